This design comes from an exercise in tuning for small area on the open sky130 flow, not from production work.
RTL that was checked went through simulation tests only; none was proved equivalent to the original.
The runs stand in the order in which they began. Some may have run side by side, so a run need not build on the results above it, and the first need not be the original design.
The series may have gaps, and a smaller design here may also do less where the tests do not look.
No functional check of the RTL was part of run 2.
Power is estimated from default activity; no workload was simulated.

## config.mk

```make
export PLATFORM = sky130hd
export DESIGN_NAME = cpu_id_ex_top
export DESIGN_NICKNAME = cpu_id_ex_top
export VERILOG_FILES = /design/flow/design.v
export SDC_FILE = /design/flow/constraint.sdc
export NUM_CORES = 4
export LEC_CHECK = 0
export CAP_MARGIN = 20
export CORE_MARGIN = 2
export CORE_UTILIZATION = 40
export SLEW_MARGIN = 20
export SYNTH_HIERARCHICAL = 1
```

## constraint.sdc

```tcl
create_clock -name core_clock -period 9.5 [get_ports {clk}]
set_input_delay 1.9000 -clock core_clock [delete_from_list [all_inputs] [get_ports {clk}]]
set_output_delay 1.9000 -clock core_clock [all_outputs]
set_load 0.01 [all_outputs]
```

## design.v

```verilog
package mips_pkg;
    localparam int REG_ADDR_W = 5;
    localparam int NUM_REGS   = 32;
    localparam int LINK_REG   = 31;            
    localparam int OPCODE_W  = 6;
    localparam int FUNCT_W   = 6;
    localparam int SHAMT_W   = 5;
    localparam int IMM_W     = 16;
    localparam int TARGET_W  = 26;
    localparam int OP_LSB    = 26;
    localparam int RS_LSB    = 21;
    localparam int RT_LSB    = 16;
    localparam int RD_LSB    = 11;
    localparam int SHAMT_LSB = 6;
    localparam int FUNCT_LSB = 0;
    localparam int IMM_LSB   = 0;
    typedef enum logic [OPCODE_W-1:0] {
        OP_RTYPE = 6'h00,
        OP_J     = 6'h02,
        OP_JAL   = 6'h03,
        OP_BEQ   = 6'h04,
        OP_BNE   = 6'h05,
        OP_ADDI  = 6'h08,
        OP_ADDIU = 6'h09,
        OP_SLTI  = 6'h0a,
        OP_ANDI  = 6'h0c,
        OP_ORI   = 6'h0d,
        OP_XORI  = 6'h0e,
        OP_LUI   = 6'h0f,
        OP_LW    = 6'h23,
        OP_SW    = 6'h2b
    } opcode_t;
    typedef enum logic [FUNCT_W-1:0] {
        F_SLL  = 6'h00,
        F_SRL  = 6'h02,
        F_SRA  = 6'h03,
        F_ADD  = 6'h20,
        F_ADDU = 6'h21,
        F_SUB  = 6'h22,
        F_SUBU = 6'h23,
        F_AND  = 6'h24,
        F_OR   = 6'h25,
        F_XOR  = 6'h26,
        F_NOR  = 6'h27,
        F_SLT  = 6'h2a,
        F_SLTU = 6'h2b
    } funct_t;
    typedef enum logic [3:0] {
        ALU_ADD, ALU_SUB, ALU_AND, ALU_OR, ALU_XOR, ALU_NOR,
        ALU_SLT, ALU_SLTU, ALU_SLL, ALU_SRL, ALU_SRA, ALU_LUI
    } alu_op_t;
endpackage
`timescale 1ns/1ns
module rf_write (
    input  logic        rst,
    input  logic        wb_en,
    input  logic [4:0]  wb_addr,
    input  logic [31:0] wb_data,
    output logic [31:1] we,
    output logic [31:0] wdata
);
    logic [4:0] an;
    logic [3:0] lon;      
    logic [7:0] hin;      
    logic       rstn;
    c_inv i_rstn (.a (rst), .y (rstn));
    for (genvar j = 0; j < 5; j++) begin : g_an
        c_inv i_inv (.a (wb_addr[j]), .y (an[j]));
    end
    for (genvar k = 0; k < 4; k++) begin : g_lo
        c_nand2 i_n (.a (k[1] ? wb_addr[1] : an[1]), .b (k[0] ? wb_addr[0] : an[0]), .y (lon[k]));
    end
    for (genvar m = 0; m < 8; m++) begin : g_hi
        c_nand4 i_n (.a (m[2] ? wb_addr[4] : an[4]), .b (m[1] ? wb_addr[3] : an[3]),
                     .c (m[0] ? wb_addr[2] : an[2]), .d (wb_en), .y (hin[m]));
    end
    for (genvar i = 1; i < 32; i++) begin : g_we
        c_o21ai i_o (.a1 (hin[i >> 2]), .a2 (lon[i & 3]), .b1 (rstn), .y (we[i]));
    end
    for (genvar j = 0; j < 32; j++) begin : g_wd
        c_and2 i_a (.a (wb_data[j]), .b (rstn), .y (wdata[j]));
    end
endmodule
module rf_byp (
    input  logic [4:0] addr,
    input  logic       wb_en,
    input  logic [4:0] wb_addr,
    output logic       byp,
    output logic       bypn
);
    assign byp  = wb_en && (wb_addr == addr) && (addr != 5'd0);
    assign bypn = !byp;
endmodule
module rf_rsel (
    input  logic [4:0]  addr,
    input  logic        wb_en,
    input  logic [4:0]  wb_addr,
    output logic [31:0] sel
);
    logic       bypn;
    logic [4:0] an;
    logic [3:0] lon;
    logic [7:0] hin;
    rf_byp i_byp (.addr, .wb_en, .wb_addr, .byp (sel[0]), .bypn);
    for (genvar j = 0; j < 5; j++) begin : g_an
        c_inv i_inv (.a (addr[j]), .y (an[j]));
    end
    for (genvar k = 0; k < 4; k++) begin : g_lo
        c_nand2 i_n (.a (k[1] ? addr[1] : an[1]), .b (k[0] ? addr[0] : an[0]), .y (lon[k]));
    end
    for (genvar m = 0; m < 8; m++) begin : g_hi
        c_nand4 i_n (.a (m[2] ? addr[4] : an[4]), .b (m[1] ? addr[3] : an[3]),
                     .c (m[0] ? addr[2] : an[2]), .d (bypn), .y (hin[m]));
    end
    for (genvar i = 1; i < 32; i++) begin : g_sel
        c_nor2 i_n (.a (hin[i >> 2]), .b (lon[i & 3]), .y (sel[i]));
    end
endmodule
module rf_rbit (
    input  logic [31:0] sel,
    input  logic [31:0] d,
    output logic        y
);
    logic [10:0] t;
    logic [2:0]  u;
    for (genvar j = 0; j < 10; j++) begin : g_a
        c_a222oi i_a (.a1 (sel[3*j]),   .a2 (d[3*j]),
                      .b1 (sel[3*j+1]), .b2 (d[3*j+1]),
                      .c1 (sel[3*j+2]), .c2 (d[3*j+2]), .y (t[j]));
    end
    c_a22oi i_b  (.a1 (sel[30]), .a2 (d[30]), .b1 (sel[31]), .b2 (d[31]), .y (t[10]));
    c_nand4 i_n0 (.a (t[0]), .b (t[1]), .c (t[2]), .d (t[3]), .y (u[0]));
    c_nand4 i_n1 (.a (t[4]), .b (t[5]), .c (t[6]), .d (t[7]), .y (u[1]));
    c_nand3 i_n2 (.a (t[8]), .b (t[9]), .c (t[10]), .y (u[2]));
    c_or3   i_o  (.a (u[0]), .b (u[1]), .c (u[2]), .y (y));
endmodule
`timescale 1ns/1ns
module id_ctrl (
    input  logic [31:0] instr,
    output logic        reg_write,
    output logic        mem_write,
    output logic        mem_to_reg,
    output logic        undefined,
    output logic        uses_rs,
    output logic        uses_rt,
    output logic [4:0]  write_addr,
    output logic        use_imm,      
    output logic        imm_hi,       
    output logic        sub,          
    output logic        uns,          
    output logic        sh_left,
    output logic        sh_arith,
    output logic        s_sum,
    output logic        s_slt,
    output logic        s_shr,
    output logic        s_shl,
    output logic        s_pc,
    output logic        s_lui,
    output logic        l_p,          
    output logic        l_g,          
    output logic        l_k,          
    output logic        is_j,
    output logic        is_br
);
    logic [5:0] op, fn;
    logic rtype, f_shift, f_addsub, f_logic, f_slt, r_ok;
    logic o_arith, o_lui, s_log;
    logic [1:0] lsel;
    assign op = instr[31:26];
    assign fn = instr[5:0];
    assign rtype    = (op == 6'h00);
    assign f_shift  = (fn == 6'h00) || (fn == 6'h02) || (fn == 6'h03);
    assign f_addsub = (fn[5:2] == 4'b1000);           
    assign f_logic  = (fn[5:2] == 4'b1001);           
    assign f_slt    = (fn[5:1] == 5'b10101);          
    assign r_ok     = f_shift || f_addsub || f_logic || f_slt;
    assign o_arith  = (op[5:3] == 3'b001) && (op != 6'h0b);
    assign o_lui    = (op == 6'h0f);
    assign is_br    = (op[5:1] == 5'b00010);          
    assign is_j     = (op[5:1] == 5'b00001);          
    assign mem_to_reg = (op == 6'h23);
    assign mem_write  = (op == 6'h2b);
    assign reg_write  = (rtype && r_ok) || o_arith || mem_to_reg || (op == 6'h03);
    assign undefined  = rtype ? !r_ok : !(o_arith || mem_to_reg || mem_write || is_br || is_j);
    assign uses_rs    = (rtype && (f_addsub || f_logic || f_slt)) ||
                        (o_arith && !o_lui) || mem_to_reg || mem_write || is_br;
    assign uses_rt    = (rtype && r_ok) || mem_write || is_br;
    assign write_addr = (op[3] || op[5]) ? instr[20:16] : (op[0] ? 5'd31 : instr[15:11]);
    assign use_imm  = op[3] || op[5];
    assign imm_hi   = !op[2] && instr[15];
    assign sub      = rtype ? (fn[1] && !fn[2]) : (!op[5] && op[3] && !op[2] && op[1]);
    assign uns      = rtype && fn[0];
    assign sh_left  = !fn[1];
    assign sh_arith = fn[0];
    assign s_sum = rtype ? (fn[5] && !fn[3] && !fn[2]) : (op[5] || (op[3] && !op[2] && !op[1]));
    assign s_slt = rtype ? (fn[5] && fn[3]) : (!op[5] && op[3] && !op[2] && op[1]);
    assign s_log = rtype ? (fn[5] && !fn[3] && fn[2]) : (!op[5] && op[3] && op[2] && !(op[1] && op[0]));
    assign s_shr = rtype && !fn[5] && fn[1];
    assign s_shl = rtype && !fn[5] && !fn[1];
    assign s_pc  = !rtype && !op[5] && !op[3];
    assign s_lui = !rtype && !op[5] && op[3] && op[2] && op[1] && op[0];
    assign lsel = rtype ? fn[1:0] : op[1:0];
    assign l_p  = s_log && (lsel[0] ^ lsel[1]);
    assign l_g  = s_log && !lsel[1];
    assign l_k  = s_log && (lsel == 2'b11);
endmodule
module id_hazard (
    input  logic [4:0] rs,
    input  logic [4:0] rt,
    input  logic       uses_rs,
    input  logic       uses_rt,
    input  logic       ex_mem_to_reg,
    input  logic [4:0] ex_write_addr,
    output logic       stall
);
    assign stall = ex_mem_to_reg && (ex_write_addr != 5'd0) &&
                   ((uses_rs && (ex_write_addr == rs)) || (uses_rt && (ex_write_addr == rt)));
endmodule
module id_take (
    input  logic is_j,
    input  logic is_br,
    input  logic bne,
    input  logic eq,
    input  logic stall,
    output logic branch_taken
);
    assign branch_taken = (is_j || (is_br && (eq ^ bne))) && !stall;
endmodule
module id_pcbr (
    input  logic [31:0] pc,
    input  logic [31:0] instr,
    output logic [31:0] pc4,
    output logic [31:0] branch_target
);
    logic [29:0] x, bt;
    logic [15:0] y;
    logic [16:0] ci;           
    logic [29:16] a1, a0;      
    logic [16:0] c, cn;        
    logic        inc, dec, jmp, jmpn;
    assign x = pc[31:2];
    assign y = instr[15:0];
    assign pc4[1:0] = pc[1:0];
    c_inv i_p0 (.a (x[0]), .y (pc4[2]));
    assign ci[1] = x[0];
    for (genvar j = 1; j < 16; j++) begin : g_inc_lo
        c_and2 i_c (.a (ci[j]), .b (x[j]), .y (ci[j+1]));
        c_xor2 i_s (.a (x[j]), .b (ci[j]), .y (pc4[j+2]));
    end
    assign a1[17] = x[16];
    c_xor2 i_p16 (.a (x[16]), .b (ci[16]), .y (pc4[18]));
    for (genvar j = 17; j < 30; j++) begin : g_inc_hi
        logic tn;
        if (j < 29) begin : g_ch
            c_and2 i_c (.a (a1[j]), .b (x[j]), .y (a1[j+1]));
        end
        c_nand2 i_t (.a (ci[16]), .b (a1[j]), .y (tn));
        c_xnor2 i_s (.a (x[j]), .b (tn), .y (pc4[j+2]));
    end
    c_xnor2 i_b0s (.a (x[0]), .b (y[0]), .y (bt[0]));
    c_nor2  i_b0c (.a (x[0]), .b (y[0]), .y (cn[1]));
    for (genvar j = 1; j < 16; j++) begin : g_badd
        logic p, gk;
        if (j % 2 == 1) begin : g_odd
            c_xor2  i_p (.a (x[j]), .b (y[j]), .y (p));
            c_nor2  i_k (.a (x[j]), .b (y[j]), .y (gk));
            c_a21oi i_c (.a1 (p), .a2 (cn[j]), .b1 (gk), .y (c[j+1]));
            c_xnor2 i_s (.a (p), .b (cn[j]), .y (bt[j]));
        end else begin : g_even
            c_ha    i_pg (.a (x[j]), .b (y[j]), .s (p), .c (gk));
            c_a21oi i_c (.a1 (p), .a2 (c[j]), .b1 (gk), .y (cn[j+1]));
            c_xor2  i_s (.a (p), .b (c[j]), .y (bt[j]));
        end
    end
    c_andn i_inc (.a (c[16]), .bn (y[15]), .y (inc));
    c_andn i_dec (.a (y[15]), .bn (c[16]), .y (dec));
    begin : g_b16
        logic tn;
        c_xnor2 i_t (.a (c[16]), .b (y[15]), .y (tn));
        c_xnor2 i_s (.a (x[16]), .b (tn), .y (bt[16]));
    end
    c_inv i_a017 (.a (x[16]), .y (a0[17]));
    for (genvar j = 17; j < 30; j++) begin : g_bhi
        logic tn;
        if (j < 29) begin : g_ch
            c_andn i_c (.a (a0[j]), .bn (x[j]), .y (a0[j+1]));
        end
        c_a22oi i_t (.a1 (inc), .a2 (a1[j]), .b1 (dec), .b2 (a0[j]), .y (tn));
        c_xnor2 i_s (.a (x[j]), .b (tn), .y (bt[j]));
    end
    assign jmp = instr[27];    
    c_inv i_jn (.a (jmp), .y (jmpn));
    c_andn i_t0 (.a (pc[0]), .bn (jmp), .y (branch_target[0]));
    c_andn i_t1 (.a (pc[1]), .bn (jmp), .y (branch_target[1]));
    for (genvar j = 0; j < 30; j++) begin : g_tgt
        c_a22o i_m (.a1 (jmp), .a2 (j < 26 ? instr[j] : pc4[j+2]), .b1 (jmpn), .b2 (bt[j]),
                    .y (branch_target[j+2]));
    end
endmodule
`timescale 1ns/1ns
module c_inv    (input logic a, output logic y);                 assign y = ~a;                            endmodule
module c_nand2  (input logic a, b, output logic y);              assign y = ~(a & b);                      endmodule
module c_nand3  (input logic a, b, c, output logic y);           assign y = ~(a & b & c);                  endmodule
module c_nand4  (input logic a, b, c, d, output logic y);        assign y = ~(a & b & c & d);              endmodule
module c_nor2   (input logic a, b, output logic y);              assign y = ~(a | b);                      endmodule
module c_nor4   (input logic a, b, c, d, output logic y);        assign y = ~(a | b | c | d);              endmodule
module c_and2   (input logic a, b, output logic y);              assign y = a & b;                         endmodule
module c_andn   (input logic a, bn, output logic y);             assign y = a & ~bn;                       endmodule
module c_or3    (input logic a, b, c, output logic y);           assign y = a | b | c;                     endmodule
module c_xor2   (input logic a, b, output logic y);              assign y = a ^ b;                         endmodule
module c_xnor2  (input logic a, b, output logic y);              assign y = ~(a ^ b);                      endmodule
module c_mux2i  (input logic s, a0, a1, output logic y);         assign y = ~(s ? a1 : a0);                endmodule
module c_a21oi  (input logic a1, a2, b1, output logic y);        assign y = ~((a1 & a2) | b1);             endmodule
module c_o21ai  (input logic a1, a2, b1, output logic y);        assign y = ~((a1 | a2) & b1);             endmodule
module c_a22oi  (input logic a1, a2, b1, b2, output logic y);    assign y = ~((a1 & a2) | (b1 & b2));      endmodule
module c_a22o   (input logic a1, a2, b1, b2, output logic y);    assign y = (a1 & a2) | (b1 & b2);         endmodule
module c_a222oi (input logic a1, a2, b1, b2, c1, c2, output logic y);
    assign y = ~((a1 & a2) | (b1 & b2) | (c1 & c2));
endmodule
module c_ha     (input logic a, b, output logic s, c);           assign s = a ^ b; assign c = a & b;      endmodule
`timescale 1ns/1ns
module alu_lt (
    input  logic uns,
    input  logic sub,
    input  logic a31,
    input  logic bopn31,
    input  logic c32,
    output logic lt
);
    assign lt = (!uns && a31) ^ ((!uns && !bopn31) ^ sub) ^ c32;
endmodule
module alu_shctl (
    input  logic [4:0] shamt,
    input  logic       sh_arith,
    input  logic       b31,
    output logic [4:0] nsh,
    output logic [4:0] shf
);
    logic fill;
    assign fill = sh_arith && b31;
    assign nsh  = ~shamt;
    for (genvar k = 0; k < 5; k++) begin : g_f
        assign shf[k] = shamt[k] && ((k % 2 == 0) ? !fill : fill);
    end
endmodule
module alu_dp (
    input  logic [31:0] a,
    input  logic [31:0] b,
    input  logic [15:0] imm,
    input  logic [4:0]  shamt,
    input  logic [31:0] pc4,
    input  logic        use_imm,
    input  logic        imm_hi,
    input  logic        sub,
    input  logic        uns,
    input  logic        sh_left,
    input  logic        sh_arith,
    input  logic        s_sum,
    input  logic        s_slt,
    input  logic        s_shr,
    input  logic        s_shl,
    input  logic        s_pc,
    input  logic        s_lui,
    input  logic        l_p,
    input  logic        l_g,
    input  logic        l_k,
    output logic [31:0] res,
    output logic        eq
);
    logic [31:0] bopn, bp, p, gk, n, s;
    logic [32:0] c, cn;      
    logic        lt;
    assign c[0] = sub;
    for (genvar i = 0; i < 32; i++) begin : g_add
        c_mux2i i_bop (.s (use_imm), .a0 (b[i]), .a1 (i < 16 ? imm[i] : imm_hi), .y (bopn[i]));
        c_xnor2 i_bp  (.a (bopn[i]), .b (sub), .y (bp[i]));
        if (i % 2 == 0) begin : g_even
            c_ha    i_pg (.a (a[i]), .b (bp[i]), .s (p[i]), .c (gk[i]));       
            c_a21oi i_c  (.a1 (p[i]), .a2 (c[i]), .b1 (gk[i]), .y (cn[i+1]));
            c_xor2  i_s  (.a (p[i]), .b (c[i]), .y (s[i]));
        end else begin : g_odd
            c_xor2  i_p  (.a (a[i]), .b (bp[i]), .y (p[i]));
            c_nor2  i_k  (.a (a[i]), .b (bp[i]), .y (gk[i]));                 
            c_a21oi i_c  (.a1 (p[i]), .a2 (cn[i]), .b1 (gk[i]), .y (c[i+1]));
            c_xnor2 i_s  (.a (p[i]), .b (cn[i]), .y (s[i]));
        end
        c_nor2 i_n (.a (p[i]), .b (gk[i]), .y (n[i]));
    end
    alu_lt i_lt (.uns, .sub, .a31 (a[31]), .bopn31 (bopn[31]), .c32 (c[32]), .lt);
    logic [7:0] z4;
    logic [1:0] zn;
    for (genvar m = 0; m < 8; m++) begin : g_z
        c_nor4 i_z (.a (p[4*m]), .b (p[4*m+1]), .c (p[4*m+2]), .d (p[4*m+3]), .y (z4[m]));
    end
    c_nand4 i_z0 (.a (z4[0]), .b (z4[1]), .c (z4[2]), .d (z4[3]), .y (zn[0]));
    c_nand4 i_z1 (.a (z4[4]), .b (z4[5]), .c (z4[6]), .d (z4[7]), .y (zn[1]));
    c_nor2  i_eq (.a (zn[0]), .b (zn[1]), .y (eq));
    logic [4:0]  nsh, shf;
    logic [31:0] v [6];      
    alu_shctl i_shctl (.shamt, .sh_arith, .b31 (b[31]), .nsh, .shf);
    for (genvar i = 0; i < 32; i++) begin : g_rev
        c_mux2i i_m (.s (sh_left), .a0 (b[i]), .a1 (b[31-i]), .y (v[0][i]));
    end
    for (genvar k = 0; k < 5; k++) begin : g_stage
        for (genvar i = 0; i < 32; i++) begin : g_bit
            if (i + (1 << k) < 32) begin : g_m
                c_mux2i i_m (.s (shamt[k]), .a0 (v[k][i]), .a1 (v[k][i + (1 << k)]), .y (v[k+1][i]));
            end else begin : g_f
                c_a21oi i_f (.a1 (nsh[k]), .a2 (v[k][i]), .b1 (shf[k]), .y (v[k+1][i]));
            end
        end
    end
    for (genvar i = 0; i < 32; i++) begin : g_res
        logic y1, y2, y3;
        c_a222oi i_y1 (.a1 (s_sum), .a2 (s[i]), .b1 (l_p), .b2 (p[i]),
                       .c1 ((i % 2 == 0) ? l_g : l_k), .c2 (gk[i]), .y (y1));
        c_a222oi i_y2 (.a1 ((i % 2 == 0) ? l_k : l_g), .a2 (n[i]), .b1 (s_shr), .b2 (v[5][i]),
                       .c1 (s_shl), .c2 (v[5][31-i]), .y (y2));
        if (i == 0) begin : g_y3_slt
            c_a22oi i_y3 (.a1 (s_pc), .a2 (pc4[i]), .b1 (s_slt), .b2 (lt), .y (y3));
        end else if (i < 16) begin : g_y3_pc
            c_nand2 i_y3 (.a (s_pc), .b (pc4[i]), .y (y3));
        end else begin : g_y3_lui
            c_a22oi i_y3 (.a1 (s_pc), .a2 (pc4[i]), .b1 (s_lui), .b2 (imm[i-16]), .y (y3));
        end
        c_nand3 i_r (.a (y1), .b (y2), .c (y3), .y (res[i]));
    end
endmodule
`timescale 1ns/1ns
module cpu_id_ex_top (
    input  logic                            clk,
    input  logic                            rst,
    input  logic                            cpu_en,
    input  logic [31:0]                     id_instruction,
    input  logic [31:0]                     id_pc,
    input  logic                            wb_en,
    input  logic [mips_pkg::REG_ADDR_W-1:0] wb_addr,
    input  logic [31:0]                     wb_data,
    output logic                            stall,
    output logic                            branch_taken,
    output logic [31:0]                     branch_target,
    output logic [31:0]                     ex_alu_result,
    output logic [31:0]                     ex_store_data,
    output logic [mips_pkg::REG_ADDR_W-1:0] ex_write_addr,
    output logic                            ex_reg_write,
    output logic                            ex_mem_write,
    output logic                            ex_mem_to_reg,
    output logic                            ex_undefined
);
    logic [31:1] we;
    logic [31:0] wdata;
    logic [31:0] q [32];               
    logic [31:0] sel_rs, sel_rt;
    logic [31:0] a, b;
    rf_write i_rf_write (.rst, .wb_en, .wb_addr, .wb_data, .we, .wdata);
    assign q[0] = wb_data;
    for (genvar i = 1; i < 32; i++) begin : g_reg
        logic [31:0] r;
        always_ff @(posedge clk) begin
            if (we[i]) r <= wdata;
        end
        assign q[i] = r;
    end
    rf_rsel i_sel_rs (.addr (id_instruction[25:21]), .wb_en, .wb_addr, .sel (sel_rs));
    rf_rsel i_sel_rt (.addr (id_instruction[20:16]), .wb_en, .wb_addr, .sel (sel_rt));
    for (genvar k = 0; k < 32; k++) begin : g_rbit
        logic [31:0] d;
        for (genvar i = 0; i < 32; i++) begin : g_d
            assign d[i] = q[i][k];
        end
        rf_rbit i_rs (.sel (sel_rs), .d, .y (a[k]));
        rf_rbit i_rt (.sel (sel_rt), .d, .y (b[k]));
    end
    logic        d_reg_write, d_mem_write, d_mem_to_reg, d_undefined;
    logic        uses_rs, uses_rt;
    logic [4:0]  d_write_addr;
    logic        use_imm, imm_hi, sub, uns, sh_left, sh_arith;
    logic        s_sum, s_slt, s_shr, s_shl, s_pc, s_lui, l_p, l_g, l_k;
    logic        is_j, is_br, eq;
    logic [31:0] pc4, res;
    id_ctrl i_ctrl (
        .instr (id_instruction), .reg_write (d_reg_write), .mem_write (d_mem_write),
        .mem_to_reg (d_mem_to_reg), .undefined (d_undefined), .uses_rs, .uses_rt,
        .write_addr (d_write_addr), .use_imm, .imm_hi, .sub, .uns, .sh_left, .sh_arith,
        .s_sum, .s_slt, .s_shr, .s_shl, .s_pc, .s_lui, .l_p, .l_g, .l_k, .is_j, .is_br
    );
    id_hazard i_hazard (
        .rs (id_instruction[25:21]), .rt (id_instruction[20:16]), .uses_rs, .uses_rt,
        .ex_mem_to_reg, .ex_write_addr, .stall
    );
    id_pcbr i_pcbr (.pc (id_pc), .instr (id_instruction), .pc4, .branch_target);
    alu_dp i_alu (
        .a, .b, .imm (id_instruction[15:0]), .shamt (id_instruction[10:6]), .pc4,
        .use_imm, .imm_hi, .sub, .uns, .sh_left, .sh_arith,
        .s_sum, .s_slt, .s_shr, .s_shl, .s_pc, .s_lui, .l_p, .l_g, .l_k, .res, .eq
    );
    id_take i_take (
        .is_j, .is_br, .bne (id_instruction[26]), .eq, .stall, .branch_taken
    );
    always_ff @(posedge clk) begin
        if (cpu_en) begin
            ex_alu_result <= res;
            ex_store_data <= b;
            ex_write_addr <= d_write_addr;
            if (rst || stall) begin
                ex_reg_write  <= 1'b0;
                ex_mem_write  <= 1'b0;
                ex_mem_to_reg <= 1'b0;
                ex_undefined  <= 1'b0;
            end else begin
                ex_reg_write  <= d_reg_write;
                ex_mem_write  <= d_mem_write;
                ex_mem_to_reg <= d_mem_to_reg;
                ex_undefined  <= d_undefined;
            end
        end
    end
endmodule
```

## run.sh

```bash
#!/bin/bash
# synth_recipe.tcl (not shown) runs the flow's synth.tcl, then flattens the netlist and writes it again
# the make line also repeats each setting of config.mk as NAME=value (left out here)
make -C /OpenROAD-flow-scripts/flow DESIGN_CONFIG=/design/flow/config.mk WORK_HOME=/design/flow/orfs CLKGATE_MAP_FILE= SYNTH_SCRIPT=/design/flow/synth_recipe.tcl finish
```

==> results of run 1 <==
==> Yosys stat by module (local to each module, per instance), excerpt <==
| module | flip-flops and latches | cells inside |
|---|---|---|
| cpu_id_ex_top | 1065 | 1069 |
| alu_shctl | 0 | 10 |
| alu_lt | 0 | 4 |
| c_nor4 | 0 | 1 |
| c_a22oi | 0 | 1 |
| c_ha | 0 | 1 |
| c_a21oi | 0 | 1 |
| c_a22o | 0 | 1 |
| c_or3 | 0 | 1 |
| c_nand3 | 0 | 1 |
| c_nand2 | 0 | 1 |
| c_inv | 0 | 1 |
==> cells in the final DEF, fill, tap and decap left out, types with 6 or more instances in the layout <==
master | netlist | routed
sky130_fd_sc_hd__clkdlybuf4s50_1 | 0 | 188
sky130_fd_sc_hd__a22o_1 | 30 | 30
sky130_fd_sc_hd__clkbuf_16 | 0 | 114
sky130_fd_sc_hd__nor2_2 | 1 | 34
sky130_fd_sc_hd__a22oi_2 | 94 | 94
sky130_fd_sc_hd__and2_1 | 63 | 52
sky130_fd_sc_hd__nand2_1 | 53 | 53
sky130_fd_sc_hd__or3_1 | 65 | 63
sky130_fd_sc_hd__nor4_2 | 10 | 10
sky130_fd_sc_hd__nor2_1 | 135 | 71
sky130_fd_sc_hd__diode_2 | 0 | 15
sky130_fd_sc_hd__mux2i_1 | 193 | 192
sky130_fd_sc_hd__inv_1 | 30 | 28
sky130_fd_sc_hd__a21oi_2 | 80 | 79
sky130_fd_sc_hd__a222oi_1 | 704 | 704
sky130_fd_sc_hd__bufinv_16 | 0 | 11
sky130_fd_sc_hd__buf_4 | 3 | 566
sky130_fd_sc_hd__nor2b_4 | 16 | 17
sky130_fd_sc_hd__clkinv_2 | 0 | 27
sky130_fd_sc_hd__buf_12 | 0 | 37
sky130_fd_sc_hd__and2_2 | 0 | 10
sky130_fd_sc_hd__dlymetal6s2s_1 | 0 | 6
sky130_fd_sc_hd__nand3_1 | 101 | 101
sky130_fd_sc_hd__ha_1 | 24 | 24
sky130_fd_sc_hd__nand4_1 | 154 | 154
sky130_fd_sc_hd__clkbuf_1 | 4 | 23
sky130_fd_sc_hd__o21ai_4 | 0 | 31
sky130_fd_sc_hd__edfxtp_1 | 1065 | 1065
sky130_fd_sc_hd__o21ai_0 | 10 | 10
sky130_fd_sc_hd__xnor2_1 | 96 | 91
sky130_fd_sc_hd__xor2_1 | 74 | 74
sky130_fd_sc_hd__clkinv_1 | 0 | 18
sky130_fd_sc_hd__nor3b_1 | 6 | 6
sky130_fd_sc_hd__nor2_4 | 0 | 31
==> metrics by stage <==
stage               setup WS [ps]  setup TNS, ps  hold slack (ps)  cell area [sq um]
CTS                         -7.90          -7.90              881              62500
global placement             -892          -5850              859              58700
floorplan                    -399           -840              666              49100
detailed placement           -970          -6640              868              58700
global route                 -659          -2610              949              62500
finish                       -122           -211              891              62500
==> cells by family after synthesis <==
logic type | synth area share
AOI/OAI and AO/OA | 0.195
xor gates and xnor gates | 0.0304
adders and majority gates | 0.00613
buffers and inverters | 0.00360
DFF | 0.653
muxes | 0.0394
and+or+nand+nor | 0.0731
==> area by class of cell <==
type	count	share of cell area
Antenna cell	15	0.000600
Clock buffer	137	0.0470
Clock inverter	68	0.0105
Inverter	30	0.00184
Multi-Input combinational cell	1990	0.283
Sequential cell	1065	0.511
Tap cell	1625	0.0325
Timing Repair Buffer	814	0.114
==> path summary, 6_finish.rpt <==
check                       to  slack (ps)  cells past startpoint             from
max          ex_alu_result[31]        -120                     48       wb_addr[0]
min reg2reg  ex_store_data[11]         890                      4  g_reg[28].r[11]
min          ex_store_data[11]         890                      4  g_reg[28].r[11]
max reg2reg  ex_alu_result[31]        2100                     41    g_reg[9].r[0]
==> report_power, final <==
group	switching, mW	internal, mW	leakage [nW]	total, mW
Sequential	0.227	5.69	10.3	5.91
Combinational	1.43	0.996	9.82	2.43
Clock	1.84	2.49	1.76	4.33
==> per-layer routing <==
layer	up-vias	track usage	wire (um)
met2	3186	0.476	89700
li1	16300	-	-
met5	-	0	27
met1	19900	0.404	72100
met4	4	0.155	11000
met3	470	0.0661	25900
==> repair_timing <==
item                                   4_1_cts  5_1_grt
hold buffers                                 0        0
endpoints found under the hold margin        0        0
setup endpoints to repair                    6       10
gates resized for setup                     11       60
pin swaps                                   20       55
setup buffers                               19        9
==> tightest hold or removal path, stage by stage, from the launching register on <==
cell and delay (ps):
sky130_fd_sc_hd__edfxtp_1 340, sky130_fd_sc_hd__a222oi_1 70, sky130_fd_sc_hd__nand3_1 70, sky130_fd_sc_hd__or3_1 150
sky130_fd_sc_hd__buf_4 150
==> impl.org, run 1 <==
** Run status
- SO Faults :: negative setup slack
- Outcome :: finished with violations

** Global routing
- Via count of the first global-routing pass :: between 30,000 and 40,000
- Grt ovf :: 0
- Global-route wire length before repair :: roughly 280,000 um
- The initial antenna violation count was 21.
- Total routing resource utilization after global routing :: 0.306
- Entering global routing, the biggest net connects 74 pins.

** Yosys
- For this run, asynchronously set or reset flops after synthesis account for 0.
- For this run, the leading register cell type out of synthesis is sky130_fd_sc_hd__edfxtp_1.
- Syn avg cell area :: approximately 16 sq um
- Biggest area consumer among synthesized cells :: sky130_fd_sc_hd__edfxtp_1
- Number of synthesized register bits :: 1,065
- Most used standard cell by instance count after synthesis :: sky130_fd_sc_hd__edfxtp_1
- Dominant cells by area after synthesis :: sky130_fd_sc_hd__edfxtp_1 (65%), sky130_fd_sc_hd__a222oi_1 (14%), sky130_fd_sc_hd__mux2i_1 (3.9%), sky130_fd_sc_hd__a22oi_2 (2.4%), sky130_fd_sc_hd__nand4_1 (2.0%)
- Synthesized netlist net count :: approximately 3,200
- Ranked by instance count, the synthesized netlist is headed by sky130_fd_sc_hd__edfxtp_1 (1,065), sky130_fd_sc_hd__a222oi_1 (704), sky130_fd_sc_hd__mux2i_1 (193).
- Top cell type's share of synthesized area :: 0.653
- Count of flip-flops with a built-in enable after synthesis :: between 1,000 and 1,500
- Post-Syn Area :: approximately 49,000 sq um
- For this run, the register share of the synthesized area comes to 0.653.
- Yosys warning total :: 10
- Number of distinct standard cells referenced by the synthesized netlist :: slightly above 50
- Synthesis produced a netlist whose cell count is between 3,000 and 4,000.

** Place
- Number of instances in the placed design :: approximately 5,500
- Once detailed placement completed, the half-perimeter wirelength came to between 100,000 and 150,000 um.
- During placement, the flow inserted port buffers numbering 211.
- Final Wtd Congestion :: about 0.98

** Timing
- Fin Clk Skew :: 31.0 ps
- Number of slew-limit violations in the final report :: 0
- Setup repair after global routing could not meet its margin everywhere.
- Smallest setup slack after layout :: -122 ps
- In this run the tightest slew margin relative to its limit is 0.294.
- The routed design could run at a clock period as short as 9620 ps.
- Number of setup violations in the final report :: 3
- Pin slew with the least headroom to its limit :: about 1100 ps
- The final hold violation count was 0.
- Ratio of final minimum period to clock period :: 1.01
- Derived from the worst setup path, the maximum achievable clock frequency is 104 MHz.

** Routing
- Avg Vias per Cell :: a little under 7
- Number of routed nets with antenna violations :: 0
- The first routing iteration left between 9,000 and 10,000 violations.
- For this block, the routed nets add up to slightly below 200,000 um of wire.
- The pre-antenna-repair detailed-routing pass consisted of 14 iterations.
- Vias after detailed routing :: between 30,000 and 40,000
- After detailed routing, the average wire length per cell comes to about 35 um.
- In the routed design, unresolved DRC markers number 0.

** Layout
- Of the cells placed in the final design, the portion with a size suffix greater than 1 is 0.272.
- Count of nets after finishing :: 4,140
- Sequential cell area :: about 32,000 sq um
- Footprint of the multi-input gates :: ~18,000 sq um
- Relative to the synthesized area, the layout overhead comes to 27.6%.
- Flip-flop count of the largest register after layout :: 992
- Largest registers ranked by flip-flop count :: g.r (992), ex_alu_result (32), ex_store_data (32)
- Number of non-filler instances in the completed layout :: around 5,700
- g.r holds more flip-flops than any other register.
- Fill cell instance count of the final layout :: 10,200
- Final core occ :: 0.514

** Die
- Die Span Y :: 354 um
- Core Area :: 122,000 sq um
- The floorplan step defined a die boundary enclosing ~130,000 sq um.
- Effective utilization at floorplan :: 0.403
- The initialized floorplan defines around 130 standard-cell rows.
- For this design the top-level I/O count stands at roughly 210.
- Measured along the x axis, the die boundary spans 354 um.

** Clocking
- The H-tree was split into 3 levels.
- Source-to-sink clock delay at the later pin of the worst-skew pair :: 710 ps
- CTS tree :: done
- Clock-pin slew of the registers on the worst-case setup and hold paths :: roughly 60 ps
- Deepest clock path buffer count :: 3
- Counting the buffers created by CTS gives 110.
- Clock root buffer :: sky130_fd_sc_hd__clkbuf_16
- Clock tree synthesis found a total of around 1,100 sinks.

** Power
- The analysis attributes to cell leakage a power of approximately 22 nW.
- VDD IR max :: ~0.20 mV
- Overall Power :: 12.7 mW
- Power density over the cells :: 203 nW/um^2

** Critical path
- Cell family contributing the most delay on the critical path :: compound AO/OA/AOI/OAI gates
- The largest individual stage delay along the critical path comes from the cell sky130_fd_sc_hd__or4_4.
- Crit Path Class :: in2reg
- Data on the critical path is required at its endpoint by 9930 ps.
- Delay contributed by the slowest stage of the critical path :: about 640 ps
- Endpoint kind of the worst setup timing path :: register
- For the worst setup path, the data arrival time is around 10,000 ps.
- The number of buffers and inverters on the critical path is 3.
- Of all nets on the critical path, the largest fanout is 7.
- Counting stages on the worst path, the most repeated cell is sky130_fd_sc_hd__a21oi_2.
- Worst setup SP type :: input pin

** Worst hold path
- The min-delay analysis places its worst path in the category reg2reg.

** Run
- Max capacitance violation total :: 0
==> inputs of run 2 (changes only) <==
--- a/design.v
+++ b/design.v
@@ -325,8 +325,8 @@
     input  logic a31,
     input  logic bopn31,
-    input  logic c32,
+    input  logic c32n,
     output logic lt
 );
-    assign lt = (!uns && a31) ^ ((!uns && !bopn31) ^ sub) ^ c32;
+    assign lt = (!uns && a31) ^ ((!uns && !bopn31) ^ sub) ^ !c32n;
 endmodule
 module alu_shctl (
@@ -369,5 +369,8 @@
 );
     logic [31:0] bopn, bp, p, gk, n, s;
-    logic [32:0] c, cn;      
+    logic [16:0] c, cn;      
+    logic [32:17] c0, cn0;   
+    logic [32:17] c1, cn1;   
+    logic [32:17] cs;        
     logic        lt;
     assign c[0] = sub;
@@ -377,15 +380,45 @@
         if (i % 2 == 0) begin : g_even
             c_ha    i_pg (.a (a[i]), .b (bp[i]), .s (p[i]), .c (gk[i]));       
-            c_a21oi i_c  (.a1 (p[i]), .a2 (c[i]), .b1 (gk[i]), .y (cn[i+1]));
-            c_xor2  i_s  (.a (p[i]), .b (c[i]), .y (s[i]));
         end else begin : g_odd
             c_xor2  i_p  (.a (a[i]), .b (bp[i]), .y (p[i]));
             c_nor2  i_k  (.a (a[i]), .b (bp[i]), .y (gk[i]));                 
-            c_a21oi i_c  (.a1 (p[i]), .a2 (cn[i]), .b1 (gk[i]), .y (c[i+1]));
-            c_xnor2 i_s  (.a (p[i]), .b (cn[i]), .y (s[i]));
         end
         c_nor2 i_n (.a (p[i]), .b (gk[i]), .y (n[i]));
     end
-    alu_lt i_lt (.uns, .sub, .a31 (a[31]), .bopn31 (bopn[31]), .c32 (c[32]), .lt);
+    for (genvar i = 0; i < 16; i++) begin : g_lo
+        if (i % 2 == 0) begin : g_even
+            c_a21oi i_c (.a1 (p[i]), .a2 (c[i]), .b1 (gk[i]), .y (cn[i+1]));
+            c_xor2  i_s (.a (p[i]), .b (c[i]), .y (s[i]));
+        end else begin : g_odd
+            c_a21oi i_c (.a1 (p[i]), .a2 (cn[i]), .b1 (gk[i]), .y (c[i+1]));
+            c_xnor2 i_s (.a (p[i]), .b (cn[i]), .y (s[i]));
+        end
+    end
+    c_xor2 i_s16 (.a (p[16]), .b (c[16]), .y (s[16]));
+    c_inv  i_c017 (.a (gk[16]), .y (cn0[17]));       
+    assign cn1[17] = n[16];                           
+    for (genvar i = 17; i < 32; i++) begin : g_hi
+        if (i % 2 == 1) begin : g_odd
+            c_a21oi i_c0 (.a1 (p[i]), .a2 (cn0[i]), .b1 (gk[i]), .y (c0[i+1]));
+            c_a21oi i_c1 (.a1 (p[i]), .a2 (cn1[i]), .b1 (gk[i]), .y (c1[i+1]));
+        end else begin : g_even
+            c_a21oi i_c0 (.a1 (p[i]), .a2 (c0[i]), .b1 (gk[i]), .y (cn0[i+1]));
+            c_a21oi i_c1 (.a1 (p[i]), .a2 (c1[i]), .b1 (gk[i]), .y (cn1[i+1]));
+        end
+    end
+    for (genvar i = 17; i < 33; i++) begin : g_sel
+        if (i % 2 == 1) begin : g_odd
+            c_mux2i i_m (.s (c[16]), .a0 (cn0[i]), .a1 (cn1[i]), .y (cs[i]));    
+            if (i < 32) begin : g_s
+                c_xor2 i_s (.a (p[i]), .b (cs[i]), .y (s[i]));
+            end
+        end else begin : g_even
+            c_mux2i i_m (.s (c[16]), .a0 (c0[i]), .a1 (c1[i]), .y (cs[i]));      
+            if (i < 32) begin : g_s
+                c_xnor2 i_s (.a (p[i]), .b (cs[i]), .y (s[i]));
+            end
+        end
+    end
+    alu_lt i_lt (.uns, .sub, .a31 (a[31]), .bopn31 (bopn[31]), .c32n (cs[32]), .lt);
     logic [7:0] z4;
     logic [1:0] zn;
==> flow/run.sh (new file) <==
#!/bin/bash
# Layout flow: the standard synthesis, then every combinational cell set
# to the smallest drive strength of its family (the repair steps that follow
# size up wherever timing, slew or capacitance need it), then the standard flow's
# standard layout steps with smaller clock-tree buffers and no CTS dummy
# loads. Each tool's output goes to a log file of its own here.
set -euo pipefail
R=orfs/results/${FLOW_PLATFORM}/cpu_id_ex_top/base
LIB=${FLOW_HOME}/platforms/${FLOW_PLATFORM}/lib/sky130_fd_sc_hd__tt_025C_1v80.lib

bash standard.sh synth > synth.log 2>&1
cp $R/1_2_yosys.v synth_netlist_orig.v
python3 flow/downsize.py $R/1_2_yosys.v $LIB > downsize.log 2>&1

export CTS_ARGS="-sink_clustering_enable -repair_clock_nets -dont_use_dummy_load -buf_list {sky130_fd_sc_hd__clkbuf_4 sky130_fd_sc_hd__clkbuf_8}"
bash standard.sh finish > layout.log 2>&1
==> flow/downsize.py (new file) <==
#!/usr/bin/env python3
"""Set every combinational cell of a mapped netlist to the smallest drive
strength of its cell family; later flow steps size up where timing, slew or
capacitance need it. Flip-flops, latches and tie cells are left alone.
usage: downsize.py NETLIST LIBERTY"""
import re
import sys

netlist, liberty = sys.argv[1], sys.argv[2]
lib = open(liberty).read()
area = {}
for m in re.finditer(r'cell\s*\(\s*"?(sky130_fd_sc_hd__\w+)"?\s*\)\s*\{(.*?)area\s*:\s*([\d.]+)', lib, re.S):
    area[m.group(1)] = float(m.group(3))

fam = {}
for c in area:
    m = re.match(r'(sky130_fd_sc_hd__\w+?)_(\d+)$', c)
    if m:
        fam.setdefault(m.group(1), []).append((area[c], 0 if m.group(2) == '1' else 1, c))

skip = re.compile(r'sky130_fd_sc_hd__(e?s?df|sedf|dl|conb|tap|fill|decap|lpflow|probe|clk|dly|diode|buf)')
text = open(netlist).read()
count = {}

def repl(m):
    cell = m.group(1)
    if skip.match(cell):
        return m.group(0)
    base = re.match(r'(sky130_fd_sc_hd__\w+?)_(\d+)$', cell)
    if not base or base.group(1) not in fam:
        return m.group(0)
    best = min(fam[base.group(1)])[2]
    if best != cell and area[best] < area[cell]:
        count[(cell, best)] = count.get((cell, best), 0) + 1
        return best + m.group(2)
    return m.group(0)

text = re.sub(r'(?m)^\s*(sky130_fd_sc_hd__\w+)(\s+\S+\s*\()', lambda m: '  ' + repl(m), text)
open(netlist, 'w').write(text)
saved = 0.0
for (a, b), n in sorted(count.items()):
    saved += n * (area[a] - area[b])
    print(f'{n:6d} {a} -> {b}')
print(f'area saved: {saved:.1f} um2')
==> standard.sh (new file) <==
#!/bin/bash
# synth_recipe.tcl (not shown) runs the flow's synth.tcl, then flattens the netlist and writes it again
# the make line also repeats each setting of config.mk as NAME=value (left out here)
make -C /OpenROAD-flow-scripts/flow DESIGN_CONFIG=/design/flow/config.mk WORK_HOME=/design/flow/orfs CLKGATE_MAP_FILE= SYNTH_SCRIPT=/design/flow/synth_recipe.tcl "${@:-finish}"
removed: run.sh
==> run 2 against run 1 <==
Compared with the run above: now clean on timing, DRC and antenna; cell area shrank 4.5%; flip-flop and latch count is the same; die area shrank 1.5%; fmax grew 2.3%; synthesized area shrank 1.5%; core utilization shrank 1.5 points; critical path type is now in2out; global-route usage grew 1.0 points; register-to-register slack gained 1200 ps.
==> impl.org, run 2 <==
** Critical path
- The count of cells along the worst register-to-register path is 28 (was 41).
- The launching point of the worst reg2reg path is g_reg[21].r[1] (was g_reg[9].r[0]).
- The data required time of the critical path came to 7600 ps (was 9930 ps).
- The endpoint type of the worst setup path is an output port (was register).
- Crit Path Class :: in2out (was in2reg)
- The peak fanout along the critical path was 27 (was 7).
- The category of the worst setup path launch point is an input pin (unchanged).
- The register-to-register setup slack is 3300 ps (was 2100 ps).
- The reg-to-reg critical path endpoint is ex_alu_result[17] (was ex_alu_result[31]).
- The arrival time of the worst setup path is 7500 ps (was 10,050 ps).

** Timing
- The maximum operating frequency was 106 MHz (was 104 MHz).
- Unrepaired setup endpoints after global routing: true (unchanged).
- The post-route clock skew was 112 ps (was 31.0 ps).
- The number of pins with negative max-slew slack in the final report was 0 (unchanged).
- The number of failing setup endpoints in the final timing report came to 0 (was 3).
- Ratio of final minimum period to clock period :: 0.990 (was 1.01)
- Hold Violations, Final :: 0 (unchanged)
- The headroom to the max-slew limit was 0.280 (was 0.294).
- The slew at the pin closest to its max-slew limit was 1080 ps (was 1060 ps).
- The setup TNS after final layout is 0 ps (was -211 ps).
- The final critical delay including setup and external delays was 9400 ps (was 9620 ps).

** Layout
- Commonest cells after routing, fill and taps aside: sky130_fd_sc_hd__edfxtp_1 (1,065), sky130_fd_sc_hd__a222oi_1 (704), sky130_fd_sc_hd__buf_4 (446) (was sky130_fd_sc_hd__edfxtp_1 (1,065), sky130_fd_sc_hd__a222oi_1 (704), sky130_fd_sc_hd__buf_4 (566)).
- Sequential cell area :: 32,000 sq um (unchanged)
- The number of flip-flops in the largest register was 992 (unchanged).
- Largest registers ranked by flip-flop count: g.r (992), ex_alu_result (32), ex_store_data (32) (unchanged).
- Footprint of the multi-input gates :: 17,000 sq um (was 17,700 sq um)
- The largest register by flop count was g.r (unchanged).
- The number of nets in the finished design was 4,118 (was 4,140).
- The share of final-layout standard cells stronger than drive strength 1 is 0.205 (was 0.272).
- Fill cell instance count of the final layout :: 10,200 (about the same)
- Most frequent standard cell in the layout excluding fill and tap cells :: sky130_fd_sc_hd__edfxtp_1 (unchanged)
- The area added between synthesis and finish came to 23.8% (was 27.6%).

** Worst hold path
- Worst hold stages :: 4 (unchanged)
- The type of the tightest min-delay check is reg2reg (unchanged).
- Worst Hold End :: ex_store_data[6] (was ex_store_data[11])
- The beginning of the worst hold path was g_reg[31].r[6] (was g_reg[28].r[11]).

** Global routing
- The overflow left after global routing came to 0 (unchanged).
- Initial antenna violation count :: 5 (was 21)
- Via count of the first global-routing pass :: 38,300 (was 38,100)
- Pin count of the biggest net entering global routing :: 56 (was 74)
- Total routing resource utilization after global routing :: 0.316 (was 0.306)
- Global-route wire length before repair :: 279,000 um (was 277,000 um)

** Die
- Number of rows created at floorplan :: 127 (was 128)
- The die area is 123,000 sq um (was 125,000 sq um).
- Die Span Y :: 351 um (was 354 um)
- Number of ports placed on the die boundary :: 212 (unchanged)
- The effective utilization at floorplan is 0.403 (about the same).
- Die width :: 351 um (was 354 um)
- Core Area :: 120,000 sq um (was 122,000 sq um)

** Power
- Power density over the cells :: 194 nW/um^2 (was 203 nW/um^2)
- The peak supply drop is 0.135 mV (was 0.202 mV).
- Overall Power :: 11.6 mW (was 12.7 mW)
- Static Leak :: 20.7 nW (was 21.9 nW)

** Clocking
- The root buffer cell is sky130_fd_sc_hd__clkbuf_8 (was sky130_fd_sc_hd__clkbuf_16).
- CTS tree :: done (unchanged)
- Total CTS buffers :: 174 (was 110)
- Source-to-sink clock delay at the later pin of the worst-skew pair :: 870 ps (was 710 ps)
- Deepest clock path buffer count :: 3 (unchanged)
- The clock net sink count was 1,065 (unchanged).
- The count of H-tree levels built during CTS was 4 (was 3).
- The register clock-pin slew on the reported worst setup and hold paths is 60 ps (about the same).

** Routing
- Total routed wirelength :: 200,000 um (was 199,000 um)
- The number of design-rule violations left by the first detailed-router iteration came to 9,884 (was 9,271).
- Post-route DRC :: 0 (unchanged)
- Vias after detailed routing :: 39,900 (was 39,800)
- Avg Vias per Cell :: 7.13 (was 6.93)
- The antenna violation net count after detailed routing came to 0 (unchanged).
- Drt pass-1 iters :: 11 (was 14)
- The final routed wire length divided by cell count came to 35.7 um (was 34.6 um).

** Run status
- Outcome: no timing/DRC/antenna violations (was finished with violations).

** Yosys
- Synthesized netlist net count :: 3,256 (was 3,225)
- The post-synthesis cell count is 3,127 (was 3,096).
- Syn avg cell area :: 15.4 sq um (was 15.8 sq um)
- The mapped cell area is 48,300 sq um (was 49,000 sq um).
- Yosys warning total :: 10 (unchanged)

** Place
- The HPWL reported at the end of detailed placement came to 136,000 um (was 139,000 um).
- The final weighted congestion in routability-driven placement came to 0.979 (was 0.982).
- The port buffer count is 211 (unchanged).

** Run
- Max capacitance violation total :: 0 (unchanged)
run 2: area by class of cell:
cell class / count / area share
diodes: 1 / 0.0000419
clock buffers: 174 / 0.0401
inverters: 31 / 0.00199
multi-input cells: 2020 / 0.284
flip-flops and latches: 1065 / 0.536
well taps: 1612 / 0.0338
repair buffers: 697 / 0.104
run 2: metal layers:
metal,vias up,global-route usage,part of all wire
met5,-,0,0.000055
met4,2,0.189,0.070
met3,612,0.0792,0.14
met2,3436,0.480,0.44
met1,19700,0.408,0.35
li1,16200,-,-
run 2: power breakdown:
group / internal, mW / switching (mW) / total, mW / leakage, nW
sequential: 5.69 / 0.218 / 5.91 / 10.3
combinational: 0.964 / 1.47 / 2.43 / 9.13
clock: 1.60 / 1.66 / 3.26 / 1.25
total: 8.26 / 3.35 / 11.6 / 20.7
run 2: stage by stage:
step | util | hold WS, ps | worst slack [ps] | cell area, sq um | instances
finish | 0.498 | 959 | 97.5 | 59700 | 5600
global route | 0.498 | 982 | -23.0 | 59700 | 5600
CTS | 0.498 | 942 | 2.40 | 59600 | 5595
detailed placement | 0.477 | 938 | -549 | 57100 | 5421
global placement | 0.476 | 917 | -613 | 57100 | 5420
floorplan | - | 683 | 55.2 | 48300 | 3127
run 2: worst max path at each step:
| stage | slack (ps) | cells past startpoint | to | startpoint |
|---|---|---|---|---|
| 6_report | 100 | 25 | branch_taken | id_instruction[19] |
| 5_1_grt | -20 | 26 | branch_taken | id_instruction[19] |
| 4_1_cts | 2 | 24 | branch_taken | id_instruction[17] |
| 3_5_place_dp | -550 | 26 | branch_taken | id_instruction[17] |
| 3_3_place_gp | -610 | 26 | branch_taken | id_instruction[17] |
| 2_1_floorplan | 60 | 32 | ex_alu_result[0] | wb_addr[0] |
run 2: critical path, cell delays in order:
cell	delay, ps
sky130_fd_sc_hd__clkdlybuf4s50_1	550
sky130_fd_sc_hd__xnor2_1	150
sky130_fd_sc_hd__nand2_1	120
sky130_fd_sc_hd__or4_1	530
sky130_fd_sc_hd__buf_4	200
sky130_fd_sc_hd__buf_4	150
sky130_fd_sc_hd__nand4_1	170
sky130_fd_sc_hd__buf_4	160
sky130_fd_sc_hd__buf_4	100
sky130_fd_sc_hd__nor2_2	40
sky130_fd_sc_hd__buf_4	260
sky130_fd_sc_hd__a222oi_1	370
sky130_fd_sc_hd__nand4_1	400
sky130_fd_sc_hd__or3_4	530
sky130_fd_sc_hd__mux2i_1	180
sky130_fd_sc_hd__xnor2_1	180
sky130_fd_sc_hd__xor2_1	180
sky130_fd_sc_hd__nor4_4	290
sky130_fd_sc_hd__buf_4	150
sky130_fd_sc_hd__nand4_1	100
sky130_fd_sc_hd__nor2_2	200
sky130_fd_sc_hd__buf_4	140
sky130_fd_sc_hd__xnor2_1	110
sky130_fd_sc_hd__o22ai_1	100
sky130_fd_sc_hd__clkbuf_2	160
run 2: timing repair:
action / 4_1_cts / 5_1_grt
gates resized for setup: 25 / 15
gates cloned: 0 / 0
pin swaps: 15 / 15
hold buffers: 0 / 0
endpoints found under the setup margin: 1 / 28
setup buffers: 0 / 3
==> inputs of run 3 (changes only) <==
--- a/design.v
+++ b/design.v
@@ -58,4 +58,5 @@
     input  logic [31:0] wb_data,
     output logic [31:1] we,
+    output logic [31:1] wdec,     
     output logic [31:0] wdata
 );
@@ -77,4 +78,5 @@
     for (genvar i = 1; i < 32; i++) begin : g_we
         c_o21ai i_o (.a1 (hin[i >> 2]), .a2 (lon[i & 3]), .b1 (rstn), .y (we[i]));
+        c_nor2  i_d (.a (hin[i >> 2]), .b (lon[i & 3]), .y (wdec[i]));
     end
     for (genvar j = 0; j < 32; j++) begin : g_wd
@@ -86,9 +88,7 @@
     input  logic       wb_en,
     input  logic [4:0] wb_addr,
-    output logic       byp,
-    output logic       bypn
+    output logic       byp
 );
-    assign byp  = wb_en && (wb_addr == addr) && (addr != 5'd0);
-    assign bypn = !byp;
+    assign byp = wb_en && (wb_addr == addr) && (addr != 5'd0);
 endmodule
 module rf_rsel (
@@ -96,11 +96,11 @@
     input  logic        wb_en,
     input  logic [4:0]  wb_addr,
+    input  logic [31:1] wdec,
     output logic [31:0] sel
 );
-    logic       bypn;
     logic [4:0] an;
     logic [3:0] lon;
     logic [7:0] hin;
-    rf_byp i_byp (.addr, .wb_en, .wb_addr, .byp (sel[0]), .bypn);
+    rf_byp i_byp (.addr, .wb_en, .wb_addr, .byp (sel[0]));
     for (genvar j = 0; j < 5; j++) begin : g_an
         c_inv i_inv (.a (addr[j]), .y (an[j]));
@@ -110,9 +110,9 @@
     end
     for (genvar m = 0; m < 8; m++) begin : g_hi
-        c_nand4 i_n (.a (m[2] ? addr[4] : an[4]), .b (m[1] ? addr[3] : an[3]),
-                     .c (m[0] ? addr[2] : an[2]), .d (bypn), .y (hin[m]));
+        c_nand3 i_n (.a (m[2] ? addr[4] : an[4]), .b (m[1] ? addr[3] : an[3]),
+                     .c (m[0] ? addr[2] : an[2]), .y (hin[m]));
     end
     for (genvar i = 1; i < 32; i++) begin : g_sel
-        c_nor2 i_n (.a (hin[i >> 2]), .b (lon[i & 3]), .y (sel[i]));
+        c_nor3 i_n (.a (hin[i >> 2]), .b (lon[i & 3]), .c (wdec[i]), .y (sel[i]));
     end
 endmodule
@@ -304,4 +304,5 @@
 module c_nand4  (input logic a, b, c, d, output logic y);        assign y = ~(a & b & c & d);              endmodule
 module c_nor2   (input logic a, b, output logic y);              assign y = ~(a | b);                      endmodule
+module c_nor3   (input logic a, b, c, output logic y);           assign y = ~(a | b | c);                  endmodule
 module c_nor4   (input logic a, b, c, d, output logic y);        assign y = ~(a | b | c | d);              endmodule
 module c_and2   (input logic a, b, output logic y);              assign y = a & b;                         endmodule
@@ -481,10 +482,10 @@
     output logic                            ex_undefined
 );
-    logic [31:1] we;
+    logic [31:1] we, wdec;
     logic [31:0] wdata;
     logic [31:0] q [32];               
     logic [31:0] sel_rs, sel_rt;
     logic [31:0] a, b;
-    rf_write i_rf_write (.rst, .wb_en, .wb_addr, .wb_data, .we, .wdata);
+    rf_write i_rf_write (.rst, .wb_en, .wb_addr, .wb_data, .we, .wdec, .wdata);
     assign q[0] = wb_data;
     for (genvar i = 1; i < 32; i++) begin : g_reg
@@ -495,6 +496,6 @@
         assign q[i] = r;
     end
-    rf_rsel i_sel_rs (.addr (id_instruction[25:21]), .wb_en, .wb_addr, .sel (sel_rs));
-    rf_rsel i_sel_rt (.addr (id_instruction[20:16]), .wb_en, .wb_addr, .sel (sel_rt));
+    rf_rsel i_sel_rs (.addr (id_instruction[25:21]), .wb_en, .wb_addr, .wdec, .sel (sel_rs));
+    rf_rsel i_sel_rt (.addr (id_instruction[20:16]), .wb_en, .wb_addr, .wdec, .sel (sel_rt));
     for (genvar k = 0; k < 32; k++) begin : g_rbit
         logic [31:0] d;
--- a/flow/run.sh
+++ b/flow/run.sh
@@ -3,6 +3,7 @@
 # to the smallest drive strength of its family (the repair steps that follow
 # size up wherever timing, slew or capacitance need it), then the standard flow's
-# standard layout steps with smaller clock-tree buffers and no CTS dummy
-# loads. Each tool's output goes to a log file of its own here.
+# standard layout steps with: sizing not tied to the cell footprint, area
+# recovery on paths with slack, buf_1 port buffers, and smaller clock-tree
+# buffers without CTS dummy loads. Each tool's output goes to a log here.
 set -euo pipefail
 R=orfs/results/${FLOW_PLATFORM}/cpu_id_ex_top/base
@@ -14,3 +15,4 @@
 
 export CTS_ARGS="-sink_clustering_enable -repair_clock_nets -dont_use_dummy_load -buf_list {sky130_fd_sc_hd__clkbuf_4 sky130_fd_sc_hd__clkbuf_8}"
-bash standard.sh finish > layout.log 2>&1
+export BUFFER_PORTS_ARGS="-buffer_cell sky130_fd_sc_hd__buf_1"
+bash standard.sh MATCH_CELL_FOOTPRINT=0 RECOVER_POWER=100 finish > layout.log 2>&1
==> run 3 against run 2 <==
Compared with the run above: critical path depth is 7 lower; hold slack worse by 71 ps; register-to-register slack worse by 700 ps; clock power hardly changed; largest cell class unchanged; synthesized area is 0.32% higher; synthesized cell count is 0.86% higher; now fails the layout checks on max-capacitance violations, max-slew violations; setup slack worse by 2.1 ps; cell area is 6.3% lower; die area is 0.32% higher; highest routed layer unchanged.
==> impl.org, run 3 <==
** Timing
- The post-route clock skew is 118 ps (was 112 ps).
- Final Hold Slack :: 888 ps (was 959 ps)
- Number of setup violations in the final report :: 0 (unchanged)
- The number of pins with negative max-slew slack in the final report is 2,044 (was 0).
- The setup TNS after final layout is 0 ps (unchanged).
- Unrepaired setup endpoints after global routing: false (was true).
- Time the worst path needs with I/O delays and setup :: 9400 ps (about the same)
- Maximum operating frequency :: 106 MHz (about the same)
- The slew at the pin closest to its max-slew limit was 3340 ps (was 1080 ps).
- The final hold violation count was 0 (unchanged).
- The final clock period utilization by the worst path was 0.990 (about the same).
- The headroom to the max-slew limit is -1.22 (was 0.280).
- The final worst slack is 95.4 ps (was 97.5 ps).

** Place
- The HPWL reported at the end of detailed placement is 135,000 um (was 136,000 um).
- Worst slack at placement :: 132 ps (was -549 ps)
- The final weighted congestion in routability-driven placement was 1.01 (was 0.979).
- The port buffer count is 211 (unchanged).
- The placed cell area came to 53,900 sq um (was 57,100 sq um).

** Clocking
- Clock-pin slew of the registers on the worst-case setup and hold paths :: 50 ps (was 60 ps)
- Deepest clock path buffer count :: 3 (unchanged)
- The root buffer cell is sky130_fd_sc_hd__clkbuf_8 (unchanged).
- The insertion delay of the later-clocked pin in the worst-skew pair came to 880 ps (was 870 ps).
- CTS tree :: done (unchanged)
- Sink Count :: 1,065 (unchanged)
- The number of buffers added by the clock tree synthesis step was 174 (unchanged).
- The count of H-tree levels built during CTS was 4 (unchanged).

** Worst hold path
- The end of the worst hold path was ex_store_data[20] (was ex_store_data[6]).
- The type of the tightest min-delay check is reg2reg (unchanged).
- Worst hold stages :: 3 (was 4)
- Hold Startpoint :: g_reg[28].r[20] (was g_reg[31].r[6])

** Critical path
- FF-to-FF Start :: g_reg[15].r[0] (was g_reg[21].r[1])
- The data required time of the critical path is 7600 ps (about the same).
- The startpoint-to-endpoint class of the critical path is in2out (unchanged).
- The arrival time of the worst setup path came to 7500 ps (about the same).
- The peak fanout along the critical path was 9 (was 27).
- Reg2Reg Capture Point :: ex_alu_result[27] (was ex_alu_result[17])
- Register-to-Register Setup Slack :: 2600 ps (was 3300 ps)
- The count of cells along the worst register-to-register path came to 27 (was 28).
- Endpoint kind of the worst setup timing path :: output port (unchanged)
- Worst Setup SP :: wb_addr[0] (was id_instruction[19])
- The category of the worst setup path launch point is an input pin (unchanged).

** Routing
- The DRC violation count after routing was 0 (unchanged).
- Drt pass-1 iters :: 14 (was 11)
- Initial detailed-routing violation count :: 10,400 (was 9,884)
- The final routed wirelength across all metal layers came to 206,000 um (was 200,000 um).
- Average wire per cell in the routed design :: 38.1 um (was 35.7 um)
- Avg Vias per Cell :: 7.39 (was 7.13)
- The antenna violation net count after detailed routing is 0 (unchanged).
- The via count of the routed design is 39,800 (was 39,900).

** Die
- The number of rows created at floorplan was 127 (unchanged).
- The die span in y came to 352 um (was 351 um).
- The width of the die came to 352 um (was 351 um).
- The placeable core region is 120,000 sq um (about the same).
- Effective utilization at floorplan :: 0.404 (was 0.403)
- Area of the die :: 124,000 sq um (was 123,000 sq um)
- Number of ports placed on the die boundary :: 212 (unchanged)

** Global routing
- Via count of the first global-routing pass :: 37,700 (was 38,300)
- Grt ovf :: 0 (unchanged)
- The initial antenna violation count is 17 (was 5).
- Pin count of the biggest net entering global routing :: 49 (was 56)
- The first-pass GRT wire length came to 284,000 um (was 279,000 um).
- The overall fraction of global-route tracks in use was 0.319 (was 0.316).

** Yosys
- Synthesized netlist net count :: 3,283 (was 3,256)
- Yosys warning total :: 10 (unchanged)
- The mapped cell area came to 48,400 sq um (was 48,300 sq um).
- The post-synthesis cell count came to 3,154 (was 3,127).
- Syn avg cell area :: 15.4 sq um (about the same)

** Layout
- Layout Area Growth over Synthesis :: 15.6% (was 23.8%)
- Commonest cells after routing, fill and taps aside :: sky130_fd_sc_hd__edfxtp_1 (1,065), sky130_fd_sc_hd__a222oi_1 (704), sky130_fd_sc_hd__mux2i_1 (209) (was sky130_fd_sc_hd__edfxtp_1 (1,065), sky130_fd_sc_hd__a222oi_1 (704), sky130_fd_sc_hd__buf_4 (446))
- Largest registers ranked by flip-flop count :: g.r (992), ex_alu_result (32), ex_store_data (32) (unchanged)
- The number of flip-flops in the largest register is 992 (unchanged).
- Largest reg by FF count :: g.r (unchanged)
- The total non-filler cell area in the finished layout came to 56,000 sq um (was 59,700 sq um).
- The number of nets in the finished design is 3,901 (was 4,118).
- Ratio of cells with drive above 1 in the final layout :: 0.122 (was 0.205)
- The most common library cell in the layout ignoring fill and taps is sky130_fd_sc_hd__edfxtp_1 (unchanged).
- The fraction of the core area covered by cells at the end of the flow came to 0.467 (was 0.498).

** Run
- The max-cap check violation count is 68 (was 0).

** Run status
- SO Faults :: max-capacitance violations, max-slew violations
- Outcome: finished with violations (was no timing/DRC/antenna violations).

** Power
- The leakage power was 18.6 nW (was 20.7 nW).
- VDD IR max :: 0.140 mV (was 0.135 mV)
- The power per cell area is 201 nW/um^2 (was 194 nW/um^2).
## run 3: layout make-up
| type | instances | area, sq um |
|---|---|---|
| inverter | 31 | 118 |
| multi-input combinational | 2048 | 17000 |
| antenna | 8 | 20.0 |
| timing repair buffer | 452 | 2400 |
| clock buffer | 174 | 2390 |
| sequential | 1065 | 32000 |
| tap | 1612 | 2020 |
| fill | 10600 | 64000 |
## run 3: how the worst max path moves through the flow
stage,endpoint,depth (start not counted)
global placement,branch_taken,19
floorplan,ex_alu_result[19],28
global route,branch_taken,19
CTS,branch_taken,19
detailed placement,branch_taken,19
finish,branch_taken,18
## run 3: per-layer routing
metal / up-vias / wire, um / GRT usage
met2: 3734 / 86800 / 0.465
li1: 15900 / - / -
met4: 14 / 15200 / 0.192
met1: 19500 / 71500 / 0.413
met3: 694 / 32100 / 0.105
met5: - / 92 / 0
## run 3: timing repair
action | 4_1_cts | 5_1_grt
hold buffers | 0 | 0
endpoints found under the setup margin | 0 | 1
setup buffers | 0 | 2
gates resized for setup | 0 | 7
## run 3: power breakdown
part	internal [mW]	total, mW	switching (mW)
clock network	1.60	3.27	1.67
registers	5.72	5.94	0.222
logic	0.612	2.01	1.40
total	7.93	11.2	3.29
## run 3: worst max-delay path, cell delays in order
cell                       delay [ps]
sky130_fd_sc_hd__buf_1            310
sky130_fd_sc_hd__inv_1            130
sky130_fd_sc_hd__nand2_1          440
sky130_fd_sc_hd__nor2_1           290
sky130_fd_sc_hd__nor3_1          1200
sky130_fd_sc_hd__a222oi_1         160
sky130_fd_sc_hd__nand4_1          440
sky130_fd_sc_hd__or3_1            290
sky130_fd_sc_hd__mux2i_1          160
sky130_fd_sc_hd__xnor2_1          380
sky130_fd_sc_hd__xor2_1           220
sky130_fd_sc_hd__nor4_2           400
sky130_fd_sc_hd__nand4_1          140
sky130_fd_sc_hd__nor2_1           360
sky130_fd_sc_hd__buf_4            180
sky130_fd_sc_hd__xnor2_1           60
sky130_fd_sc_hd__o22ai_1          200
sky130_fd_sc_hd__buf_1            220
## run 3: through the flow
step,instances,power (mW)
detailed placement,5203,7.95
CTS,5377,11.1
finish,5390,11.2
global route,5385,11.5
global placement,5202,7.93
floorplan,3154,7.00
==> inputs of run 4 (changes only) <==
--- a/config.mk
+++ b/config.mk
@@ -8,5 +8,6 @@
 export CAP_MARGIN = 20
 export CORE_MARGIN = 2
-export CORE_UTILIZATION = 40
+export CORE_UTILIZATION = 55
+export GPL_TIMING_DRIVEN = 0
 export SLEW_MARGIN = 20
 export SYNTH_HIERARCHICAL = 1
==> run 4 against run 3 <==
Compared with the run above: the layout fails its checks (max-capacitance violations, max-slew violations, negative setup slack); first-iteration DRC count shrank 7.3%; cell area increased by 4.4%; clock-buffer cell count is 5 lower; global-route usage increased by 12 points; largest cell class unchanged.
==> impl.org, run 4 <==
** Clocking
- Post-CTS Hold Fix Bufs :: 0 (unchanged)
- The count of H-tree levels built during CTS came to 4 (unchanged).
- Clock-pin slew of the registers on the worst-case setup and hold paths :: 60 ps (was 50 ps)
- The root buffer cell is sky130_fd_sc_hd__clkbuf_8 (unchanged).
- The clock tree buffer depth was 3 (unchanged).
- Source-to-sink clock delay at the later pin of the worst-skew pair :: 890 ps (was 880 ps)
- Total CTS buffers :: 169 (was 174)
- The clock net sink count was 1,065 (unchanged).
- The TritonCTS clock tree is done (unchanged).

** Power
- The peak supply drop is 0.143 mV (was 0.140 mV).
- Static Leak :: 20.0 nW (was 18.6 nW)
- The power per cell area was 192 nW/um^2 (was 201 nW/um^2).

** Run status
- Outcome: finished with violations (unchanged).
- SO Faults: max-capacitance violations, max-slew violations, negative setup slack (was max-capacitance violations, max-slew violations).

** Timing
- The number of pins with negative max-slew slack in the final report is 610 (was 2,044).
- The final clock period utilization by the worst path came to 1.01 (was 0.990).
- Final Hold Slack :: 860 ps (was 888 ps)
- The number of failing setup endpoints in the final timing report is 12 (was 0).
- The post-route clock skew is 88.1 ps (was 118 ps).
- Time the worst path needs with I/O delays and setup :: 9560 ps (was 9400 ps)
- Accumulated negative setup slack :: -492 ps (was 0 ps)
- Unrepaired setup endpoints after global routing :: true (was false)
- The final hold violation count was 0 (unchanged).
- The maximum operating frequency came to 105 MHz (was 106 MHz).
- Smallest setup slack after layout :: -56.0 ps (was 95.4 ps)
- Pin slew with the least headroom to its limit :: 4900 ps (was 3340 ps)
- The headroom to the max-slew limit was -2.27 (was -1.22).

** Global routing
- The global routing usage on met3 is 0.171 (was 0.105).
- The met2 layer usage reported by global route was 0.639 (was 0.465).
- Global routing met1 resource utilization :: 0.534 (was 0.413)
- The largest net degree at the start of global routing is 52 (was 49).
- Via count of the first global-routing pass :: 39,300 (was 37,700)
- Initial antenna violation count :: 20 (was 17)
- The overflow left after global routing was 0 (unchanged).
- The overall fraction of global-route tracks in use was 0.440 (was 0.319).
- Global-route wire length before repair :: 280,000 um (was 284,000 um)
- GRT Max-Usage Layer :: met2 (unchanged)

** Layout
- The most common library cell in the layout ignoring fill and taps is sky130_fd_sc_hd__edfxtp_1 (unchanged).
- The number of flip-flops in the largest register came to 992 (unchanged).
- Largest reg by FF count :: g.r (unchanged)
- Largest registers ranked by flip-flop count: g.r (992), ex_alu_result (32), ex_store_data (32) (unchanged).
- The number of nets in the finished design is 3,977 (was 3,901).
- Ratio of cells with drive above 1 in the final layout :: 0.170 (was 0.122)
- Layout Area Growth over Synthesis :: 20.7% (was 15.6%)
- Commonest cells after routing, fill and taps aside: sky130_fd_sc_hd__edfxtp_1 (1,065), sky130_fd_sc_hd__a222oi_1 (704), sky130_fd_sc_hd__mux2i_1 (209) (unchanged).
- Number of non-filler instances in the completed layout :: 5,013 (was 5,390)
- The fraction of the core area covered by cells at the end of the flow came to 0.672 (was 0.467).

** Routing
- The DRC violation count after routing is 0 (unchanged).
- The final routed wirelength across all metal layers came to 203,000 um (was 206,000 um).
- Average wire per cell in the routed design :: 40.5 um (was 38.1 um)
- The antenna violation net count after detailed routing came to 0 (unchanged).
- The via count of the routed design was 40,900 (was 39,800).
- The detailed-router iteration count before antenna repair was 17 (was 14).
- The vias per cell is 8.15 (was 7.39).
- Initial detailed-routing violation count :: 9,649 (was 10,400)

** Critical path
- The category of the worst setup path launch point is an input pin (unchanged).
- FF-to-FF Start :: g_reg[3].r[0] (was g_reg[15].r[0])
- Cells traversed along the worst timing path :: clkbuf_1 > clkinvlp_2 > clkbuf_1 > o21ai_0 > buf_16 > buf_16 (was buf_1 > inv_1 > nand2_1 > nor2_1 > nor3_1 > a222oi_1 > nand4_1 > or3_1 > mux2i_1 > xnor2_1 > xor2_1 > nor4_2 > nand4_1 > nor2_1 > buf_4 > xnor2_1 > o22ai_1 > buf_1)
- Crit path buf inv count :: 5 (was 4)
- The data required time of the critical path is 10,100 ps (was 7600 ps).
- The register-to-register setup slack came to 2320 ps (was 2600 ps).
- The peak fanout along the critical path came to 47 (was 9).
- Cell with the largest stage delay on the worst path :: sky130_fd_sc_hd__clkbuf_1 (was sky130_fd_sc_hd__nor3_1)
- Delay contributed by the slowest stage of the critical path :: 3460 ps (was 1200 ps)
- The arrival time of the worst setup path is 10,150 ps (was 7500 ps).
- Cell family contributing the most delay on the critical path :: buffers and inverters (was simple AND/OR/NAND/NOR gates)
- Endpoint kind of the worst setup timing path :: register (was output port)
- The count of cells along the worst register-to-register path came to 27 (unchanged).
- The startpoint-to-endpoint class of the critical path is in2reg (was in2out).
- The start point of the critical path is rst (was wb_addr[0]).
- The reg-to-reg critical path endpoint was ex_alu_result[19] (was ex_alu_result[27]).

** Worst hold path
- The end of the worst hold path is ex_store_data[22] (was ex_store_data[20]).
- The beginning of the worst hold path was g_reg[31].r[22] (was g_reg[28].r[20]).
- The type of the tightest min-delay check is reg2reg (unchanged).
- The number of cells on the worst hold path was 3 (unchanged).

** Yosys
- Cell count after synthesis :: 3,154 (unchanged)
- Syn avg cell area :: 15.4 sq um (unchanged)
- The synthesized net count is 3,283 (unchanged).
- The warning count from the yosys run was 10 (unchanged).
- The mapped cell area is 48,400 sq um (unchanged).

** Die
- The placeable core region is 87,000 sq um (was 120,000 sq um).
- The total I/O pin count came to 212 (unchanged).
- Die width :: 301 um (was 352 um)
- The die span in y is 301 um (was 352 um).
- The die area was 90,400 sq um (was 124,000 sq um).
- Effective utilization at floorplan :: 0.556 (was 0.404)
- The number of rows created at floorplan was 108 (was 127).

** Place
- The number of placed instances with taps included was 4,804 (was 5,203).
- The port buffer count is 209 (was 211).
- Final Wtd Congestion :: 0.936 (was 1.01)
- Post-DP HPWL :: 147,000 um (was 135,000 um)

** Run
- Max capacitance violation total :: 19 (was 68)
-- run 4: layout make-up --
cell class / instances / area (sq um)
Fill cell: 6049 / 28600
Sequential cell: 1065 / 32000
Clock buffer: 169 / 2330
Tap cell: 1155 / 1450
Timing Repair Buffer: 523 / 5210
Buffer: 11 / 63.8
Multi-Input combinational cell: 2047 / 17300
Antenna cell: 12 / 30.0
Inverter: 31 / 118
-- run 4: how the worst max path moves through the flow --
stage               cells after the start  slack, ps           endpoint
floorplan                              28         50  ex_alu_result[19]
global placement                       28      -5800   ex_alu_result[0]
detailed placement                     33      -1610   ex_alu_result[0]
CTS                                    33         20  ex_alu_result[27]
global route                           18        -30       branch_taken
finish                                  6        -60     g_reg[7].r[31]
-- run 4: stage by stage --
step / power [mW] / worst slack, ps / area, sq um
global route: 11.5 / -26.6 / 58400
CTS: 11.1 / 24.4 / 58400
floorplan: 7.00 / 46.8 / 48600
global placement: 7.79 / -5800 / 50800
finish: 11.2 / -56.0 / 58400
detailed placement: 7.98 / -1610 / 55800
-- run 4: per-layer routing --
layer / part of all wire / vias up / routed length (um)
met2: 0.42 / 4205 / 86100
li1: - / 16000 / -
met3: 0.17 / 1014 / 34700
met4: 0.090 / 21 / 18300
met1: 0.31 / 19600 / 63900
met5: 0.0010 / - / 203
-- run 4: worst reg2reg max path, delay by kind of cell, from the launching register on --
kind                       cells  cell delay (ps)
adders and majority gates      1              380
xor gates and xnor gates       2              180
muxes                          2              410
DFF                            1              420
buffers and inverters          1              190
AOI/OAI and AO/OA             18             3910
and+or+nand+nor                3             1340
-- run 4: repair_timing --
item                                    CTS  global route
endpoints found under the setup margin   20            32
pin swaps                                11             8
setup buffers                            20             8
gates resized for setup                  14            35
-- run 4: power by group --
group	switching, mW	internal (mW)	total, mW
clock	1.62	1.56	3.18
combinational	1.43	0.694	2.12
sequential	0.217	5.70	5.91
total	3.27	7.95	11.2
==> inputs of run 5 (changes only) <==
==> flow/run.sh (replaced) <==
#!/bin/bash
# Layout flow: the standard synthesis, then every combinational cell set
# to the smallest drive strength of its family (the repair steps that follow
# size up wherever timing, slew or capacitance need it), then the standard flow's
# standard layout steps with: sizing not tied to the cell footprint,
# buf_1 port buffers, and smaller clock-tree buffers in larger sink
# clusters without CTS dummy loads. Each tool's output goes to a log here.
set -euo pipefail
R=orfs/results/${FLOW_PLATFORM}/cpu_id_ex_top/base
LIB=${FLOW_HOME}/platforms/${FLOW_PLATFORM}/lib/sky130_fd_sc_hd__tt_025C_1v80.lib

bash standard.sh synth > synth.log 2>&1
cp $R/1_2_yosys.v synth_netlist_orig.v
python3 flow/downsize.py $R/1_2_yosys.v $LIB > downsize.log 2>&1

export CTS_ARGS="-sink_clustering_enable -repair_clock_nets -dont_use_dummy_load -sink_clustering_size 14 -sink_clustering_max_diameter 60 -buf_list {sky130_fd_sc_hd__clkbuf_4 sky130_fd_sc_hd__clkbuf_8}"
export BUFFER_PORTS_ARGS="-buffer_cell sky130_fd_sc_hd__buf_1"
bash standard.sh MATCH_CELL_FOOTPRINT=0 finish > layout.log 2>&1
--- a/config.mk
+++ b/config.mk
@@ -8,6 +8,5 @@
 export CAP_MARGIN = 20
 export CORE_MARGIN = 2
-export CORE_UTILIZATION = 55
-export GPL_TIMING_DRIVEN = 0
+export CORE_UTILIZATION = 50
 export SLEW_MARGIN = 20
 export SYNTH_HIERARCHICAL = 1
==> run 5 against run 4 <==
Compared with the run above: now clean on timing, DRC and antenna; clock skew shrank 4.6 ps; largest cell class unchanged; first-iteration DRC count grew 6.6%; critical path depth up 12; sequential power barely moved; die area is 9.9% higher.
==> impl.org, run 5 <==
** Routing
- Drt pass-1 iters :: 14 (was 17)
- The number of design-rule violations left by the first detailed-router iteration was 10,300 (was 9,649).
- Post-route DRC :: 0 (unchanged)
- The vias per cell came to 7.96 (was 8.15).
- The via count of the routed design came to 39,500 (was 40,900).
- Average wire per cell in the routed design :: 42.1 um (was 40.5 um)
- Number of routed nets with antenna violations :: 0 (unchanged)
- The final routed wirelength across all metal layers came to 209,000 um (was 203,000 um).

** Run status
- Outcome: no timing/DRC/antenna violations (was finished with violations).

** Worst hold path
- Worst Hold Class :: reg2reg (unchanged)
- The end of the worst hold path is ex_store_data[12] (was ex_store_data[22]).
- Hold Startpoint :: g_reg[31].r[12] (was g_reg[31].r[22])
- The number of cells on the worst hold path is 4 (was 3).

** Critical path
- The count of cells along the worst register-to-register path is 27 (unchanged).
- The startpoint-to-endpoint class of the critical path is in2out (was in2reg).
- CP dominant cell by count :: sky130_fd_sc_hd__nand4_1
- Worst-path fanout max :: 28 (was 47)
- The register-to-register setup slack was 3010 ps (was 2320 ps).
- The category of the worst setup path launch point is an input pin (unchanged).
- Critical Path AT :: 7430 ps (was 10,150 ps)
- Reg2Reg Capture Point :: ex_alu_result[21] (was ex_alu_result[19])
- Cells traversed along the worst timing path :: buf_1 > nand4_1 > nor2_1 > nor3_4 > buf_4 > a222oi_1 > nand4_1 > or3_1 > mux2i_1 > xnor2_1 > ha_1 > nor4_1 > nand4_1 > nor2_1 > buf_4 > xnor2_1 > o22ai_1 > buf_1 (was clkbuf_1 > clkinvlp_2 > clkbuf_1 > o21ai_0 > buf_16 > buf_16)
- The data required time of the critical path was 7600 ps (was 10,100 ps).
- The launching point of the worst reg2reg path was g_reg[9].r[0] (was g_reg[3].r[0]).
- The slowest library cell on the worst path is sky130_fd_sc_hd__or3_1 (was sky130_fd_sc_hd__clkbuf_1).
- Endpoint kind of the worst setup timing path :: output port (was register)
- The stage delay of the slowest cell on the critical path came to 670 ps (was 3460 ps).

** Yosys
- The post-synthesis cell count came to 3,154 (unchanged).
- Syn avg cell area :: 15.4 sq um (unchanged)
- The mapped cell area is 48,400 sq um (unchanged).
- The warning count from the yosys run came to 10 (unchanged).
- The synthesized net count is 3,283 (unchanged).

** Die
- The die area is 99,300 sq um (was 90,400 sq um).
- The die span in y came to 315 um (was 301 um).
- Number of rows created at floorplan :: 114 (was 108)
- Number of ports placed on the die boundary :: 212 (unchanged)
- Effective utilization at floorplan :: 0.503 (was 0.556)
- The placeable core region is 96,300 sq um (was 87,000 sq um).
- Die width :: 315 um (was 301 um)

** Global routing
- Total routing resource utilization after global routing :: 0.410 (was 0.440)
- The overflow left after global routing came to 0 (unchanged).
- Initial antenna violation count :: 19 (was 20)
- Global-route wire length before repair :: 285,000 um (was 280,000 um)
- The largest net degree at the start of global routing was 55 (was 52).
- The via count of the first global-routing pass came to 37,200 (was 39,300).

** Layout
- Ratio of cells with drive above 1 in the final layout :: 0.122 (was 0.170)
- Largest reg by FF count :: g.r (unchanged)
- Layout Area Growth over Synthesis :: 13.6% (was 20.7%)
- Commonest cells after routing, fill and taps aside :: sky130_fd_sc_hd__edfxtp_1 (1,065), sky130_fd_sc_hd__a222oi_1 (704), sky130_fd_sc_hd__buf_4 (218) (was sky130_fd_sc_hd__edfxtp_1 (1,065), sky130_fd_sc_hd__a222oi_1 (704), sky130_fd_sc_hd__mux2i_1 (209))
- The most common library cell in the layout ignoring fill and taps is sky130_fd_sc_hd__edfxtp_1 (unchanged).
- Largest registers ranked by flip-flop count: g.r (992), ex_alu_result (32), ex_store_data (32) (unchanged).
- The fraction of the core area covered by cells at the end of the flow is 0.571 (was 0.672).
- Count of nets after finishing :: 3,816 (was 3,977)
- Layout Cell Area excl Fill :: 55,000 sq um (was 58,400 sq um)
- The number of fill cells in the layout is 7,707 (was 6,049).
- Flip-flop count of the largest register after layout :: 992 (unchanged)

** Timing
- The number of failing setup endpoints in the final timing report came to 0 (was 12).
- Maximum operating frequency :: 107 MHz (was 105 MHz)
- Max-slew headroom at the worst pin :: 0.252 (was -2.27)
- Unrepaired setup endpoints after global routing :: false (was true)
- Pin slew with the least headroom to its limit :: 1120 ps (was 4900 ps)
- Accumulated negative setup slack :: 0 ps (was -492 ps)
- Ratio of final minimum period to clock period :: 0.982 (was 1.01)
- Number of slew-limit violations in the final report :: 0 (was 610)
- The final critical delay including setup and external delays is 9330 ps (was 9560 ps).
- The post-route clock skew is 83.5 ps (was 88.1 ps).
- Hold Violations, Final :: 0 (unchanged)

** Clocking
- The root buffer cell was sky130_fd_sc_hd__clkbuf_8 (unchanged).
- The hold buffer count at cts is 0 (unchanged).
- The clock tree buffer depth was 3 (unchanged).
- The insertion delay of the later-clocked pin in the worst-skew pair was 810 ps (was 890 ps).
- CTS tree :: done (unchanged)
- Clock-pin slew of the registers on the worst-case setup and hold paths :: 90 ps (was 60 ps)
- The number of buffers added by the clock tree synthesis step came to 97 (was 169).
- CTS H-tree depth :: 3 (was 4)
- The clock net sink count was 1,065 (unchanged).

** Run
- The max-cap check violation count was 0 (was 19).

** Power
- The leakage power is 18.3 nW (was 20.0 nW).
- The peak supply drop came to 0.140 mV (was 0.143 mV).
- Power density over the cells :: 189 nW/um^2 (was 192 nW/um^2)
- Overall Power :: 10.4 mW (was 11.2 mW)

** Place
- Post-DP HPWL :: 134,000 um (was 147,000 um)
- Final Wtd Congestion :: 0.980 (was 0.936)
- Count of buffers inserted at the top-level ports :: 211 (was 209)
- DP Area :: 53,600 sq um (was 55,800 sq um)
[run 5: cell types whose count changed in the layout (fill, tap and decap cells not counted), moves of 16 or more]
cell                       previous run  this run
sky130_fd_sc_hd__and2_0              16         0
sky130_fd_sc_hd__and2_1              29        51
sky130_fd_sc_hd__buf_1              185       205
sky130_fd_sc_hd__buf_16              65         0
sky130_fd_sc_hd__buf_4              133       218
sky130_fd_sc_hd__buf_6               44         1
sky130_fd_sc_hd__buf_8               60         0
sky130_fd_sc_hd__clkbuf_2            21         5
sky130_fd_sc_hd__clkbuf_8           171        97
[run 5: per-stage QoR]
step                instances  worst slack [ps]  hold slack [ps]
finish                   4968               170              864
CTS                      4961               226              865
global route             4963              44.8              889
global placement         4864               129              840
detailed placement       4864              90.4              881
floorplan                3154              46.8              683
[run 5: power by group]
part | internal, mW | switching [mW] | leakage [nW]
Clock | 0.904 | 1.48 | 0.697
Sequential | 5.68 | 0.226 | 10.3
Combinational | 0.659 | 1.45 | 7.28
[run 5: layer usage]
layer  up-vias  part of all wire  global-route usage
li1      15700                 -                   -
met2      3679              0.44               0.627
met5         -           0.00043                   0
met4        10             0.073               0.250
met3       638              0.15               0.119
met1     19500              0.34               0.517
[run 5: repair_timing]
item,CTS,global route
endpoints found under the setup margin,0,2
resized for setup,0,1
setup buffers,0,0
endpoints found under the hold margin,0,0
[run 5: critical path, delay by kind of cell]
| family | cells | cell delay (ps) |
|---|---|---|
| xor+xnor | 2 | 250 |
| simple gates | 8 | 2730 |
| buf+inv | 4 | 1090 |
| fa+ha+maj | 1 | 370 |
| compound gates | 2 | 810 |
| mux | 1 | 230 |
[run 5: worst max path at each step]
stage / cells past startpoint / startpoint / to / slack [ps]
3_3_place_gp: 31 / wb_addr[0] / ex_alu_result[0] / 130
2_1_floorplan: 28 / wb_addr[1] / ex_alu_result[19] / 50
4_1_cts: 18 / wb_addr[0] / branch_taken / 230
5_1_grt: 18 / wb_addr[0] / branch_taken / 40
3_5_place_dp: 30 / wb_addr[0] / ex_alu_result[0] / 90
6_report: 18 / wb_addr[3] / branch_taken / 170
[run 5: final cells by class]
cell class	instances	area (sq um)	area share
inverters	31	118	0.00214
flip-flops and latches	1065	32000	0.582
repair buffers	445	2750	0.0500
diodes	7	17.5	0.000319
multi-input cells	2047	17200	0.313
well taps	1276	1600	0.0290
clock buffers	97	1340	0.0243
==> inputs of run 6 (changes only) <==
--- a/config.mk
+++ b/config.mk
@@ -6,7 +6,7 @@
 export NUM_CORES = 4
 export LEC_CHECK = 0
-export CAP_MARGIN = 20
+export CAP_MARGIN = 10
 export CORE_MARGIN = 2
 export CORE_UTILIZATION = 50
-export SLEW_MARGIN = 20
+export SLEW_MARGIN = 10
 export SYNTH_HIERARCHICAL = 1
==> run 6 against run 5 <==
Compared with the run above: via count is 0.20% higher; clock-buffer cell count is 2 higher; routed wire length is 0.28% lower; critical endpoint unchanged; hold slack worse by 20 ps; flip-flop and latch count stayed put; register-to-register slack worse by 40 ps; cell area hardly changed; core utilization hardly changed; setup slack worse by 62 ps; fmax is 0.66% lower; highest routed layer unchanged; clock power hardly changed.
==> impl.org, run 6 <==
** Critical path
- Crit path buf inv count :: 4 (unchanged)
- The arrival time of the worst setup path is 7490 ps (was 7430 ps).
- The category of the worst setup path launch point is an input pin (unchanged).
- Cell with the largest stage delay on the worst path :: sky130_fd_sc_hd__or3_1 (unchanged)
- FF-to-FF Start :: g_reg[9].r[0] (unchanged)
- Delay contributed by the slowest stage of the critical path :: 770 ps (was 670 ps)
- The endpoint type of the worst setup path is an output port (unchanged).
- The data required time of the critical path was 7600 ps (about the same).
- Worst Reg-to-Reg Cells :: 27 (unchanged)
- Crit Path Class :: in2out (unchanged)
- Worst-path fanout max :: 26 (was 28)
- The register-to-register setup slack was 2970 ps (was 3010 ps).
- The reg-to-reg critical path endpoint is ex_alu_result[19] (was ex_alu_result[21]).
- Cells traversed along the worst timing path :: buf_1 > nand2_1 > nor2_1 > nor3_4 > buf_12 > a222oi_1 > nand4_1 > or3_1 > mux2i_1 > xnor2_1 > ha_1 > nor4_1 > nand4_1 > nor2_1 > buf_4 > xnor2_1 > o22ai_1 > buf_1 (was buf_1 > nand4_1 > nor2_1 > nor3_4 > buf_4 > a222oi_1 > nand4_1 > or3_1 > mux2i_1 > xnor2_1 > ha_1 > nor4_1 > nand4_1 > nor2_1 > buf_4 > xnor2_1 > o22ai_1 > buf_1)
- Cell family contributing the most delay on the critical path :: simple AND/OR/NAND/NOR gates (unchanged)

** Worst hold path
- The number of cells on the worst hold path was 3 (was 4).
- Hold Startpoint :: g_reg[31].r[4] (was g_reg[31].r[12])
- Worst Hold End :: ex_store_data[4] (was ex_store_data[12])
- The type of the tightest min-delay check is reg2reg (unchanged).

** Run
- Max capacitance violation total :: 0 (unchanged)

** Power
- Overall Power :: 10.4 mW (about the same)
- Seq pwr share :: 0.568 (about the same)
- The power per cell area is 189 nW/um^2 (about the same).
- Logic gate share of total power :: 0.202 (was 0.203)
- The clock share of power is 0.230 (about the same).
- The switching power as a share of total power is 0.301 (was 0.304).
- The net switching power of the design is 3.13 mW (was 3.16 mW).
- The leakage power came to 18.3 nW (about the same).
- The total internal power was 7.26 mW (was 7.24 mW).
- VDD IR max :: 0.130 mV (was 0.140 mV)

** Timing
- Maximum operating frequency :: 106 MHz (was 107 MHz)
- Final Hold Slack :: 844 ps (was 864 ps)
- Fin Clk Skew :: 117 ps (was 83.5 ps)
- The slew at the pin closest to its max-slew limit was 1280 ps (was 1120 ps).
- Unrepaired setup endpoints after global routing :: false (unchanged)
- The headroom to the max-slew limit was 0.149 (was 0.252).
- Hold Violations, Final :: 0 (unchanged)
- The setup TNS after final layout is 0 ps (unchanged).
- Time the worst path needs with I/O delays and setup :: 9390 ps (was 9330 ps)
- Number of setup violations in the final report :: 0 (unchanged)
- Number of slew-limit violations in the final report :: 0 (unchanged)
- The final clock period utilization by the worst path is 0.989 (was 0.982).

** Layout
- Number of non-filler instances in the completed layout :: 4,970 (was 4,968)
- Largest registers ranked by flip-flop count: g.r (992), ex_alu_result (32), ex_store_data (32) (unchanged).
- Layout Area Growth over Synthesis :: 13.6% (about the same)
- The number of flip-flops in the largest register is 992 (unchanged).
- Ratio of cells with drive above 1 in the final layout :: 0.121 (was 0.122)
- Commonest cells after routing, fill and taps aside :: sky130_fd_sc_hd__edfxtp_1 (1,065), sky130_fd_sc_hd__a222oi_1 (704), sky130_fd_sc_hd__buf_4 (219) (was sky130_fd_sc_hd__edfxtp_1 (1,065), sky130_fd_sc_hd__a222oi_1 (704), sky130_fd_sc_hd__buf_4 (218))
- Largest reg by FF count :: g.r (unchanged)
- The most common library cell in the layout ignoring fill and taps is sky130_fd_sc_hd__edfxtp_1 (unchanged).
- The number of nets in the finished design is 3,818 (was 3,816).

** Routing
- Post-route DRC :: 0 (unchanged)
- Drt pass-1 iters :: 12 (was 14)
- The number of design-rule violations left by the first detailed-router iteration came to 10,100 (was 10,300).
- The vias per cell was 7.97 (was 7.96).
- Vias after detailed routing :: 39,600 (was 39,500)
- The antenna violation net count after detailed routing was 0 (unchanged).
- The final routed wirelength across all metal layers came to 208,000 um (was 209,000 um).
- Average wire per cell in the routed design :: 41.9 um (was 42.1 um)

** Run status
- Outcome :: no timing/DRC/antenna violations (unchanged)

** Clocking
- Deepest clock path buffer count :: 3 (unchanged)
- Total CTS buffers :: 99 (was 97)
- The number of setup buffers added after CTS is 0 (unchanged).
- CTS H-tree depth :: 3 (unchanged)
- The insertion delay of the later-clocked pin in the worst-skew pair is 810 ps (about the same).
- Sink Count :: 1,065 (unchanged)
- The TritonCTS clock tree is done (unchanged).
- Post-CTS Hold Fix Bufs :: 0 (unchanged)
- The root buffer cell was sky130_fd_sc_hd__clkbuf_8 (unchanged).
- Clock-pin slew of the registers on the worst-case setup and hold paths :: 90 ps (about the same)

** Die
- Number of ports placed on the die boundary :: 212 (unchanged)
- The placeable core region is 96,300 sq um (unchanged).
- Effective utilization at floorplan :: 0.503 (unchanged)
- The die span in y came to 315 um (unchanged).
- The width of the die came to 315 um (unchanged).
- Area of the die :: 99,300 sq um (unchanged)
- The number of rows created at floorplan is 114 (unchanged).

** Place
- Count of buffers inserted at the top-level ports :: 211 (unchanged)
- Final Wtd Congestion :: 0.980 (unchanged)
- Number of instances in the placed design :: 4,864 (unchanged)
- Post-DP HPWL :: 134,000 um (about the same)

** Global routing
- The largest net degree at the start of global routing is 55 (unchanged).
- The overall fraction of global-route tracks in use is 0.410 (about the same).
- Global-route wire length before repair :: 285,000 um (about the same)
- Grt ovf :: 0 (unchanged)
- The initial antenna violation count came to 13 (was 19).
- Via count of the first global-routing pass :: 37,400 (was 37,200)

** Yosys
- The synthesized net count is 3,283 (unchanged).
- Yosys warning total :: 10 (unchanged)
- The post-synthesis cell count is 3,154 (unchanged).
- The mean area per synthesized cell came to 15.4 sq um (unchanged).
- Post-Syn Area :: 48,400 sq um (unchanged)
-- run 6: worst register-to-register path, stage by stage (launching register included) --
cell	delay (ps)
sky130_fd_sc_hd__edfxtp_1	480
sky130_fd_sc_hd__a222oi_1	400
sky130_fd_sc_hd__nand4_1	230
sky130_fd_sc_hd__or3_1	440
sky130_fd_sc_hd__mux2i_1	190
sky130_fd_sc_hd__xnor2_1	150
sky130_fd_sc_hd__ha_1	270
sky130_fd_sc_hd__a21oi_1	330
sky130_fd_sc_hd__a21oi_1	160
sky130_fd_sc_hd__a21oi_1	240
sky130_fd_sc_hd__a21oi_1	130
sky130_fd_sc_hd__a21oi_1	200
sky130_fd_sc_hd__a21oi_1	130
sky130_fd_sc_hd__a21oi_1	210
sky130_fd_sc_hd__a21oi_1	130
sky130_fd_sc_hd__a21oi_1	220
sky130_fd_sc_hd__a21oi_1	140
sky130_fd_sc_hd__a21oi_1	260
sky130_fd_sc_hd__a21oi_1	140
sky130_fd_sc_hd__a21oi_1	230
sky130_fd_sc_hd__a21oi_1	140
sky130_fd_sc_hd__a21oi_1	270
sky130_fd_sc_hd__a21oi_2	110
sky130_fd_sc_hd__buf_12	190
sky130_fd_sc_hd__mux2i_1	160
sky130_fd_sc_hd__xor2_1	180
sky130_fd_sc_hd__a222oi_1	360
sky130_fd_sc_hd__nand3_1	110
-- run 6: what timing repair did --
action                     4_1_cts  5_1_grt
setup endpoints to repair        0        1
hold endpoints to repair         0        0
gates resized for setup          0        1
-- run 6: worst max path at each step --
stage | cells after the start | slack (ps) | start | end
global route | 22 | 70 | id_pc[3] | branch_target[25]
floorplan | 28 | 50 | wb_addr[1] | ex_alu_result[19]
CTS | 18 | 230 | wb_addr[0] | branch_taken
finish | 18 | 110 | wb_addr[0] | branch_taken
detailed placement | 31 | 100 | wb_addr[0] | ex_alu_result[0]
global placement | 31 | 130 | wb_addr[0] | ex_alu_result[0]
-- run 6: metrics by stage --
stage / area (sq um) / setup WS, ps / util
after floorplan: 48600 / 46.8 / -
after global placement: 53600 / 129 / 0.557
after detailed placement: 53600 / 98.3 / 0.557
after CTS: 55000 / 230 / 0.571
after global routing: 55000 / 66.4 / 0.571
final: 55000 / 108 / 0.571
-- run 6: final cells by class --
class	instances	area [sq um]
Antenna cell	7	17.5
Timing Repair Buffer	445	2750
Fill cell	7737	41300
Sequential cell	1065	32000
Tap cell	1276	1600
Inverter	31	118
Multi-Input combinational cell	2047	17200
Clock buffer	99	1360
-- run 6: power groups by stage --
stage | logic, mW | clock network (mW) | registers, mW
2_1_floorplan | 1.04 | 0 | 5.96
3_3_place_gp | 2.02 | 0 | 5.98
3_5_place_dp | 2.03 | 0 | 6.00
4_1_cts | 2.04 | 2.41 | 5.90
5_1_grt | 2.18 | 2.57 | 5.95
6_report | 2.10 | 2.39 | 5.91
-- run 6: routing by layer --
metal	share of wire	up-vias	global-route usage	routed length [um]
li1	-	15700	-	-
met5	0.00011	-	0.000967	23
met1	0.34	19600	0.533	71700
met4	0.073	4	0.246	15200
met3	0.14	650	0.102	29300
met2	0.44	3643	0.623	92300

[separate check: timing with driven ports]
The flow's constraints put no driver on any port. The routed layouts listed below were extracted and timed again, unchanged, in two steps. Step 1, drivers: a clkbuf_16 drives clk and a buf_2 each remaining input, both assumed. Step 2 adds t to the input delays and takes it off the output delays; t is the mean of the earliest and latest rising clock arrival at the registers after step 1. Input paths then give back, and output paths get back, about the clock's delay inside the block. Slacks: ideal ports / drivers / drivers and shift; pairs: ideal ports / drivers.
run	t, ns	setup WS [ns]	worst setup path at the end	latest minus earliest clock arrival (ns)	worst register clock-pin slew, ns
run 1	0.772	-0.122 / -0.084 / -0.856	input to register	0.035 / 0.034	0.07 / 0.07
run 2	0.882	0.098 / 0.072 / -0.514	input to register	0.113 / 0.113	0.06 / 0.06
run 3	0.891	0.095 / 0.065 / -0.521	input to register	0.128 / 0.128	0.07 / 0.07
run 4	0.905	-0.056 / -0.012 / -0.918	input to register	0.095 / 0.095	0.06 / 0.06
run 5	0.823	0.170 / 0.094 / -0.128	input to register	0.099 / 0.100	0.10 / 0.10
run 6	0.812	0.108 / 0.031 / -0.099	input to register	0.118 / 0.117	0.09 / 0.09
The setup slack of run 4, which loses most, moves by +0.044 ns with the drivers and by -0.862 ns with both steps.
